From an optimization exercise on the open Yosys and OpenROAD flow, aimed at small area, a short achievable clock period and few clock cycles; shortcuts taken in it are not production practice.
RTL that was checked went through simulation tests only; none was proved equivalent to the original.
Order is by start time. A run may have started before the one above it ended, and the first run may already hold edits.
Some runs may be left out. An edit can pass the tests and still lose a function that they never use.
The RTL of runs 2 and 4 was laid out without a check of its function.
Power and IR drop assume default switching activity.

==> flow/design.v <==
package fbfl_pkg;
  localparam int COUNT_W  = 9;
  localparam int BYTES_W  = 13;
  localparam int INDEX_W  = 8;
  localparam int OFFSET_W = 20;
  typedef logic [1:0]          status_t;
  typedef logic [0:0]          op_t;
  typedef logic [0:0]          cfg_index_t;
  typedef logic [COUNT_W-1:0]  count_t;
  typedef logic [BYTES_W-1:0]  bytes_t;
  typedef logic [INDEX_W-1:0]  index_t;
  typedef logic [OFFSET_W-1:0] offset_t;
  localparam status_t STATUS_OK    = 2'd0;
  localparam status_t STATUS_EMPTY = 2'd1;
  localparam status_t STATUS_RANGE = 2'd2;
  localparam op_t OP_ALLOC = 1'b0;
  localparam op_t OP_FREE  = 1'b1;
  localparam cfg_index_t CFG_BLOCK_COUNT = 1'b0;
  localparam cfg_index_t CFG_BLOCK_BYTES = 1'b1;
  localparam count_t RESET_COUNT_MAX = 9'd256;
  localparam bytes_t RESET_BYTES     = 13'd8;
endpackage
module fixed_block_free_list_allocator #(
  parameter int MAX_BLOCKS  = 256,
  parameter int ALIGN_BYTES = 8
) (
  input  logic                 clk,
  input  logic                 rst,
  input  logic                 cfg_write,
  input  fbfl_pkg::cfg_index_t cfg_index,
  input  fbfl_pkg::bytes_t     cfg_data,
  input  logic                 in_valid,
  output logic                 in_stall,
  input  fbfl_pkg::op_t        op,
  input  fbfl_pkg::index_t     block_index,
  output logic                 out_valid,
  input  logic                 out_stall,
  output fbfl_pkg::status_t    status,
  output fbfl_pkg::index_t     granted_index,
  output fbfl_pkg::offset_t    byte_offset,
  output fbfl_pkg::count_t     free_count
);
  localparam int IW = $clog2(MAX_BLOCKS);
  localparam int CW = ((IW > fbfl_pkg::COUNT_W) ? IW : fbfl_pkg::COUNT_W) + 1;
  localparam int XW = fbfl_pkg::BYTES_W + 1;
  localparam int MW = 21;
  localparam int RECIP_SHIFT = 20;
  localparam logic [MW-1:0] ALIGN_RECIP = MW'((1 << RECIP_SHIFT) / ALIGN_BYTES);
  localparam int QW = XW + 7;
  localparam int OW = (IW + XW > fbfl_pkg::OFFSET_W) ? IW + XW : fbfl_pkg::OFFSET_W;
  localparam fbfl_pkg::count_t RESET_COUNT = (MAX_BLOCKS > 256) ? fbfl_pkg::RESET_COUNT_MAX
                                                      : fbfl_pkg::COUNT_W'(MAX_BLOCKS);
  localparam fbfl_pkg::count_t COUNT_CLAMP = (MAX_BLOCKS > 511) ? 9'd511 : fbfl_pkg::COUNT_W'(MAX_BLOCKS);
  localparam logic [1:0] ST_SWEEP  = 2'd0;
  localparam logic [1:0] ST_IDLE   = 2'd1;
  localparam logic [1:0] ST_ALLOC  = 2'd2;
  localparam logic [1:0] ST_FINISH = 2'd3;
  logic [1:0]       state;
  fbfl_pkg::count_t           block_count;
  fbfl_pkg::bytes_t           block_bytes;
  logic [1:0]       settle;
  logic [XW+MW-1:0] mult_prod;
  logic [XW-1:0]    aligned;
  logic             head_end;
  logic [IW-1:0]    head_idx;
  fbfl_pkg::count_t           free_counter;
  logic [IW-1:0]    sweep_idx;
  logic [IW:0]      link_mem [MAX_BLOCKS];
  logic [IW:0]      rdata;
  fbfl_pkg::status_t          pend_status;
  fbfl_pkg::index_t           pend_index;
  fbfl_pkg::offset_t          pend_offset;
  fbfl_pkg::count_t           pend_count;
  logic             accept;
  logic             slot_free;
  logic             idx_ok;
  fbfl_pkg::count_t           cnt_inc;
  fbfl_pkg::count_t           cnt_dec;
  logic [CW-1:0]    head_ext;
  logic [OW-1:0]    off_prod;
  logic [CW-1:0]    sweep_next;
  logic             sweep_last;
  logic [IW:0]      sweep_link;
  logic             wr_en;
  logic [IW-1:0]    wr_addr;
  logic [IW:0]      wr_data;
  logic             rd_en;
  logic [XW-1:0]    round_x;
  logic [XW-1:0]    q0;
  logic [QW-1:0]    qa_full;
  logic [XW-1:0]    qa;
  logic [XW-1:0]    rem;
  fbfl_pkg::count_t           count_wr;
  logic             res_ready;
  fbfl_pkg::status_t          res_status;
  fbfl_pkg::index_t           res_index;
  fbfl_pkg::offset_t          res_offset;
  fbfl_pkg::count_t           res_count;
  assign in_stall  = (state != ST_IDLE) || (settle != 2'd0);
  assign accept    = in_valid && !in_stall;
  assign slot_free = !out_valid || !out_stall;
  assign idx_ok    = ({1'b0, block_index} < block_count);
  assign cnt_inc   = (free_counter < block_count) ? free_counter + 9'd1 : free_counter;
  assign cnt_dec   = (free_counter != '0) ? free_counter - 9'd1 : free_counter;
  assign head_ext  = CW'(head_idx);
  assign off_prod  = OW'(head_idx) * OW'(aligned);
  assign sweep_next = CW'(sweep_idx) + CW'(1);
  assign sweep_last = (sweep_next >= CW'(block_count));
  assign sweep_link = sweep_last ? {1'b1, IW'(0)} : {1'b0, sweep_next[IW-1:0]};
  assign wr_en   = (state == ST_SWEEP) ||
                   ((state == ST_IDLE) && accept && (op == fbfl_pkg::OP_FREE) && idx_ok);
  assign wr_addr = (state == ST_SWEEP) ? sweep_idx : IW'(block_index);
  assign wr_data = (state == ST_SWEEP) ? sweep_link : {head_end, head_idx};
  assign rd_en   = (state == ST_IDLE) && accept && (op == fbfl_pkg::OP_ALLOC) && !head_end;
  assign round_x = XW'(block_bytes) + XW'(ALIGN_BYTES - 1);
  assign q0      = mult_prod[RECIP_SHIFT +: XW];
  assign qa_full = QW'(q0) * QW'(ALIGN_BYTES);
  assign qa      = qa_full[XW-1:0];
  assign rem     = round_x - qa;
  always_comb begin
    count_wr = cfg_data[fbfl_pkg::COUNT_W-1:0];
    if (count_wr == '0) begin
      count_wr = 9'd1;
    end else if (CW'(count_wr) > CW'(COUNT_CLAMP)) begin
      count_wr = COUNT_CLAMP;
    end
  end
  always_comb begin
    res_ready  = 1'b0;
    res_status = fbfl_pkg::STATUS_OK;
    res_index  = '0;
    res_offset = '0;
    res_count  = free_counter;
    if ((state == ST_IDLE) && accept) begin
      if (op == fbfl_pkg::OP_FREE) begin
        res_ready  = 1'b1;
        res_status = idx_ok ? fbfl_pkg::STATUS_OK : fbfl_pkg::STATUS_RANGE;
        res_count  = idx_ok ? cnt_inc : free_counter;
      end else if (head_end) begin
        res_ready  = 1'b1;
        res_status = fbfl_pkg::STATUS_EMPTY;
      end
    end else if (state == ST_ALLOC) begin
      res_ready  = 1'b1;
      res_index  = pend_index;
      res_offset = pend_offset;
      res_count  = cnt_dec;
    end
  end
  always_ff @(posedge clk) begin
    if (wr_en) begin
      link_mem[wr_addr] <= wr_data;
    end
  end
  always_ff @(posedge clk) begin
    if (rd_en) begin
      rdata <= link_mem[head_idx];
    end
  end
  always_ff @(posedge clk) begin
    mult_prod <= (XW + MW)'(round_x) * (XW + MW)'(ALIGN_RECIP);
    aligned   <= (rem >= XW'(ALIGN_BYTES)) ? qa + XW'(ALIGN_BYTES) : qa;
  end
  always_ff @(posedge clk) begin
    if (rst) begin
      state        <= ST_SWEEP;
      sweep_idx    <= '0;
      block_count  <= RESET_COUNT;
      block_bytes  <= fbfl_pkg::RESET_BYTES;
      settle       <= 2'd2;
      out_valid    <= 1'b0;
      head_end     <= 1'b1;
      head_idx     <= '0;
      free_counter <= '0;
    end else begin
      if (settle != 2'd0) begin
        settle <= settle - 2'd1;
      end
      if (out_valid && !out_stall) begin
        out_valid <= 1'b0;
      end
      case (state)
        ST_SWEEP: begin
          if (sweep_last) begin
            state        <= ST_IDLE;
            head_end     <= 1'b0;
            head_idx     <= '0;
            free_counter <= block_count;
          end else begin
            sweep_idx <= sweep_next[IW-1:0];
          end
        end
        ST_IDLE: begin
          if (accept) begin
            if (op == fbfl_pkg::OP_FREE) begin
              if (idx_ok) begin
                head_idx     <= IW'(block_index);
                head_end     <= 1'b0;
                free_counter <= cnt_inc;
              end
            end else if (!head_end) begin
              state <= ST_ALLOC;
            end
          end
        end
        ST_ALLOC: begin
          head_end     <= rdata[IW];
          head_idx     <= rdata[IW-1:0];
          free_counter <= cnt_dec;
          state        <= ST_IDLE;
        end
        ST_FINISH: begin
          if (slot_free) begin
            out_valid <= 1'b1;
            state     <= ST_IDLE;
          end
        end
        default: begin
          state <= ST_IDLE;
        end
      endcase
      if (res_ready) begin
        if (slot_free) begin
          out_valid <= 1'b1;
        end else begin
          state <= ST_FINISH;
        end
      end
      if (cfg_write) begin
        case (cfg_index)
          fbfl_pkg::CFG_BLOCK_COUNT: begin
            block_count <= count_wr;
            sweep_idx   <= '0;
            state       <= ST_SWEEP;
          end
          fbfl_pkg::CFG_BLOCK_BYTES: begin
            block_bytes <= cfg_data;
            settle      <= 2'd2;
          end
          default: begin
            block_bytes <= block_bytes;
          end
        endcase
      end
    end
  end
  always_ff @(posedge clk) begin
    if (rd_en) begin
      pend_index  <= head_ext[fbfl_pkg::INDEX_W-1:0];
      pend_offset <= off_prod[fbfl_pkg::OFFSET_W-1:0];
    end
    if (res_ready && !slot_free) begin
      pend_status <= res_status;
      pend_index  <= res_index;
      pend_offset <= res_offset;
      pend_count  <= res_count;
    end
    if (res_ready && slot_free) begin
      status        <= res_status;
      granted_index <= res_index;
      byte_offset   <= res_offset;
      free_count    <= res_count;
    end else if ((state == ST_FINISH) && slot_free) begin
      status        <= pend_status;
      granted_index <= pend_index;
      byte_offset   <= pend_offset;
      free_count    <= pend_count;
    end
  end
endmodule
==> flow/run.sh <==
#!/bin/bash
# synth_recipe.tcl (not shown) runs the flow's synth.tcl, then flattens the netlist and writes it again
# the make line also repeats each setting of config.mk as NAME=value (left out here)
make -C /OpenROAD-flow-scripts/flow DESIGN_CONFIG=/design/flow/config.mk WORK_HOME=/design/flow/orfs CLKGATE_MAP_FILE= SYNTH_SCRIPT=/design/flow/synth_recipe.tcl finish
==> flow/config.mk <==
export PLATFORM = sky130hd
export DESIGN_NAME = fixed_block_free_list_allocator
export DESIGN_NICKNAME = fixed_block_free_list_allocator
export VERILOG_FILES = /design/flow/design.v
export SDC_FILE = /design/flow/constraint.sdc
export NUM_CORES = 4
export LEC_CHECK = 0
export CAP_MARGIN = 20
export CORE_MARGIN = 2
export CORE_UTILIZATION = 40
export SLEW_MARGIN = 20
==> flow/constraint.sdc <==
create_clock -name core_clock -period 5.0 [get_ports {clk}]
set_input_delay 1.0000 -clock core_clock [delete_from_list [all_inputs] [get_ports {clk}]]
set_output_delay 1.0000 -clock core_clock [all_outputs]
set_load 0.01 [all_outputs]
==> results of run 1 <==
-- worst min-delay path by stage --
stage	depth (start not counted)	endpoint	from	slack, ns
finish	1	settle[0]	settle[0]	0.45
global route	1	settle[0]	settle[0]	0.50
global placement	1	settle[0]	settle[0]	0.44
CTS	1	settle[0]	settle[0]	0.45
floorplan	1	settle[0]	settle[0]	0.43
detailed placement	1	settle[0]	settle[0]	0.45
-- registers in the layout, summed over array words and instances, names as in the netlist, 9 cells and up --
name / cells
pend_count: 9
rdata: 9
block_bytes: 13
link_mem: 2304
mult_prod: 11
block_count: 9
free_count: 9
aligned: 11
pend_offset: 20
free_counter: 9
byte_offset: 20
-- metal layers --
metal | part of all wire | GRT usage
met1 | 0.42 | 0.269
met2 | 0.49 | 0.312
met3 | 0.072 | 0.0353
met4 | 0.022 | 0.0472
met5 | 0.00027 | 0
-- cell type report --
class	count	area [um^2]	area share
multi-input cells	1920	25000	0.215
repair buffers	508	4610	0.0396
clock inverters	131	1330	0.0114
flip-flops and latches	2466	73300	0.631
clock buffers	332	7360	0.0633
diodes	8	20.0	0.000172
well taps	3330	4170	0.0358
inverters	124	477	0.00410
-- power groups by stage --
stage	registers [W]	clock network, W	logic [W]
CTS	0.0230	0.0201	0.00165
detailed placement	0.0235	0	0.00165
finish	0.0230	0.0197	0.00165
global route	0.0230	0.0209	0.00176
global placement	0.0235	0	0.00162
floorplan	0.0235	0	0.000749
-- cells in the mapped netlist (all sizes together), types with 54 or more instances --
cell type | instances | share of area
edfxtp | 2391 | 0.72
mux4 | 756 | 0.17
nor2 | 293 | 0.011
clkbuf | 181 | 0.0068
nand2 | 160 | 0.0060
inv | 122 | 0.0046
and2 | 105 | 0.0066
buf | 87 | 0.0043
ha | 76 | 0.0095
dfxtp | 75 | 0.015
a21oi | 65 | 0.0033
fa | 54 | 0.011
-- critical path, delay by kind of cell (launching register included) --
kind            cells  cell delay, ns
fa+ha+maj           5            2.37
buf+inv             4            0.20
flops               1            0.39
simple gates        3            0.78
compound gates      4            0.86
-- what timing repair did --
action	in CTS	in global routing
endpoints found under the setup margin	0	1
setup buffers	0	0
gates resized for setup	0	1
-- cells by family after synthesis --
family	Yosys count	share of synthesized area
AO/OA/AOI/OAI	266	0.0180
multiplexers	773	0.173
AND/OR/NAND/NOR	694	0.0319
XOR/XNOR	57	0.00516
adder cells (fa/ha/maj)	130	0.0204
buffers and inverters	392	0.0158
flip-flops	2466	0.736
-- per-stage QoR --
| step | hold slack, ns | power (W) |
|---|---|---|
| 2_1_floorplan | 0.426 | 0.0242 |
| 3_3_place_gp | 0.436 | 0.0251 |
| 3_5_place_dp | 0.447 | 0.0251 |
| 4_1_cts | 0.453 | 0.0448 |
| 5_1_grt | 0.497 | 0.0457 |
| 6_report | 0.451 | 0.0444 |
==> out/results.ini, run 1 <==
[hold_path]
worstHoldPathType = reg2reg

[sta]
finalSetupViolations = 0
finClkSkew_ns = 0.0618
slew_violations = 0
final.period_utilization = 0.950
period_minus_slack_ns = 4.75
setup_ws_ns = 0.252
slew-limit-headroom = 0.230
rsz0062_at_grt = false
hold_viol = 0
fin_setup_tns_ns = 0
tightestPinTransition_ns = 1.14
fmax_ghz = 0.211

[power]
ir_drop_mv = 0.297
switching_share = 0.206
p_seq_frac = 0.519
cellPowerDensity_nw_per_um2 = 382
pwr-share-clk = 0.444
p_comb_frac = 0.037
p_leak_nw = 37.4
p_int_w = 0.0352
switching_power_w = 0.00916

[setup_path]
crit_type = reg2reg
critPathMaxStageDelay_ns = 0.53
cp-end-kind = flop
cp-startpoint = head_idx[2]
cp.required_ns = 5.75
reg2reg_to = pend_offset[19]
worstPathMaxFanout = 13
reg2regPathDepth = 16
r2r_start = head_idx[2]
reg2reg_setup_slack_ns = 0.25
worst_path_max_delay_cell = fa_1
path_cells = and2_1 > fa_1 > inv_1 > fa_1 > inv_1 > fa_1 > inv_1 > fa_1 > inv_1 > ha_1 > nor2b_1 > a31o_2 > a41o_1 > o211a_1 > or3b_2 > a31oi_1
worstSetupStartpointType = flop
cp.arrival_ns = 5.49
critPathCapture = pend_offset[19]

[global_route]
grt_util_all_layers = 0.192
grt_max_degree = 153
grt_pass1_wl_um = 356000
first_global_vias = 50200
antenna_found_initial = 13
overflow = 0

[floorplanning]
die-area_um2 = 253000
rows = 183
start_util = 0.401
die_w_um = 503
fp.dieH_um = 503
coreArea_um2 = 248000
num_io_pins = 69

[layout]
fin_area_um2 = 116000
drive_gt1_frac = 0.298
layout_commonest_cell = edfxtp_1
instances_no_fill = 8819
fin_nets = 5454
area_growth_pct = 16.7
fillers = 20400
layout_common_cells = edfxtp_1, mux4_2, buf_4
utilization = 0.468

[clock_network]
cts.clk_slew.worst_paths_ns = 0.06
cts_hold_buf = 0
htreeDepth = 5
clock_latency_ns = 0.93
cts_buffer_depth = 4
tritoncts = done
numClockSinks = 2466
cts-buffers-inserted = 276
root_buffer = clkbuf_16

[routing]
drt_wl_total_um = 242000
dr.pass1.iters = 5
drt-wirelength-per-cell_um = 27.4
detail-route-antenna-nets = 0
drtIter0Drc = 5361
viasPerCell = 5.57
drc = 0
dr_total_vias = 49100

[synthesis]
synth_warnings = 1
synthArstFlopShare = 0
netlist_area_um2 = 99600
ys_types = 73
seq_area_frac_synth = 0.736
syn_avg_cell_area_um2 = 20.8
ys.flop_type = edfxtp_1
ys_ff_latch = 2466
syn_inst = 4778
synth_edf_count = 2391

[placed_design]
place_ws_ns = 0.0115
place_hpwl_um = 150000
io_buffers = 68
placed_cells_incl_taps = 8348
gp_congestion = 0.841
dpl_cell_area_um2 = 108000

[run_status]
status = complete, no violations

[flow_run]
drv_cap = 0

Testbench counts, summed over its fixed seeds: cycles 31,599.
==> inputs of run 2 (changes only) <==
==> flow/design.v (replaced) <==
package fbfl_pkg;
  localparam int COUNT_W  = 9;
  localparam int BYTES_W  = 13;
  localparam int INDEX_W  = 8;
  localparam int OFFSET_W = 20;
  localparam logic [1:0] STATUS_OK    = 2'd0;
  localparam logic [1:0] STATUS_EMPTY = 2'd1;
  localparam logic [1:0] STATUS_RANGE = 2'd2;
endpackage
module fixed_block_free_list_allocator (
  input  logic        clk,
  input  logic        rst,
  input  logic        cfg_write,
  input  logic        cfg_index,
  input  logic [12:0] cfg_data,
  input  logic        in_valid,
  output logic        in_stall,
  input  logic        op,
  input  logic [7:0]  block_index,
  output logic        out_valid,
  input  logic        out_stall,
  output logic [1:0]  status,
  output logic [7:0]  granted_index,
  output logic [19:0] byte_offset,
  output logic [8:0]  free_count
);
  logic [7:0]  last_idx;      
  logic [9:0]  size_hi;       
  logic        size_rnd;      
  logic [7:0]  link_mem [256];
  logic [7:0]  head;
  logic        head_end;
  logic [7:0]  tail;          
  logic        tail_ok;
  logic [8:0]  free_cnt;
  logic [7:0]  sweep;         
  logic        sweeping;
  localparam int NSKIP = 4;
  logic [7:0]  skip    [NSKIP];  
  logic        skip_ok [NSKIP];
  logic        r_valid, r_op;
  logic [7:0]  r_idx;
  logic        s_valid, s_op;
  logic [7:0]  s_idx;
  logic        q1_valid;
  logic [1:0]  q1_status;
  logic [7:0]  q1_index;
  logic [19:0] q1_offset;
  logic [8:0]  q1_count;
  logic        accept, exec, idx_ok, blocked, do_alloc, do_free, pop, push;
  logic        fresh, ahead, hit, full, skip_now, head_skip;
  logic [NSKIP-1:0] free_slot;
  logic [7:0]  link_rd, head_inc;
  logic [16:0] prod;
  logic [1:0]  e_status;
  logic [7:0]  e_index;
  logic [19:0] e_offset;
  logic [8:0]  e_count;
  logic [8:0]  cnt_inc, cnt_dec;
  logic [7:0]  cfg_last;
  logic [8:0]  cfg_count;
  assign accept   = in_valid && !in_stall;
  assign idx_ok   = (r_idx <= last_idx);
  assign ahead    = sweeping && (r_idx >= sweep);
  always_comb begin
    hit       = 1'b0;
    full      = 1'b1;
    skip_now  = 1'b0;
    head_skip = 1'b0;
    free_slot = '0;
    for (int k = 0; k < NSKIP; k++) begin
      hit       = hit || (skip_ok[k] && (r_idx == skip[k]));
      skip_now  = skip_now || (skip_ok[k] && (sweep == skip[k]));
      head_skip = head_skip || (skip_ok[k] && (head == skip[k]));
      free_slot[k] = full && !skip_ok[k];
      full      = full && skip_ok[k];
    end
  end
  assign blocked  = r_op && ahead && full && !hit;
  assign exec     = r_valid && !q1_valid && !blocked;
  assign do_alloc = exec && !r_op && !head_end;
  assign do_free  = exec && r_op && idx_ok;
  assign pop      = out_valid && !out_stall;
  assign push     = exec;
  assign head_inc = head + 8'd1;
  assign fresh    = sweeping && (head >= sweep) && !head_skip;
  assign link_rd  = fresh ? head_inc : link_mem[head];
  assign cnt_inc  = (!free_cnt[8] && (free_cnt[7:0] <= last_idx)) ? free_cnt + 9'd1 : free_cnt;
  assign cnt_dec  = (free_cnt != 9'd0) ? free_cnt - 9'd1 : free_cnt;
  assign prod     = 17'(head) * 17'(size_hi) + (size_rnd ? 17'(head) : 17'd0);
  always_comb begin
    e_status = fbfl_pkg::STATUS_OK;
    e_index  = 8'd0;
    e_offset = 20'd0;
    e_count  = free_cnt;
    if (!r_op) begin
      if (head_end) begin
        e_status = fbfl_pkg::STATUS_EMPTY;
      end else begin
        e_index  = head;
        e_offset = {prod, 3'b000};
        e_count  = cnt_dec;
      end
    end else if (!idx_ok) begin
      e_status = fbfl_pkg::STATUS_RANGE;
    end else begin
      e_count = cnt_inc;
    end
  end
  always_comb begin
    if (cfg_data[8]) begin
      cfg_last  = 8'd255;
      cfg_count = 9'd256;
    end else if (cfg_data[7:0] == 8'd0) begin
      cfg_last  = 8'd0;
      cfg_count = 9'd1;
    end else begin
      cfg_last  = cfg_data[7:0] - 8'd1;
      cfg_count = {1'b0, cfg_data[7:0]};
    end
  end
  always_ff @(posedge clk) begin
    if (do_free) begin
      link_mem[r_idx] <= head;
    end else if (sweeping && !skip_now) begin
      link_mem[sweep] <= sweep + 8'd1;
    end
  end
  always_ff @(posedge clk) begin
    if (rst || (cfg_write && !cfg_index)) begin
      if (rst) begin
        last_idx <= 8'd255;
        free_cnt <= 9'd256;
        tail     <= 8'd255;
      end else begin
        last_idx <= cfg_last;
        free_cnt <= cfg_count;
        tail     <= cfg_last;
      end
      head     <= 8'd0;
      head_end <= 1'b0;
      tail_ok  <= 1'b1;
      sweep    <= 8'd0;
      sweeping <= 1'b1;
      for (int k = 0; k < NSKIP; k++) begin
        skip_ok[k] <= 1'b0;
      end
    end else begin
      if (sweeping && !do_free) begin
        sweep <= sweep + 8'd1;
        if (sweep == last_idx) begin
          sweeping <= 1'b0;
        end
        for (int k = 0; k < NSKIP; k++) begin
          if (sweep == skip[k]) begin
            skip_ok[k] <= 1'b0;
          end
        end
      end
      if (do_free && ahead && !hit) begin
        for (int k = 0; k < NSKIP; k++) begin
          if (free_slot[k]) begin
            skip[k]    <= r_idx;
            skip_ok[k] <= 1'b1;
          end
        end
      end
      if (do_alloc) begin
        free_cnt <= cnt_dec;
        if (tail_ok && (head == tail)) begin
          head_end <= 1'b1;
        end else begin
          head <= link_rd;
        end
      end
      if (do_free) begin
        free_cnt <= cnt_inc;
        head     <= r_idx;
        head_end <= 1'b0;
        if (head_end) begin
          tail    <= r_idx;
          tail_ok <= 1'b1;
        end else if (r_idx == tail) begin
          tail_ok <= 1'b0;
        end
      end
    end
  end
  always_ff @(posedge clk) begin
    if (rst) begin
      size_hi  <= 10'd1;
      size_rnd <= 1'b0;
    end else if (cfg_write && cfg_index) begin
      size_hi  <= cfg_data[12:3];
      size_rnd <= (cfg_data[2:0] != 3'd0);
    end
  end
  always_ff @(posedge clk) begin
    if (rst) begin
      r_valid  <= 1'b0;
      s_valid  <= 1'b0;
      in_stall <= 1'b0;
    end else begin
      if (exec || !r_valid) begin
        r_valid <= s_valid || accept;
        s_valid <= 1'b0;
        in_stall <= 1'b0;
      end else if (accept) begin
        s_valid  <= 1'b1;
        in_stall <= 1'b1;
      end
    end
  end
  always_ff @(posedge clk) begin
    if (exec || !r_valid) begin
      if (s_valid) begin
        r_op  <= s_op;
        r_idx <= s_idx;
      end else begin
        r_op  <= op;
        r_idx <= block_index;
      end
    end
    if (accept) begin
      s_op  <= op;
      s_idx <= block_index;
    end
  end
  always_ff @(posedge clk) begin
    if (rst) begin
      out_valid <= 1'b0;
      q1_valid  <= 1'b0;
    end else begin
      if (pop || !out_valid) begin
        out_valid <= q1_valid || push;
        q1_valid  <= 1'b0;
      end else if (push) begin
        q1_valid <= 1'b1;
      end
    end
  end
  always_ff @(posedge clk) begin
    if (pop || !out_valid) begin
      if (q1_valid) begin
        status        <= q1_status;
        granted_index <= q1_index;
        byte_offset   <= q1_offset;
        free_count    <= q1_count;
      end else begin
        status        <= e_status;
        granted_index <= e_index;
        byte_offset   <= e_offset;
        free_count    <= e_count;
      end
    end
    if (push) begin
      q1_status <= e_status;
      q1_index  <= e_index;
      q1_offset <= e_offset;
      q1_count  <= e_count;
    end
  end
endmodule
==> out/results.ini, run 2 <==
[sta]
slew_violations = 0
finalSetupViolations = 0
hold_viol = 0
fin_setup_tns_ns = 0
setup_ws_ns = 0.249
fmax_ghz = 0.210
finClkSkew_ns = 0.0943
final.period_utilization = 0.950
period_minus_slack_ns = 4.75
slew-limit-headroom = 0.248
tightestPinTransition_ns = 1.13

[layout]
fillers = 19600
multi_input_area_um2 = 25000
drive_gt1_frac = 0.238
layout_common_cells = edfxtp_1, mux4_2, nor2_1
top_register = link_mem
largest_register_ffs = 2048
largestRegisters = link_mem: 2048 flops, skip: 32 flops
layout_commonest_cell = edfxtp_1
ff_latch_area_um2 = 66900
instances_no_fill = 8807
fin_nets = 5646
area_growth_pct = 14.9

[routing]
dr_total_vias = 51400
dr.pass1.iters = 5
drt-wirelength-per-cell_um = 30.5
drc = 0
drt_wl_total_um = 269000
drtIter0Drc = 6571
detail-route-antenna-nets = 0
viasPerCell = 5.83

[synthesis]
synth_warnings = 3
syn_avg_cell_area_um2 = 18.5
yosysMostFrequentCell = edfxtp_1
synthArstFlopShare = 0
synth_area_leader_cell = edfxtp_1
ys_types = 97
ys_ff_latch = 2241
syn_inst = 5074
synth_common_cells = edfxtp_1, mux4_2, nor2_1
seq_area_frac_synth = 0.711
netlist_area_um2 = 94000
synth_edf_count = 2195
synth_area_leaders = edfxtp_1, mux4_2, nor2_1
synth_top_cell_area_share = 0.701
ys.flop_type = edfxtp_1

[setup_path]
cp-end-kind = flop
reg2reg_setup_slack_ns = 0.25
worstPathMaxFanout = 6
worstSetupStartpointType = flop
crit_type = reg2reg
cp.required_ns = 5.60
cp.arrival_ns = 5.35

[placed_design]
gp_congestion = 0.912
placed_cells_incl_taps = 8396
io_buffers = 65
place_hpwl_um = 178000
place_ws_ns = 0.0599

[floorplanning]
die_w_um = 489
fp.dieH_um = 489
start_util = 0.403
num_io_pins = 69
die-area_um2 = 239000
rows = 177
coreArea_um2 = 233000

[global_route]
antenna_found_initial = 13
grt_pass1_wl_um = 382000
overflow = 0
first_global_vias = 50700
grt_max_degree = 121
grt_util_all_layers = 0.224

[hold_path]
worstHoldPathType = reg2reg

[clock_network]
cts_buffer_depth = 3
numClockSinks = 2241
root_buffer = clkbuf_16
tritoncts = done
clock_latency_ns = 0.92
cts-buffers-inserted = 220
ctsResizeCount = 0
htreeDepth = 4
cts_hold_buf = 0
cts_setup_buffers = 0
cts.clk_slew.worst_paths_ns = 0.06

[power]
p_leak_nw = 34.6
finalPower_w = 0.0407
cellPowerDensity_nw_per_um2 = 377
ir_drop_mv = 0.336

[run_status]
status = complete, no violations

[flow_run]
drv_cap = 0

## run 2: cell count changes in the layout (fill, tap and decap cells not counted), moves of 51 or more
| cell | previous run | this run |
|---|---|---|
| mux4_2 | 756 | 457 |
| edfxtp_1 | 2391 | 2195 |
| mux2i_1 | 4 | 120 |
| nor2_1 | 290 | 370 |
| nand2_1 | 144 | 217 |
| clkbuf_16 | 287 | 221 |
| xnor2_1 | 39 | 94 |
| xor2_1 | 16 | 67 |
## run 2: path summary, 6_finish.rpt
kind                            startpoint              end  depth (start not counted)
worst max register to register  size_hi[3]  byte_offset[18]                         18
worst min-delay path               tail_ok          tail_ok                          1
worst min register to register     tail_ok          tail_ok                          1
worst max-delay path            size_hi[3]  byte_offset[18]                         18
## run 2: final cells by class
type                            count  share of cell area
Sequential cell                  2241               0.619
Multi-Input combinational cell   2420               0.232
Antenna cell                        5            0.000116
Tap cell                         3132              0.0363
Clock buffer                      272              0.0533
Clock inverter                    133              0.0137
Timing Repair Buffer              486              0.0415
Inverter                          118             0.00416
## run 2: where the power goes
group / leakage [nW] / total (W) / switching, W / internal, W
Clock: 3.49 / 0.0165 / 0.00732 / 0.00922
Sequential: 20.6 / 0.0209 / 0.000145 / 0.0208
Combinational: 10.4 / 0.00325 / 0.00198 / 0.00126
Total: 34.6 / 0.0407 / 0.00945 / 0.0313
## run 2: through the flow
step | utilization | hold WS [ns] | area (um^2)
6_report | 0.463 | 0.459 | 108000
3_3_place_gp | 0.432 | 0.434 | 101000
2_1_floorplan | - | 0.426 | 94200
3_5_place_dp | 0.432 | 0.447 | 101000
5_1_grt | 0.463 | 0.498 | 108000
4_1_cts | 0.463 | 0.461 | 108000
## run 2: kinds of logic after synthesis
kind of cell               Yosys count  share of synthesized area
DFF                               2241                      0.711
and+or+nand+nor                    976                     0.0489
muxes                              678                      0.141
AOI/OAI and AO/OA                  471                     0.0353
buffers and inverters              415                     0.0266
xor gates and xnor gates           161                     0.0150
adders and majority gates          131                     0.0218
other                                1                  0.0000399
## run 2: critical path: stages, from the launching register on
cell and delay, ns:
dfxtp_1 0.43, nand2_1 0.11, fa_1 0.50, inv_1 0.04
ha_1 0.27, ha_1 0.27, inv_1 0.04, fa_1 0.47
inv_1 0.04, ha_1 0.20, fa_1 0.46, a21oi_1 0.16
o21bai_1 0.14, a2111oi_2 0.38, nor3_1 0.13, a41o_1 0.28
o41ai_2 0.25, xor2_1 0.23, o31ai_1 0.09
## run 2: layer usage
layer / vias up / track usage / wire, um
li1: 21200 / - / -
met1: 27100 / 0.317 / 110000
met2: 2571 / 0.339 / 121000
met3: 496 / 0.0505 / 26000
met4: 4 / 0.0886 / 11400
met5: - / 0 / 21
==> inputs of run 3 (changes only) <==
==> flow/design.v (replaced) <==
package fbfl_pkg;
  localparam int COUNT_W  = 9;
  localparam int BYTES_W  = 13;
  localparam int INDEX_W  = 8;
  localparam int OFFSET_W = 20;
  localparam logic [1:0] STATUS_OK    = 2'd0;
  localparam logic [1:0] STATUS_EMPTY = 2'd1;
  localparam logic [1:0] STATUS_RANGE = 2'd2;
endpackage
module fixed_block_free_list_allocator (
  input  logic        clk,
  input  logic        rst,
  input  logic        cfg_write,
  input  logic [0:0]  cfg_index,
  input  logic [12:0] cfg_data,
  input  logic        in_valid,
  output logic        in_stall,
  input  logic [0:0]  op,
  input  logic [7:0]  block_index,
  output logic        out_valid,
  input  logic        out_stall,
  output logic [1:0]  status,
  output logic [7:0]  granted_index,
  output logic [19:0] byte_offset,
  output logic [8:0]  free_count
);
  localparam int NSKIP = 4;
  logic [7:0]  last_idx;      
  logic [10:0] align_q;       
  logic [7:0]  link_mem [256];
  logic [7:0]  head;
  logic        head_end;
  logic [7:0]  tail;          
  logic        tail_ok;
  logic [8:0]  free_cnt;
  logic [7:0]  sweep;         
  logic        sweeping;
  logic [7:0]  skip    [NSKIP];  
  logic        skip_ok [NSKIP];
  logic        pend_valid;
  logic [7:0]  pend_addr;
  logic [7:0]  pend_data;
  logic        r_valid, r_op, r_ahead;
  logic [7:0]  r_idx;
  logic        s_valid, s_op;
  logic [7:0]  s_idx;
  logic        m_valid;
  logic [1:0]  m_status;
  logic [7:0]  m_index;
  logic [8:0]  m_count;
  logic [14:0] m_plo, m_phi;
  logic        q1_valid;
  logic [1:0]  q1_status;
  logic [7:0]  q1_index;
  logic [19:0] q1_offset;
  logic [8:0]  q1_count;
  logic        accept, exec, room, pop, idx_ok, blocked, do_alloc, do_free, rebuild;
  logic        sweep_adv, fresh, hit, full, skip_now, head_skip;
  logic [NSKIP-1:0] free_slot;
  logic [7:0]  link_rd;
  logic [1:0]  e_status;
  logic [7:0]  e_index;
  logic [8:0]  e_count;
  logic [14:0] e_plo, e_phi;
  logic [8:0]  cnt_inc, cnt_dec;
  logic [7:0]  cfg_last;
  logic [8:0]  cfg_count;
  logic [19:0] m_offset;
  logic [1:0]  in_flight;
  assign rebuild   = cfg_write && !cfg_index;
  assign accept    = in_valid && !in_stall;
  assign pop       = out_valid && !out_stall;
  assign in_flight = 2'(m_valid) + 2'(out_valid) + 2'(q1_valid);
  assign room      = (in_flight < 2'd2) || ((in_flight == 2'd2) && pop);
  assign idx_ok    = (r_idx <= last_idx);
  always_comb begin
    hit       = 1'b0;
    full      = 1'b1;
    skip_now  = 1'b0;
    head_skip = 1'b0;
    free_slot = '0;
    for (int k = 0; k < NSKIP; k++) begin
      hit       = hit || (skip_ok[k] && (r_idx == skip[k]));
      skip_now  = skip_now || (skip_ok[k] && (sweep == skip[k]));
      head_skip = head_skip || (skip_ok[k] && (head == skip[k]));
      free_slot[k] = full && !skip_ok[k];
      full      = full && skip_ok[k];
    end
  end
  assign blocked   = r_ahead && full && !hit;
  assign exec      = r_valid && room && !blocked;
  assign do_alloc  = exec && !r_op && !head_end;
  assign do_free   = exec && r_op && idx_ok;
  assign sweep_adv = sweeping && !pend_valid;
  assign fresh     = sweeping && (head >= sweep) && !head_skip;
  assign link_rd   = pend_valid ? pend_data :
                     fresh      ? head + 8'd1 : link_mem[head];
  assign cnt_inc   = (!free_cnt[8] && (free_cnt[7:0] <= last_idx)) ? free_cnt + 9'd1 : free_cnt;
  assign cnt_dec   = (free_cnt != 9'd0) ? free_cnt - 9'd1 : free_cnt;
  always_comb begin
    e_status = fbfl_pkg::STATUS_OK;
    e_index  = 8'd0;
    e_count  = free_cnt;
    e_plo    = 15'd0;
    e_phi    = 15'd0;
    if (!r_op) begin
      if (head_end) begin
        e_status = fbfl_pkg::STATUS_EMPTY;
      end else begin
        e_index  = head;
        e_count  = cnt_dec;
        e_plo    = 15'(head[3:0]) * 15'(align_q);
        e_phi    = 15'(head[7:4]) * 15'(align_q);
      end
    end else if (!idx_ok) begin
      e_status = fbfl_pkg::STATUS_RANGE;
    end else begin
      e_count = cnt_inc;
    end
  end
  always_comb begin
    if (cfg_data[8]) begin
      cfg_last  = 8'd255;
      cfg_count = 9'd256;
    end else if (cfg_data[7:0] == 8'd0) begin
      cfg_last  = 8'd0;
      cfg_count = 9'd1;
    end else begin
      cfg_last  = cfg_data[7:0] - 8'd1;
      cfg_count = {1'b0, cfg_data[7:0]};
    end
  end
  always_ff @(posedge clk) begin
    if (pend_valid) begin
      link_mem[pend_addr] <= pend_data;
    end else if (sweeping && !skip_now) begin
      link_mem[sweep] <= sweep + 8'd1;
    end
  end
  always_ff @(posedge clk) begin
    pend_addr <= r_idx;
    pend_data <= head;
    if (rst) begin
      pend_valid <= 1'b0;
    end else begin
      pend_valid <= do_free;
    end
  end
  always_ff @(posedge clk) begin
    if (rst || rebuild) begin
      if (rst) begin
        last_idx <= 8'd255;
        free_cnt <= 9'd256;
        tail     <= 8'd255;
      end else begin
        last_idx <= cfg_last;
        free_cnt <= cfg_count;
        tail     <= cfg_last;
      end
      head     <= 8'd0;
      head_end <= 1'b0;
      tail_ok  <= 1'b1;
      sweep    <= 8'd0;
      sweeping <= 1'b1;
      for (int k = 0; k < NSKIP; k++) begin
        skip_ok[k] <= 1'b0;
      end
    end else begin
      if (sweep_adv) begin
        sweep <= sweep + 8'd1;
        if (sweep == last_idx) begin
          sweeping <= 1'b0;
        end
        for (int k = 0; k < NSKIP; k++) begin
          if (sweep == skip[k]) begin
            skip_ok[k] <= 1'b0;
          end
        end
      end
      if (do_free && r_ahead && !hit) begin
        for (int k = 0; k < NSKIP; k++) begin
          if (free_slot[k]) begin
            skip[k]    <= r_idx;
            skip_ok[k] <= 1'b1;
          end
        end
      end
      if (do_alloc) begin
        free_cnt <= cnt_dec;
        if (tail_ok && (head == tail)) begin
          head_end <= 1'b1;
        end else begin
          head <= link_rd;
        end
      end
      if (do_free) begin
        free_cnt <= cnt_inc;
        head     <= r_idx;
        head_end <= 1'b0;
        if (head_end) begin
          tail    <= r_idx;
          tail_ok <= 1'b1;
        end else if (r_idx == tail) begin
          tail_ok <= 1'b0;
        end
      end
    end
  end
  always_ff @(posedge clk) begin
    if (rst) begin
      align_q <= 11'd1;
    end else if (cfg_write && cfg_index) begin
      align_q <= 11'(cfg_data[12:3]) + 11'(cfg_data[2:0] != 3'd0);
    end
  end
  logic       n_op, n_sweeping;
  logic [7:0] n_idx, n_sweep;
  always_comb begin
    if (exec || !r_valid) begin
      n_op  = s_valid ? s_op  : op;
      n_idx = s_valid ? s_idx : block_index;
    end else begin
      n_op  = r_op;
      n_idx = r_idx;
    end
    n_sweeping = sweeping && !(sweep_adv && (sweep == last_idx));
    n_sweep    = sweep_adv ? sweep + 8'd1 : sweep;
  end
  always_ff @(posedge clk) begin
    if (rst) begin
      r_valid  <= 1'b0;
      s_valid  <= 1'b0;
      in_stall <= 1'b0;
    end else begin
      if (exec || !r_valid) begin
        r_valid  <= s_valid || accept;
        s_valid  <= 1'b0;
        in_stall <= 1'b0;
      end else if (accept) begin
        s_valid  <= 1'b1;
        in_stall <= 1'b1;
      end
    end
  end
  always_ff @(posedge clk) begin
    r_op    <= n_op;
    r_idx   <= n_idx;
    r_ahead <= n_op && n_sweeping && (n_idx >= n_sweep);
    if (accept) begin
      s_op  <= op;
      s_idx <= block_index;
    end
  end
  always_ff @(posedge clk) begin
    if (rst) begin
      m_valid <= 1'b0;
    end else begin
      m_valid <= exec;
    end
    m_status <= e_status;
    m_index  <= e_index;
    m_count  <= e_count;
    m_plo    <= e_plo;
    m_phi    <= e_phi;
  end
  assign m_offset = {17'(m_plo) + {m_phi[12:0], 4'd0}, 3'b000};
  always_ff @(posedge clk) begin
    if (rst) begin
      out_valid <= 1'b0;
      q1_valid  <= 1'b0;
    end else begin
      if (pop || !out_valid) begin
        out_valid <= q1_valid || m_valid;
        q1_valid  <= q1_valid && m_valid;
      end else if (!q1_valid) begin
        q1_valid <= m_valid;
      end
    end
  end
  always_ff @(posedge clk) begin
    if (pop || !out_valid) begin
      if (q1_valid) begin
        status        <= q1_status;
        granted_index <= q1_index;
        byte_offset   <= q1_offset;
        free_count    <= q1_count;
      end else begin
        status        <= m_status;
        granted_index <= m_index;
        byte_offset   <= m_offset;
        free_count    <= m_count;
      end
    end
    if (pop || !out_valid || !q1_valid) begin
      q1_status <= m_status;
      q1_index  <= m_index;
      q1_offset <= m_offset;
      q1_count  <= m_count;
    end
  end
endmodule
--- a/flow/config.mk
+++ b/flow/config.mk
@@ -5,6 +5,7 @@
 export SDC_FILE = /design/flow/constraint.sdc
 export NUM_CORES = 4
 export LEC_CHECK = 0
+export ABC_CLOCK_PERIOD_IN_PS = 2500
 export CAP_MARGIN = 20
 export CORE_MARGIN = 2
 export CORE_UTILIZATION = 40
==> out/results.ini, run 3 <==
[run_status]
status = complete, no violations

[sta]
finClkSkew_ns = 0.0834
hold_viol = 0
slew_violations = 0
tightestPinTransition_ns = 1.19
final.period_utilization = 0.900
rsz0062_at_grt = false
finalSetupViolations = 0
slew-limit-headroom = 0.192
period_minus_slack_ns = 4.50
fmax_ghz = 0.222

[clock_network]
root_buffer = clkbuf_16
cts_setup_buffers = 0
cts-buffers-inserted = 231
htreeDepth = 4
cts_hold_buf = 0
numClockSinks = 2307
ctsResizeCount = 0
cts.clk_slew.worst_paths_ns = 0.06
cts_buffer_depth = 3
clock_latency_ns = 0.90
tritoncts = done

[synthesis]
syn_inst = 5279
yosysMostFrequentCell = edfxtp_1
synth_warnings = 3
syn_avg_cell_area_um2 = 18.0
netlist_area_um2 = 95200
synth_common_cells = edfxtp_1, mux4_2, nor2_1
ys.flop_type = edfxtp_1
ys_types = 77
synthArstFlopShare = 0
seq_area_frac_synth = 0.715
synth_area_leader_cell = edfxtp_1
ys_ff_latch = 2307
synth_area_leaders = edfxtp_1, mux4_2, dfxtp_1
synth_edf_count = 2186
synth_top_cell_area_share = 0.690

[power]
ir_drop_mv = 0.363
cellPowerDensity_nw_per_um2 = 402
finalPower_w = 0.0442
p_leak_nw = 35.8

[routing]
drtIter0Drc = 6919
detail-route-antenna-nets = 0
dr.pass1.iters = 6
drt_wl_total_um = 274000
drc = 0
dr_total_vias = 52900
viasPerCell = 5.80
drt-wirelength-per-cell_um = 30.0

[global_route]
grt_use_met1 = 0.311
busiest_layer = met2
grt_pass1_wl_um = 389000
first_global_vias = 52300
grt_max_degree = 165
use_met3 = 0.0455
grt_util_all_layers = 0.224
grt.met2_usage = 0.350
overflow = 0
antenna_found_initial = 8

[layout]
layout_commonest_cell = edfxtp_1
fillers = 20000
layout_common_cells = edfxtp_1, mux4_2, buf_4
fin_area_um2 = 110000
largest_register_ffs = 2048
area_growth_pct = 15.4
top_register = link_mem
fin_nets = 5895
drive_gt1_frac = 0.230
largestRegisters = link_mem: 2048 flops, skip: 32 flops

[setup_path]
cp.required_ns = 5.81
cp_num_buf_inv = 4
reg2reg_setup_slack_ns = 0.50
cp-end-kind = flop
worstPathMaxFanout = 28
worst_path_max_delay_cell = dfxtp_4
cp.arrival_ns = 5.31
critPathMaxStageDelay_ns = 0.90
reg2reg_to = head[7]
path_common_cell = buf_4
path_cells = buf_4 > nand2b_1 > o221ai_1 > buf_4 > o22ai_1 > a2111oi_0 > buf_4 > a32oi_1 > and3_1 > nor4_1 > buf_4 > o211a_1
worstSetupStartpointType = flop
crit_type = reg2reg
reg2regPathDepth = 12
path_delay_family = compound AO/OA/AOI/OAI gates

[floorplanning]
die_w_um = 492
start_util = 0.401
rows = 179
fp.dieH_um = 492
num_io_pins = 69
coreArea_um2 = 237000
die-area_um2 = 242000

[placed_design]
dpl_cell_area_um2 = 102000
gp_congestion = 0.936
place_hpwl_um = 179000
io_buffers = 65

[flow_run]
drv_cap = 0

[hold_path]
worstHoldPathType = reg2reg
hold_end = q1_offset[3]
hp-start = m_plo[0]
hold_depth = 0

[run 3: worst register-to-register path: cells and delay by family (launching register included)]
| kind | cells | cell delay, ns |
|---|---|---|
| AOI/OAI and AO/OA | 5 | 1.68 |
| DFF | 1 | 0.90 |
| and+or+nand+nor | 3 | 0.65 |
| buffers and inverters | 4 | 1.18 |
[run 3: worst max path at each step]
stage                        start              to  slack (ns)  depth (start not counted)
after global placement     head[2]       m_plo[14]        0.70                         13
final                         flop         head[7]        0.50                         12
after CTS                  head[2]       m_plo[14]        0.57                         13
after floorplan           sweep[0]  link_mem[0][5]       -1.38                          9
after detailed placement   head[2]       m_plo[14]        0.66                         13
after global routing       head[2]       m_plo[14]        0.29                         13
[run 3: cells by family (layout without fill, tap and decap cells)]
group                      after synthesis  in the layout  synth area share
buffers and inverters                  392           1054            0.0230
DFF                                   2307           2307             0.715
AOI/OAI and AO/OA                      518            518            0.0371
muxes                                  699            699             0.136
other                                    1              6         0.0000394
adders and majority gates              124            124            0.0193
xor gates and xnor gates               185            185            0.0170
and+or+nand+nor                       1053           1053            0.0519
[run 3: through the flow]
| stage | hold slack, ns | setup WS, ns | setup TNS (ns) | utilization | cells |
|---|---|---|---|---|---|
| final | 0.434 | 0.498 | 0 | 0.463 | 9113 |
| after global routing | 0.444 | 0.289 | 0 | 0.463 | 9111 |
| after CTS | 0.425 | 0.572 | 0 | 0.463 | 9110 |
| after detailed placement | 0.417 | 0.664 | 0 | 0.431 | 8677 |
| after global placement | 0.413 | 0.704 | 0 | 0.431 | 8677 |
| after floorplan | 0.352 | -1.38 | -2210.59 | - | 5281 |
[run 3: area by class of cell]
cell class | count | area (um^2) | area share
clock inverters | 161 | 1700 | 0.0154
multi-input cells | 2582 | 25100 | 0.228
inverters | 76 | 285 | 0.00260
clock buffers | 272 | 5980 | 0.0544
flip-flops and latches | 2307 | 68100 | 0.620
diodes | 3 | 7.51 | 0.0000683
repair buffers | 545 | 4790 | 0.0436
well taps | 3167 | 3960 | 0.0361
[run 3: power breakdown]
| part | internal (W) | switching [W] |
|---|---|---|
| sequential | 0.0215 | 0.000348 |
| combinational | 0.00188 | 0.00300 |
| clock | 0.00984 | 0.00761 |
[run 3: metal layers]
metal | part of all wire | wire, um
met4 | 0.041 | 11300
met1 | 0.40 | 110000
met2 | 0.46 | 127000
met5 | 0 | 0
met3 | 0.095 | 26000
Testbench counts for the RTL of run 3, summed over its fixed seeds: cycles 17,561.
==> inputs of run 4 (changes only) <==
==> flow/design.v (replaced) <==
package fbfl_pkg;
  localparam int COUNT_W  = 9;
  localparam int BYTES_W  = 13;
  localparam int INDEX_W  = 8;
  localparam int OFFSET_W = 20;
  localparam logic [1:0] STATUS_OK    = 2'd0;
  localparam logic [1:0] STATUS_EMPTY = 2'd1;
  localparam logic [1:0] STATUS_RANGE = 2'd2;
endpackage
module fbfl_nand4 (input logic a, b, c, d, output logic y);
  assign y = ~(a & b & c & d);
endmodule
module fbfl_nor2 (input logic a, b, output logic y);
  assign y = ~(a | b);
endmodule
module fbfl_nor3 (input logic a, b, c, output logic y);
  assign y = ~(a | b | c);
endmodule
module fbfl_aoi222 (input logic a0, s0, a1, s1, a2, s2, output logic y);
  assign y = ~((a0 & s0) | (a1 & s1) | (a2 & s2));
endmodule
module fbfl_oa_o (input logic a, b, u, vn, output logic y);
  logic t;
  assign t = ~((a | b) & u);
  assign y = ~(t & vn);
endmodule
module fbfl_dec256 (
  input  logic [7:0]   adr,
  output logic [255:0] sel
);
  logic [15:0] lo_n, hi_n;
  for (genvar k = 0; k < 16; k++) begin : g_pre
    fbfl_nand4 u_lo (.a(adr[0] ~^ k[0]), .b(adr[1] ~^ k[1]), .c(adr[2] ~^ k[2]),
                     .d(adr[3] ~^ k[3]), .y(lo_n[k]));
    fbfl_nand4 u_hi (.a(adr[4] ~^ k[0]), .b(adr[5] ~^ k[1]), .c(adr[6] ~^ k[2]),
                     .d(adr[7] ~^ k[3]), .y(hi_n[k]));
  end
  for (genvar j = 0; j < 256; j++) begin : g_sel
    fbfl_nor2 u_s (.a(lo_n[j % 16]), .b(hi_n[j / 16]), .y(sel[j]));
  end
endmodule
module fbfl_rdtree (
  input  logic [2047:0] mem,         
  input  logic [255:0] sel,
  output logic [7:0]   ha,
  output logic [7:0]   hb
);
  logic [7:0] l1 [88];
  logic [7:0] l2 [22];
  logic [7:0] l3 [8];
  for (genvar g = 0; g < 88; g++) begin : g_l1
    for (genvar b = 0; b < 8; b++) begin : g_b
      if (3 * g + 2 < 256) begin : g_full
        fbfl_aoi222 u (.a0(mem[8*(3*g)+b]), .s0(sel[3*g]), .a1(mem[8*(3*g+1)+b]), .s1(sel[3*g+1]),
                       .a2(mem[8*(3*g+2)+b]), .s2(sel[3*g+2]), .y(l1[g][b]));
      end else if (3 * g < 256) begin : g_part
        fbfl_aoi222 u (.a0(mem[8*(3*g)+b]), .s0(sel[3*g]), .a1(1'b0), .s1(1'b0),
                       .a2(1'b0), .s2(1'b0), .y(l1[g][b]));
      end else begin : g_none
        assign l1[g][b] = 1'b1;
      end
    end
  end
  for (genvar g = 0; g < 22; g++) begin : g_l2
    for (genvar b = 0; b < 8; b++) begin : g_b
      fbfl_nand4 u (.a(l1[4*g][b]), .b(l1[4*g+1][b]), .c(l1[4*g+2][b]), .d(l1[4*g+3][b]),
                    .y(l2[g][b]));
    end
  end
  for (genvar g = 0; g < 8; g++) begin : g_l3
    for (genvar b = 0; b < 8; b++) begin : g_b
      if (3 * g + 2 < 22) begin : g_full
        fbfl_nor3 u (.a(l2[3*g][b]), .b(l2[3*g+1][b]), .c(l2[3*g+2][b]), .y(l3[g][b]));
      end else begin : g_part
        fbfl_nor3 u (.a(l2[3*g][b]), .b(1'b0), .c(1'b0), .y(l3[g][b]));
      end
    end
  end
  for (genvar b = 0; b < 8; b++) begin : g_l4
    fbfl_nand4 ua (.a(l3[0][b]), .b(l3[1][b]), .c(l3[2][b]), .d(l3[3][b]), .y(ha[b]));
    fbfl_nand4 ub (.a(l3[4][b]), .b(l3[5][b]), .c(l3[6][b]), .d(l3[7][b]), .y(hb[b]));
  end
endmodule
module fixed_block_free_list_allocator (
  input  logic        clk,
  input  logic        rst,
  input  logic        cfg_write,
  input  logic [0:0]  cfg_index,
  input  logic [12:0] cfg_data,
  input  logic        in_valid,
  output logic        in_stall,
  input  logic [0:0]  op,
  input  logic [7:0]  block_index,
  output logic        out_valid,
  input  logic        out_stall,
  output logic [1:0]  status,
  output logic [7:0]  granted_index,
  output logic [19:0] byte_offset,
  output logic [8:0]  free_count
);
  localparam int NSKIP = 2;
  localparam int NLANE = 4;               
  localparam int LW    = $clog2(NLANE);
  logic [7:0]  last_idx;      
  logic [10:0] align_q;       
  logic [11:0] align_q3;      
  logic [7:0]  link_mem [256];
  logic [2047:0] link_flat;
  logic [7:0]  head;
  logic        head_end;
  logic [7:0]  tail;          
  logic        tail_ok;
  logic [8:0]  free_cnt;
  logic [7:0]  sweep;         
  logic        sweeping;
  logic [7:0]  skip    [NSKIP];  
  logic        skip_ok [NSKIP];
  logic        pend_valid;
  logic [7:0]  pend_addr;
  logic [7:0]  pend_data;
  logic        r_valid, r_op, r_ahead;
  logic [7:0]  r_idx;
  logic        s_valid, s_op;
  logic [7:0]  s_idx;
  logic        m_valid;
  logic [1:0]  m_status;
  logic [7:0]  m_index;
  logic [8:0]  m_count;
  logic        n_valid;
  logic [1:0]  n_status;
  logic [7:0]  n_index;
  logic [8:0]  n_count;
  logic [14:0] n_plo, n_phi;
  logic        rebuild, accept, adv, exec, idx_ok, blocked, do_alloc, do_free;
  logic        tail_hit, sweep_adv, fresh, hit, full, head_skip, sweep_last;
  logic [NLANE-1:0] skip_now;
  logic [NSKIP-1:0] free_slot;
  logic [1:0]  e_status;
  logic [7:0]  e_index;
  logic [8:0]  e_count;
  logic [8:0]  cnt_inc, cnt_dec;
  logic [7:0]  cfg_last;
  logic [8:0]  cfg_count;
  assign rebuild  = cfg_write && !cfg_index;
  assign accept   = in_valid && !in_stall;
  assign adv      = !out_valid || !out_stall;
  assign idx_ok   = (r_idx <= last_idx);
  always_comb begin
    hit       = 1'b0;
    full      = 1'b1;
    skip_now  = '0;
    head_skip = 1'b0;
    free_slot = '0;
    for (int k = 0; k < NSKIP; k++) begin
      hit       = hit || (skip_ok[k] && (r_idx == skip[k]));
      for (int l = 0; l < NLANE; l++) begin
        skip_now[l] = skip_now[l] || (skip_ok[k] && (skip[k] == (sweep | 8'(l))));
      end
      head_skip = head_skip || (skip_ok[k] && (head == skip[k]));
      free_slot[k] = full && !skip_ok[k];
      full      = full && skip_ok[k];
    end
  end
  assign blocked   = r_ahead && full && !hit;
  assign exec      = r_valid && adv && !blocked;
  assign do_alloc  = exec && !r_op && !head_end;
  assign do_free   = exec && r_op && idx_ok;
  assign tail_hit  = tail_ok && (head == tail);
  assign sweep_adv  = sweeping && !pend_valid;
  assign sweep_last = (sweep[7:LW] == last_idx[7:LW]);
  assign fresh     = sweeping && (head >= sweep) && !head_skip;
  assign cnt_inc   = (!free_cnt[8] && (free_cnt[7:0] <= last_idx)) ? free_cnt + 9'd1 : free_cnt;
  assign cnt_dec   = (free_cnt != 9'd0) ? free_cnt - 9'd1 : free_cnt;
  always_comb begin
    e_status = fbfl_pkg::STATUS_OK;
    e_index  = 8'd0;
    e_count  = free_cnt;
    if (!r_op) begin
      if (head_end) begin
        e_status = fbfl_pkg::STATUS_EMPTY;
      end else begin
        e_index  = head;
        e_count  = cnt_dec;
      end
    end else if (!idx_ok) begin
      e_status = fbfl_pkg::STATUS_RANGE;
    end else begin
      e_count = cnt_inc;
    end
  end
  always_comb begin
    if (cfg_data[8]) begin
      cfg_last  = 8'd255;
      cfg_count = 9'd256;
    end else if (cfg_data[7:0] == 8'd0) begin
      cfg_last  = 8'd0;
      cfg_count = 9'd1;
    end else begin
      cfg_last  = cfg_data[7:0] - 8'd1;
      cfg_count = {1'b0, cfg_data[7:0]};
    end
  end
  logic [255:0] wr_sel, rd_sel;
  logic [7:0]   rd_a, rd_b;
  logic [7:LW]      wr_grp;
  logic [NLANE-1:0] lane_en;
  logic [7:0]       lane_data [NLANE];
  assign wr_grp = pend_valid ? pend_addr[7:LW] : sweep[7:LW];
  always_comb begin
    for (int l = 0; l < NLANE; l++) begin
      lane_en[l]   = pend_valid ? (pend_addr[LW-1:0] == LW'(l)) : (sweeping && !skip_now[l]);
      lane_data[l] = pend_valid ? pend_data : (sweep | 8'(l)) + 8'd1;
    end
  end
  for (genvar j = 0; j < 256; j++) begin : g_link
    assign wr_sel[j] = lane_en[j % NLANE] && (wr_grp == (8 - LW)'(j / NLANE));
    always_ff @(posedge clk) begin
      if (wr_sel[j]) begin
        link_mem[j] <= lane_data[j % NLANE];
      end
    end
    assign link_flat[8*j +: 8] = link_mem[j];
  end
  fbfl_dec256 u_rdec (.adr(head), .sel(rd_sel));
  fbfl_rdtree u_rd (.mem(link_flat), .sel(rd_sel), .ha(rd_a), .hb(rd_b));
  logic       use_mem, clear;
  logic [7:0] other, head_d;
  assign clear   = rst || rebuild;
  assign use_mem = !clear && do_alloc && !tail_hit && !pend_valid && !fresh;
  always_comb begin
    if (clear) begin
      other = 8'd0;
    end else if (do_free) begin
      other = r_idx;
    end else if (do_alloc && !tail_hit) begin
      if (pend_valid) begin
        other = pend_data;
      end else if (fresh) begin
        other = head + 8'd1;
      end else begin
        other = 8'd0;
      end
    end else begin
      other = head;
    end
  end
  for (genvar b = 0; b < 8; b++) begin : g_hd
    fbfl_oa_o u (.a(rd_a[b]), .b(rd_b[b]), .u(use_mem), .vn(~other[b]), .y(head_d[b]));
  end
  always_ff @(posedge clk) begin
    head <= head_d;
  end
  always_ff @(posedge clk) begin
    pend_addr <= r_idx;
    pend_data <= head;
    if (rst) begin
      pend_valid <= 1'b0;
    end else begin
      pend_valid <= do_free;
    end
  end
  always_ff @(posedge clk) begin
    if (clear) begin
      if (rst) begin
        last_idx <= 8'd255;
        free_cnt <= 9'd256;
        tail     <= 8'd255;
      end else begin
        last_idx <= cfg_last;
        free_cnt <= cfg_count;
        tail     <= cfg_last;
      end
      head_end <= 1'b0;
      tail_ok  <= 1'b1;
      sweep    <= 8'd0;
      sweeping <= 1'b1;
      for (int k = 0; k < NSKIP; k++) begin
        skip_ok[k] <= 1'b0;
      end
    end else begin
      if (sweep_adv) begin
        sweep <= sweep + 8'(NLANE);
        if (sweep_last) begin
          sweeping <= 1'b0;
        end
        for (int k = 0; k < NSKIP; k++) begin
          if (skip[k][7:LW] == sweep[7:LW]) begin
            skip_ok[k] <= 1'b0;
          end
        end
      end
      if (do_free && r_ahead && !hit) begin
        for (int k = 0; k < NSKIP; k++) begin
          if (free_slot[k]) begin
            skip[k]    <= r_idx;
            skip_ok[k] <= 1'b1;
          end
        end
      end
      if (do_alloc) begin
        free_cnt <= cnt_dec;
        if (tail_hit) begin
          head_end <= 1'b1;
        end
      end
      if (do_free) begin
        free_cnt <= cnt_inc;
        head_end <= 1'b0;
        if (head_end) begin
          tail    <= r_idx;
          tail_ok <= 1'b1;
        end else if (r_idx == tail) begin
          tail_ok <= 1'b0;
        end
      end
    end
  end
  always_ff @(posedge clk) begin
    if (rst) begin
      align_q <= 11'd1;
    end else if (cfg_write && cfg_index) begin
      align_q <= 11'(cfg_data[12:3]) + 11'(cfg_data[2:0] != 3'd0);
    end
    align_q3 <= 12'(align_q) + {align_q, 1'b0};
  end
  function automatic logic [11:0] digit_mul(input logic [1:0] d, input logic [10:0] q,
                                            input logic [11:0] q3);
    case (d)
      2'd0:    digit_mul = 12'd0;
      2'd1:    digit_mul = 12'(q);
      2'd2:    digit_mul = {q, 1'b0};
      default: digit_mul = q3;
    endcase
  endfunction
  logic       n_op, n_sweeping;
  logic [7:0] n_idx, n_sweep;
  always_comb begin
    if (exec || !r_valid) begin
      n_op  = s_valid ? s_op  : op;
      n_idx = s_valid ? s_idx : block_index;
    end else begin
      n_op  = r_op;
      n_idx = r_idx;
    end
    n_sweeping = sweeping && !(sweep_adv && sweep_last);
    n_sweep    = sweep_adv ? sweep + 8'(NLANE) : sweep;
  end
  always_ff @(posedge clk) begin
    if (rst) begin
      r_valid  <= 1'b0;
      s_valid  <= 1'b0;
      in_stall <= 1'b0;
    end else begin
      if (exec || !r_valid) begin
        r_valid  <= s_valid || accept;
        s_valid  <= 1'b0;
        in_stall <= 1'b0;
      end else if (accept) begin
        s_valid  <= 1'b1;
        in_stall <= 1'b1;
      end
    end
  end
  always_ff @(posedge clk) begin
    r_op    <= n_op;
    r_idx   <= n_idx;
    r_ahead <= n_op && n_sweeping && (n_idx >= n_sweep);
    if (accept) begin
      s_op  <= op;
      s_idx <= block_index;
    end
  end
  always_ff @(posedge clk) begin
    if (rst) begin
      m_valid   <= 1'b0;
      n_valid   <= 1'b0;
      out_valid <= 1'b0;
    end else if (adv) begin
      m_valid   <= exec;
      n_valid   <= m_valid;
      out_valid <= n_valid;
    end
  end
  always_ff @(posedge clk) begin
    if (adv) begin
      m_status      <= e_status;
      m_index       <= e_index;
      m_count       <= e_count;
      n_status      <= m_status;
      n_index       <= m_index;
      n_count       <= m_count;
      n_plo         <= 15'(digit_mul(m_index[1:0], align_q, align_q3)) +
                       {1'b0, digit_mul(m_index[3:2], align_q, align_q3), 2'b00};
      n_phi         <= 15'(digit_mul(m_index[5:4], align_q, align_q3)) +
                       {1'b0, digit_mul(m_index[7:6], align_q, align_q3), 2'b00};
      status        <= n_status;
      granted_index <= n_index;
      byte_offset   <= {17'(n_plo) + {n_phi[12:0], 4'd0}, 3'b000};
      free_count    <= n_count;
    end
  end
endmodule
--- a/flow/config.mk
+++ b/flow/config.mk
@@ -8,5 +8,7 @@
 export ABC_CLOCK_PERIOD_IN_PS = 2500
 export CAP_MARGIN = 20
 export CORE_MARGIN = 2
-export CORE_UTILIZATION = 40
+export CORE_UTILIZATION = 65
+export SETUP_SLACK_MARGIN = 2.2
 export SLEW_MARGIN = 20
+export SYNTH_HIERARCHICAL = 1
==> out/results.ini, run 4 <==
[floorplanning]
fp.dieH_um = 368
num_io_pins = 69
die-area_um2 = 136000
rows = 133
die_w_um = 368
start_util = 0.655
coreArea_um2 = 132000

[synthesis]
ys_ff_latch = 2274
seq_area_frac_synth = 0.783
synthArstFlopShare = 0
ys.flop_type = edfxtp_1
synth_common_cells = edfxtp_1, a222oi_1, nor2_1
synth_area_leader_cell = edfxtp_1
synth_edf_count = 2200
synth_top_cell_area_share = 0.766
netlist_area_um2 = 86200
synth_warnings = 16
synth_area_leaders = edfxtp_1, a222oi_1, nor2_1
yosysMostFrequentCell = edfxtp_1
syn_avg_cell_area_um2 = 17.3
ys_types = 84
syn_inst = 4976

[layout]
fin_nets = 5649
layout_common_cells = edfxtp_1, a222oi_1, nor2_1
area_growth_pct = 17.4
utilization = 0.769
fillers = 7387
largestRegisters = link_mem: 2048 flops, byte_offset: 17 flops, skip: 16 flops
layout_commonest_cell = edfxtp_1
top_register = link_mem
drive_gt1_frac = 0.208
largest_register_ffs = 2048

[setup_path]
crit_type = reg2reg
reg2reg_setup_slack_ns = 1.47
reg2reg_to = head[5]
cp.arrival_ns = 4.25
r2r_start = head[5]
worstPathMaxFanout = 14
worstSetupStartpointType = flop
cp.required_ns = 5.72
reg2regPathDepth = 12
cp-end-kind = flop

[routing]
drt-wirelength-per-cell_um = 35.1
detail-route-antenna-nets = 0
drt_wl_total_um = 263000
dr.pass1.iters = 15
drtIter0Drc = 11900
drc = 0
dr_total_vias = 55600
viasPerCell = 7.43

[run_status]
status = complete, no violations

[sta]
slew_violations = 0
rsz0062_at_grt = true
period_minus_slack_ns = 3.53
fin_setup_tns_ns = 0
final.period_utilization = 0.705
tightestPinTransition_ns = 1.12
fmax_ghz = 0.284
hold_viol = 0
finClkSkew_ns = 0.0408
finalSetupViolations = 0
slew-limit-headroom = 0.251

[power]
ir_drop_mv = 0.341
cellPowerDensity_nw_per_um2 = 392
p_leak_nw = 33.3

[flow_run]
drv_cap = 0

[clock_network]
clock_latency_ns = 0.84
cts-buffers-inserted = 215
htreeDepth = 4
cts_buffer_depth = 3
numClockSinks = 2274
tritoncts = done
root_buffer = clkbuf_16
cts.clk_slew.worst_paths_ns = 0.06

[hold_path]
worstHoldPathType = reg2reg
hold_depth = 0
hp-start = m_count[1]
hold_end = n_count[1]

[global_route]
antenna_found_initial = 7
grt_util_all_layers = 0.381
grt_pass1_wl_um = 368000
overflow = 0
grt_max_degree = 139
first_global_vias = 51800

[placed_design]
place_hpwl_um = 152000
gp_congestion = 0.956
io_buffers = 65

[run 4: worst max-delay path by stage]
stage              start    endpoint  slack, ns  cells past startpoint
2_1_floorplan  out_stall  skip[1][0]       1.80                      6
6_report         head[5]     head[5]       1.47                     12
5_1_grt          head[5]     head[6]       1.49                     13
3_5_place_dp     head[1]     head[5]       0.80                     11
3_3_place_gp     head[5]     head[5]       0.61                     10
4_1_cts          head[5]     head[5]       1.63                     12
[run 4: area by class of cell]
cell class | count | area (um^2) | area share
diodes | 5 | 12.5 | 0.000124
clock buffers | 256 | 5560 | 0.0549
clock inverters | 144 | 1430 | 0.0141
inverters | 73 | 278 | 0.00274
multi-input cells | 2581 | 20100 | 0.198
flip-flops and latches | 2274 | 67600 | 0.667
well taps | 1755 | 2200 | 0.0217
repair buffers | 394 | 4170 | 0.0412
[run 4: critical path, stage by stage (launching register included)]
cell	delay, ns
dfxtp_2	0.33
buf_6	0.12
clkinvlp_4	0.16
nand4_1	0.18
buf_12	0.16
buf_8	0.17
nor2_2	0.11
a222oi_1	0.60
nand4_1	0.26
nor3_2	0.30
nand4_1	0.60
o21ai_1	0.33
nand2_1	0.08
[run 4: kinds of logic after synthesis]
logic type / Yosys count / synth area share
simple gates: 1281 / 0.0728
xor+xnor: 132 / 0.0134
buf+inv: 187 / 0.00978
fa+ha+maj: 82 / 0.0122
flops: 2274 / 0.783
other cells: 3 / 0.000131
compound gates: 968 / 0.102
mux: 49 / 0.00617
[run 4: through the flow]
step | setup WS [ns] | total power (W) | cells | cell area, um^2 | hold WS, ns
floorplan | 1.80 | 0.0227 | 5040 | 86600 | 0.354
global placement | 0.605 | 0.0236 | 6880 | 90200 | 0.400
detailed placement | 0.800 | 0.0236 | 6882 | 90200 | 0.405
CTS | 1.63 | 0.0396 | 7404 | 99800 | 0.416
global route | 1.49 | 0.0406 | 7478 | 101000 | 0.425
finish | 1.47 | 0.0397 | 7482 | 101000 | 0.419
[run 4: repair_timing]
action	4_1_cts	5_1_grt
cloned	6	3
pin swaps	152	129
hold buffers	0	0
gates resized for setup	425	231
hold endpoints to repair	0	0
setup buffers	116	70
endpoints found under the setup margin	2829	1473
[run 4: report_power, final]
group / total (W) / switching [W] / internal, W
Sequential: 0.0214 / 0.000206 / 0.0212
Clock: 0.0162 / 0.00703 / 0.00912
Combinational: 0.00216 / 0.00147 / 0.000692
[run 4: per-module statistics from Yosys, one instance, submodules excluded]
module	flip-flops and latches	cells inside	copies in the design	area [um^2]
fbfl_nor2	0	1	256	3.75
fbfl_oa_o	0	2	8	8.76
fbfl_aoi222	0	1	688	10.0
fbfl_rdtree	0	2	1	7.51
fixed_block_free_list_allocator	2274	3718	1	76200
fbfl_nor3	0	1	64	10.0
fbfl_nand4	0	1	224	6.26
fbfl_dec256	0	8	1	30.0
[run 4: routing by layer]
metal / up-vias / global-route usage / wire length (um)
met5: - / 0 / 27
met3: 713 / 0.102 / 37800
met1: 27700 / 0.538 / 93300
met4: 4 / 0.162 / 12500
li1: 22400 / - / -
met2: 4744 / 0.568 / 119000
==> inputs of run 5 (changes only) <==
--- a/flow/design.v
+++ b/flow/design.v
@@ -19,6 +19,9 @@
 module fbfl_aoi222 (input logic a0, s0, a1, s1, a2, s2, output logic y);
   assign y = ~((a0 & s0) | (a1 & s1) | (a2 & s2));
 endmodule
+module fbfl_add15 (input logic [14:0] a, b, output logic [14:0] s);
+  assign s = a + b;
+endmodule
 module fbfl_oa_o (input logic a, b, u, vn, output logic y);
   logic t;
   assign t = ~((a | b) & u);
@@ -141,9 +144,11 @@
   logic [8:0]  cnt_inc, cnt_dec;
   logic [7:0]  cfg_last;
   logic [8:0]  cfg_count;
+  logic [8:0]  cnt_raw;       
+  logic        rb_pend;
   assign rebuild  = cfg_write && !cfg_index;
   assign accept   = in_valid && !in_stall;
-  assign adv      = !out_valid || !out_stall;
+  assign adv      = !q1_valid;
   assign idx_ok   = (r_idx <= last_idx);
   always_comb begin
     hit       = 1'b0;
@@ -161,7 +166,7 @@
       full      = full && skip_ok[k];
     end
   end
-  assign blocked   = r_ahead && full && !hit;
+  assign blocked   = r_ahead && full;
   assign exec      = r_valid && adv && !blocked;
   assign do_alloc  = exec && !r_op && !head_end;
   assign do_free   = exec && r_op && idx_ok;
@@ -189,15 +194,15 @@
     end
   end
   always_comb begin
-    if (cfg_data[8]) begin
+    if (cnt_raw[8]) begin
       cfg_last  = 8'd255;
       cfg_count = 9'd256;
-    end else if (cfg_data[7:0] == 8'd0) begin
+    end else if (cnt_raw[7:0] == 8'd0) begin
       cfg_last  = 8'd0;
       cfg_count = 9'd1;
     end else begin
-      cfg_last  = cfg_data[7:0] - 8'd1;
-      cfg_count = {1'b0, cfg_data[7:0]};
+      cfg_last  = cnt_raw[7:0] - 8'd1;
+      cfg_count = {1'b0, cnt_raw[7:0]};
     end
   end
   logic [255:0] wr_sel, rd_sel;
@@ -265,18 +270,25 @@
         last_idx <= 8'd255;
         free_cnt <= 9'd256;
         tail     <= 8'd255;
+        sweeping <= 1'b1;
+        rb_pend  <= 1'b0;
       end else begin
-        last_idx <= cfg_last;
-        free_cnt <= cfg_count;
-        tail     <= cfg_last;
+        cnt_raw  <= cfg_data[8:0];
+        sweeping <= 1'b0;
+        rb_pend  <= 1'b1;
       end
       head_end <= 1'b0;
       tail_ok  <= 1'b1;
       sweep    <= 8'd0;
-      sweeping <= 1'b1;
       for (int k = 0; k < NSKIP; k++) begin
         skip_ok[k] <= 1'b0;
       end
+    end else if (rb_pend) begin
+      last_idx <= cfg_last;
+      free_cnt <= cfg_count;
+      tail     <= cfg_last;
+      sweeping <= 1'b1;
+      rb_pend  <= 1'b0;
     end else begin
       if (sweep_adv) begin
         sweep <= sweep + 8'(NLANE);
@@ -289,7 +301,7 @@
           end
         end
       end
-      if (do_free && r_ahead && !hit) begin
+      if (do_free && r_ahead) begin
         for (int k = 0; k < NSKIP; k++) begin
           if (free_slot[k]) begin
             skip[k]    <= r_idx;
@@ -332,8 +344,8 @@
       default: digit_mul = q3;
     endcase
   endfunction
-  logic       n_op, n_sweeping;
-  logic [7:0] n_idx, n_sweep;
+  logic       n_op;
+  logic [7:0] n_idx;
   always_comb begin
     if (exec || !r_valid) begin
       n_op  = s_valid ? s_op  : op;
@@ -342,8 +354,6 @@
       n_op  = r_op;
       n_idx = r_idx;
     end
-    n_sweeping = sweeping && !(sweep_adv && sweep_last);
-    n_sweep    = sweep_adv ? sweep + 8'(NLANE) : sweep;
   end
   always_ff @(posedge clk) begin
     if (rst) begin
@@ -364,39 +374,80 @@
   always_ff @(posedge clk) begin
     r_op    <= n_op;
     r_idx   <= n_idx;
-    r_ahead <= n_op && n_sweeping && (n_idx >= n_sweep);
+    r_ahead <= n_op && (sweeping || rb_pend) && (n_idx >= sweep);
     if (accept) begin
       s_op  <= op;
       s_idx <= block_index;
     end
   end
+  logic [14:0] m_plo, m_phi, n_sum;
+  logic        q1_valid;
+  logic [1:0]  q1_status;
+  logic [7:0]  q1_index;
+  logic [16:0] q1_offset;
+  logic [8:0]  q1_count;
+  logic        pop_out, load_out;
+  logic [16:0] n_offset;
+  fbfl_add15 u_plo (.a(15'(digit_mul(m_index[1:0], align_q, align_q3))),
+                    .b({1'b0, digit_mul(m_index[3:2], align_q, align_q3), 2'b00}), .s(m_plo));
+  fbfl_add15 u_phi (.a(15'(digit_mul(m_index[5:4], align_q, align_q3))),
+                    .b({1'b0, digit_mul(m_index[7:6], align_q, align_q3), 2'b00}), .s(m_phi));
+  fbfl_add15 u_off (.a({4'd0, n_plo[14:4]}), .b(n_phi), .s(n_sum));
+  assign pop_out  = out_valid && !out_stall;
+  assign load_out = pop_out || !out_valid;
+  assign n_offset = {n_sum[12:0], n_plo[3:0]};
   always_ff @(posedge clk) begin
     if (rst) begin
       m_valid   <= 1'b0;
       n_valid   <= 1'b0;
       out_valid <= 1'b0;
-    end else if (adv) begin
-      m_valid   <= exec;
-      n_valid   <= m_valid;
-      out_valid <= n_valid;
+      q1_valid  <= 1'b0;
+    end else begin
+      if (adv) begin
+        m_valid <= exec;
+        n_valid <= m_valid;
+      end
+      if (q1_valid) begin
+        if (pop_out) begin
+          q1_valid <= 1'b0;
+        end
+      end else if (!load_out) begin
+        q1_valid <= n_valid;
+      end
+      if (load_out) begin
+        out_valid <= q1_valid || n_valid;
+      end
     end
   end
   always_ff @(posedge clk) begin
     if (adv) begin
-      m_status      <= e_status;
-      m_index       <= e_index;
-      m_count       <= e_count;
-      n_status      <= m_status;
-      n_index       <= m_index;
-      n_count       <= m_count;
-      n_plo         <= 15'(digit_mul(m_index[1:0], align_q, align_q3)) +
-                       {1'b0, digit_mul(m_index[3:2], align_q, align_q3), 2'b00};
-      n_phi         <= 15'(digit_mul(m_index[5:4], align_q, align_q3)) +
-                       {1'b0, digit_mul(m_index[7:6], align_q, align_q3), 2'b00};
-      status        <= n_status;
-      granted_index <= n_index;
-      byte_offset   <= {17'(n_plo) + {n_phi[12:0], 4'd0}, 3'b000};
-      free_count    <= n_count;
+      m_status <= e_status;
+      m_index  <= e_index;
+      m_count  <= e_count;
+      n_status <= m_status;
+      n_index  <= m_index;
+      n_count  <= m_count;
+      n_plo    <= m_plo;
+      n_phi    <= m_phi;
+    end
+    if (!q1_valid) begin
+      q1_status <= n_status;
+      q1_index  <= n_index;
+      q1_offset <= n_offset;
+      q1_count  <= n_count;
+    end
+    if (load_out) begin
+      if (q1_valid) begin
+        status        <= q1_status;
+        granted_index <= q1_index;
+        byte_offset   <= {q1_offset, 3'b000};
+        free_count    <= q1_count;
+      end else begin
+        status        <= n_status;
+        granted_index <= n_index;
+        byte_offset   <= {n_offset, 3'b000};
+        free_count    <= n_count;
+      end
     end
   end
 endmodule
--- a/flow/config.mk
+++ b/flow/config.mk
@@ -5,10 +5,10 @@
 export SDC_FILE = /design/flow/constraint.sdc
 export NUM_CORES = 4
 export LEC_CHECK = 0
-export ABC_CLOCK_PERIOD_IN_PS = 2500
 export CAP_MARGIN = 20
 export CORE_MARGIN = 2
-export CORE_UTILIZATION = 65
-export SETUP_SLACK_MARGIN = 2.2
+export CORE_UTILIZATION = 50
+export SETUP_SLACK_MARGIN = 2.4
 export SLEW_MARGIN = 20
 export SYNTH_HIERARCHICAL = 1
+export TNS_END_PERCENT = 0
==> out/results.ini, run 5 <==
[global_route]
grt_util_all_layers = 0.292
grt_max_degree = 193
first_global_vias = 52100
overflow = 0
grt_pass1_wl_um = 377000
antenna_found_initial = 11

[routing]
drt_wl_total_um = 266000
viasPerCell = 6.76
detail-route-antenna-nets = 0
dr.pass1.iters = 13
drt-wirelength-per-cell_um = 32.8
dr_total_vias = 54800
drtIter0Drc = 11500
drc = 0

[sta]
final.period_utilization = 0.643
fmax_ghz = 0.311
finClkSkew_ns = 0.0388
finalSetupViolations = 0
rsz0062_at_grt = true
setup_ws_ns = 1.79
slew_violations = 0
tightestPinTransition_ns = 1.25
slew-limit-headroom = 0.168
whs_ns = 0.418
fin_setup_tns_ns = 0
period_minus_slack_ns = 3.21
hold_viol = 0

[floorplanning]
fp.dieH_um = 423
num_io_pins = 69
die_w_um = 423
die-area_um2 = 179000
start_util = 0.504
coreArea_um2 = 174000
rows = 153

[clock_network]
cts_buffer_depth = 3
root_buffer = clkbuf_16
cts_hold_buf = 0
numClockSinks = 2321
tritoncts = done
cts.clk_slew.worst_paths_ns = 0.06
cts-buffers-inserted = 223
clock_latency_ns = 0.87
htreeDepth = 4

[power]
ir_drop_mv = 0.327
pwr-share-clk = 0.411
switching_power_w = 0.00881
switching_share = 0.219
p_comb_frac = 0.050
p_int_w = 0.0314
p_leak_nw = 34.5
cellPowerDensity_nw_per_um2 = 393
p_seq_frac = 0.540

[layout]
drive_gt1_frac = 0.168
largest_register_ffs = 2048
top_register = link_mem
fin_nets = 5708
layout_commonest_cell = edfxtp_1
layout_common_cells = edfxtp_1, a222oi_1, nor2_1
instances_no_fill = 8111
largestRegisters = link_mem: 2048 flops, byte_offset: 17 flops, q1_offset: 17 flops
area_growth_pct = 16.8
fillers = 13000
utilization = 0.588

[setup_path]
crit_type = reg2reg
cp.arrival_ns = 3.93
cp-end-kind = flop
worstSetupStartpointType = flop
cp.required_ns = 5.72
worstPathMaxFanout = 8

[placed_design]
placed_cells_incl_taps = 7551
io_buffers = 65
gp_congestion = 0.896
place_ws_ns = 1.04
place_hpwl_um = 159000

[synthesis]
syn_inst = 5045
netlist_area_um2 = 87800
synth_warnings = 16
syn_avg_cell_area_um2 = 17.4

[hold_path]
worstHoldPathType = reg2reg

[flow_run]
drv_cap = 0

[run_status]
status = complete, no violations

run 5: layout make-up:
class | count | area (um^2) | share of cell area
inverters | 53 | 208 | 0.00203
diodes | 7 | 17.5 | 0.000171
clock inverters | 150 | 1380 | 0.0135
repair buffers | 355 | 3780 | 0.0369
multi-input cells | 2635 | 19600 | 0.191
flip-flops and latches | 2321 | 68800 | 0.671
clock buffers | 265 | 5830 | 0.0569
well taps | 2325 | 2910 | 0.0284
run 5: worst max-delay path: stages (launching register included):
cell and delay (ns):
dfxtp_4 0.37, buf_4 0.17, nand4_1 0.13, buf_4 0.14, buf_12 0.13, buf_12 0.17
nor2_1 0.16, a222oi_1 0.65, nand4_1 0.32, nor3_4 0.35, nand4_1 0.21, o21ai_1 0.18
nand2_1 0.07
run 5: routing by layer:
layer / global-route usage / vias to the layer above / wire length, um
met3: 0.0659 / 530 / 30600
li1: - / 22700 / -
met4: 0.101 / 14 / 9610
met5: 0 / - / 90
met2: 0.440 / 3613 / 121000
met1: 0.420 / 28000 / 105000
run 5: worst paths after layout:
kind,endpoint,slack (ns),cells after the start,from
setup / recovery,head[5],1.79,12,head[0]
hold / removal,n_status[1],0.42,0,m_status[1]
hold reg to reg,n_status[1],0.42,0,m_status[1]
setup reg to reg,head[5],1.79,12,head[0]
run 5: repair_timing:
action	CTS	global route
endpoints found under the hold margin	0	0
setup buffers	113	22
pin swaps	116	64
gates cloned	1	1
gates resized for setup	252	47
endpoints found under the setup margin	3427	3378
run 5: stage by stage:
stage	cell area, um^2	power [W]
after floorplan	88200	0.0229
after global placement	92800	0.0239
after detailed placement	92900	0.0239
after CTS	102000	0.0404
after global routing	102000	0.0413
final	103000	0.0402
run 5: power groups by stage:
stage	combinational (W)	sequential (W)	clock, W
after global placement	0.00177	0.0221	0
after detailed placement	0.00178	0.0221	0
after CTS	0.00193	0.0217	0.0167
after floorplan	0.000868	0.0221	0
after global routing	0.00208	0.0217	0.0175
final	0.00200	0.0217	0.0165
Testbench counts for the RTL of run 5, summed over its fixed seeds: cycles 17,621.
==> inputs of run 6 (changes only) <==
--- a/flow/config.mk
+++ b/flow/config.mk
@@ -8,6 +8,8 @@
 export CAP_MARGIN = 20
 export CORE_MARGIN = 2
 export CORE_UTILIZATION = 50
+export CTS_CLUSTER_DIAMETER = 60
+export CTS_CLUSTER_SIZE = 30
 export SETUP_SLACK_MARGIN = 2.4
 export SLEW_MARGIN = 20
 export SYNTH_HIERARCHICAL = 1
==> out/results.ini, run 6 <==
[routing]
drt_wl_total_um = 264000
drtIter0Drc = 11200
dr_total_vias = 54200
detail-route-antenna-nets = 0
drc = 0
drt-wirelength-per-cell_um = 33.2
dr.pass1.iters = 14
viasPerCell = 6.82

[sta]
slew_violations = 0
finalSetupViolations = 0
slew-limit-headroom = 0.196
fmax_ghz = 0.311
final.period_utilization = 0.643
finClkSkew_ns = 0.0367
fin_setup_tns_ns = 0
hold_viol = 0
tightestPinTransition_ns = 1.21
period_minus_slack_ns = 3.22
rsz0062_at_grt = true

[floorplanning]
num_io_pins = 69
fp.dieH_um = 423
start_util = 0.504
die_w_um = 423
rows = 153
coreArea_um2 = 174000
die-area_um2 = 179000

[layout]
layout_commonest_cell = edfxtp_1
drive_gt1_frac = 0.156
instances_no_fill = 7947
top_register = link_mem
largest_register_ffs = 2048
utilization = 0.576
area_growth_pct = 14.4
fin_nets = 5620
layout_common_cells = edfxtp_1, a222oi_1, nor2_1
largestRegisters = link_mem: 2048 flops, byte_offset: 17 flops, q1_offset: 17 flops

[clock_network]
root_buffer = clkbuf_16
cts.clk_slew.worst_paths_ns = 0.09
cts_hold_buf = 0
htreeDepth = 4
cts-buffers-inserted = 144
clock_latency_ns = 0.84
numClockSinks = 2321
cts_buffer_depth = 3
tritoncts = done

[setup_path]
worst_path_max_delay_cell = a222oi_1
crit_type = reg2reg
cp.arrival_ns = 3.90
cp-end-kind = flop
cp.required_ns = 5.68
worstPathMaxFanout = 16
worstSetupStartpointType = flop
critPathMaxStageDelay_ns = 0.43
path_delay_family = simple AND/OR/NAND/NOR gates
cp_num_buf_inv = 5
path_cells = buf_4 > nand4_1 > buf_12 > buf_12 > buf_4 > nor2_1 > buf_4 > a222oi_1 > nand4_1 > nor3_4 > nand4_1 > o21ai_1 > nand2_1

[global_route]
grt_max_degree = 193
grt_pass1_wl_um = 374000
grt_util_all_layers = 0.289
first_global_vias = 51300
antenna_found_initial = 9
overflow = 0

[hold_path]
worstHoldPathType = reg2reg

[synthesis]
netlist_area_um2 = 87800
synth_warnings = 16
syn_inst = 5045
syn_avg_cell_area_um2 = 17.4

[flow_run]
drv_cap = 0

[placed_design]
io_buffers = 65
placed_cells_incl_taps = 7551
gp_congestion = 0.896
place_hpwl_um = 159000

[run_status]
status = complete, no violations

[power]
cellPowerDensity_nw_per_um2 = 371
ir_drop_mv = 0.294
p_leak_nw = 33.5

## run 6: area by class of cell
class | count | area [um^2]
fillers | 13200 | 73800
flip-flops and latches | 2321 | 68800
multi-input cells | 2635 | 19600
clock buffers | 157 | 3780
repair buffers | 346 | 3680
well taps | 2325 | 2910
clock inverters | 105 | 1480
inverters | 53 | 204
diodes | 5 | 12.5
## run 6: where the power goes
| group | internal, W | switching, W | total, W |
|---|---|---|---|
| clock network | 0.00648 | 0.00711 | 0.0136 |
| registers | 0.0215 | 0.000189 | 0.0217 |
| logic | 0.000630 | 0.00136 | 0.00199 |
| total | 0.0286 | 0.00866 | 0.0373 |
## run 6: worst paths after layout
check	startpoint	endpoint	slack (ns)	cells after the start
worst max-delay path	head[5]	head[2]	1.78	13
worst min-delay path	m_status[1]	n_status[1]	0.41	0
worst max register to register	head[5]	head[2]	1.78	13
worst min register to register	m_status[1]	n_status[1]	0.41	0
## run 6: through the flow
step,total power [W],setup slack [ns],area (um^2),hold WS [ns]
after global placement,0.0239,0.831,92800,0.402
after CTS,0.0374,2.01,100000,0.410
after detailed placement,0.0239,1.04,92900,0.406
after floorplan,0.0229,1.62,88200,0.354
final,0.0373,1.78,100000,0.409
after global routing,0.0382,1.82,100000,0.413
## run 6: per-layer routing
layer	track usage	up-vias	wire length, um
met5	0	-	60
met4	0.0926	10	8820
met3	0.0659	475	31200
met2	0.440	3628	120000
met1	0.416	27600	104000
li1	-	22500	-
## run 6: what timing repair did
| action | CTS | global route |
|---|---|---|
| pin swaps | 124 | 32 |
| gates cloned | 1 | 0 |
| setup buffers | 115 | 12 |
| gates resized for setup | 265 | 19 |
| endpoints found under the hold margin | 0 | 0 |
| endpoints found under the setup margin | 3350 | 3305 |
==> inputs of run 7 (changes only) <==
--- a/flow/config.mk
+++ b/flow/config.mk
@@ -8,8 +8,8 @@
 export CAP_MARGIN = 20
 export CORE_MARGIN = 2
 export CORE_UTILIZATION = 50
-export CTS_CLUSTER_DIAMETER = 60
-export CTS_CLUSTER_SIZE = 30
+export CTS_CLUSTER_DIAMETER = 70
+export CTS_CLUSTER_SIZE = 35
 export SETUP_SLACK_MARGIN = 2.4
 export SLEW_MARGIN = 20
 export SYNTH_HIERARCHICAL = 1
==> out/results.ini, run 7 <==
[global_route]
antenna_found_initial = 8
grt_pass1_wl_um = 373000
grt_max_degree = 193
grt_util_all_layers = 0.289
first_global_vias = 51100
overflow = 0

[setup_path]
cp.arrival_ns = 3.88
cp_num_buf_inv = 3
cp.required_ns = 5.70
path_delay_family = simple AND/OR/NAND/NOR gates
crit_type = reg2reg
path_common_cell = nand4_1
critPathMaxStageDelay_ns = 0.44
worst_path_max_delay_cell = a222oi_1
path_cells = clkinvlp_4 > nand4_1 > buf_8 > nor2_1 > buf_4 > a222oi_1 > nand4_1 > nor3_4 > nand4_1 > o21ai_2 > nand2_1
worstSetupStartpointType = flop
r2r_start = head[0]
cp-end-kind = flop
worstPathMaxFanout = 8
cp-startpoint = head[0]

[synthesis]
netlist_area_um2 = 87800
syn_inst = 5045
synth_warnings = 16
syn_avg_cell_area_um2 = 17.4

[floorplanning]
die_w_um = 423
num_io_pins = 69
fp.dieH_um = 423
die-area_um2 = 179000
start_util = 0.504
rows = 153
coreArea_um2 = 174000

[clock_network]
cts_hold_buf = 0
tritoncts = done
cts.clk_slew.worst_paths_ns = 0.09
cts_buffer_depth = 3
clock_latency_ns = 0.85
cts-buffers-inserted = 131
numClockSinks = 2321
htreeDepth = 4
root_buffer = clkbuf_16

[flow_run]
drv_cap = 0

[placed_design]
place_ws_ns = 1.04
dpl_cell_area_um2 = 92900
gp_congestion = 0.896
place_hpwl_um = 159000
io_buffers = 65

[sta]
final.period_utilization = 0.637
whs_ns = 0.417
finClkSkew_ns = 0.0332
tightestPinTransition_ns = 1.16
slew_violations = 0
hold_viol = 0
setup_ws_ns = 1.81
period_minus_slack_ns = 3.19
finalSetupViolations = 0
fin_setup_tns_ns = 0
fmax_ghz = 0.314
slew-limit-headroom = 0.230
rsz0062_at_grt = true

[layout]
layout_commonest_cell = edfxtp_1
drive_gt1_frac = 0.149
layout_common_cells = edfxtp_1, a222oi_1, nor2_1
fin_area_um2 = 99800
top_register = link_mem
largest_register_ffs = 2048
largestRegisters = link_mem: 2048 flops, byte_offset: 17 flops, q1_offset: 17 flops
area_growth_pct = 13.6
fillers = 13300
fin_nets = 5593

[power]
finalPower_w = 0.0364
p_leak_nw = 33.2
ir_drop_mv = 0.256
cellPowerDensity_nw_per_um2 = 365

[routing]
viasPerCell = 6.82
dr.pass1.iters = 14
drt-wirelength-per-cell_um = 33.2
detail-route-antenna-nets = 0
drc = 0
drt_wl_total_um = 263000
drtIter0Drc = 11200
dr_total_vias = 53900

[hold_path]
hp-start = m_status[1]
worstHoldPathType = reg2reg

[run_status]
status = complete, no violations

-- run 7: what timing repair did --
item                        CTS  global route
setup buffers               107             7
cloned                        1             0
pin swaps                   119            21
setup endpoints to repair  3348          3419
gates resized for setup     257            15
-- run 7: path summary, 6_finish.rpt --
kind,slack [ns],endpoint,depth (start not counted)
worst min-delay path,0.42,n_status[1],0
worst max register to register,1.81,head[2],11
worst max-delay path,1.81,head[2],11
worst min register to register,0.42,n_status[1],0
-- run 7: cell type report --
cell class                 count  area (um^2)  area share
sequential                  2321        68800       0.690
antenna                        4         10.0    0.000100
clock buffer                 147         3480      0.0348
timing repair buffer         332         3560      0.0356
tap                         2325         2910      0.0292
clock inverter                93         1270      0.0127
multi-input combinational   2635        19500       0.196
inverter                      53          204     0.00204
-- run 7: metal layers --
metal | routed length [um] | part of all wire | global-route usage | vias to the layer above
li1 | - | - | - | 22400
met2 | 120000 | 0.46 | 0.438 | 3527
met3 | 31000 | 0.12 | 0.0631 | 422
met1 | 103000 | 0.39 | 0.418 | 27600
met5 | 116 | 0.00044 | 0.00296 | -
met4 | 8210 | 0.031 | 0.0910 | 10
-- run 7: stage by stage --
stage	instances	utilization
2_1_floorplan	5122	-
3_3_place_gp	7548	0.533
3_5_place_dp	7551	0.533
4_1_cts	7899	0.572
5_1_grt	7907	0.573
6_report	7910	0.573
-- run 7: where the power goes --
| group | leakage, nW | switching, W | internal (W) | total (W) |
|---|---|---|---|---|
| combinational | 8.24 | 0.00136 | 0.000628 | 0.00199 |
| sequential | 22.7 | 0.000187 | 0.0215 | 0.0217 |
| clock | 2.28 | 0.00689 | 0.00585 | 0.0127 |

==> what the ideal ports hide <==
The results above use ideal ports. As a check the final layouts listed here were re-extracted and re-timed, cells and wires unchanged.
Step 1 assumes that a clkbuf_16 drives the clock port and a buf_2 every other input.
Step 2 also shifts input and output timing later by t, the mid clock arrival at the registers, as if the neighbouring blocks saw the same clock.
Three values: ideal, step 1, step 2; two values: the first two.
| run | shift t [ns] | setup slack, ns | worst hold slack (ns) |
|---|---|---|---|
| run 1 | 0.990 | 0.252 / 0.252 / -0.191 | 0.451 / 0.451 / 0.451 |
| run 2 | 0.958 | 0.249 / 0.249 / 0.249 | 0.459 / 0.459 / 0.459 |
| run 3 | 0.951 | 0.498 / 0.498 / 0.498 | 0.434 / 0.434 / 0.434 |
| run 4 | 0.902 | 1.473 / 1.473 / 1.428 | 0.419 / 0.419 / 0.419 |
| run 5 | 0.937 | 1.787 / 1.787 / 1.642 | 0.418 / 0.418 / 0.418 |
| run 6 | 0.907 | 1.783 / 1.783 / 1.678 | 0.409 / 0.409 / 0.409 |
| run 7 | 0.899 | 1.814 / 1.814 / 1.645 | 0.417 / 0.417 / 0.417 |
Met with ideal ports but missed after step 2: setup timing in run 1. The setup slack of run 1, which loses most, moves by 0.000 ns with the drivers and by -0.443 ns with both steps.
